This is an optimization exercise on Yosys and OpenROAD, whose aim is small area, not a production implementation. At most, simulation tests tie the RTL to the original design; equivalence was not proved. The runs stand in the order in which they began. Some may have run side by side, so a run need not build on the results above it, and the first need not be the original design. Not every run is shown, and edits may drop behaviour that the tests do not exercise. The RTL of runs 5 and 6 was laid out without a check of its function. Power figures rest on the tool's default switching activity, not on a simulated workload.

==> design.v <==
`timescale 1ns/10ps
package dbg_pkg;
  localparam int NUM_PE  = 3;
  localparam int NUM_CNT = 11;
  typedef logic [19:0]       bus_addr_t;
  typedef logic [31:0]       bus_data_t;
  typedef logic [31:0]       cnt_t;
  typedef logic [3:0]        region_t;
  typedef logic [2:0]        offset_t;
  typedef logic [5:0]        reg_id_t;
  typedef logic [8:0]        pe_irq_t;
  typedef logic [3:0]        ready_t;
  typedef logic [3:0]        state_nib_t;
  typedef logic [6:0]        usedw7_t;
  typedef logic [29:0]       usedw30_t;
  typedef logic [NUM_PE-1:0] pe_vec_t;
  localparam region_t REGION_IRQ  = 4'd6;
  localparam region_t REGION_PKT  = 4'd7;
  localparam region_t REGION_DMA  = 4'd8;
  localparam region_t REGION_CORE = 4'd10;
  localparam logic [3:0] CNT_RX_TOTAL = 4'd0;
  localparam logic [3:0] CNT_RX_DMA   = 4'd1;
  localparam logic [3:0] CNT_RX_DRA   = 4'd2;
  localparam logic [3:0] CNT_RX_CONF  = 4'd3;
  localparam logic [3:0] CNT_MUX_DRA  = 4'd4;
  localparam logic [3:0] CNT_MUX_DMA  = 4'd5;
  localparam logic [3:0] CNT_MUX_CONF = 4'd6;
  localparam logic [3:0] CNT_DIST_PE0 = 4'd7;
  localparam logic [3:0] CNT_DIST_PE1 = 4'd8;
  localparam logic [3:0] CNT_DIST_PE2 = 4'd9;
  typedef enum logic [1:0] {
    IDLE,
    PROBE_WAIT,
    RESP_ACK,
    WAIT_END
  } bus_state_e;
endpackage
`timescale 1ns/10ps
`timescale 1ns/10ps
`timescale 1ns/10ps
`timescale 1ns/10ps
`timescale 1ns/10ps
module pe_debug_top (
  input  logic                i_clk,
  input  logic                i_rst_n,
  input  logic                i_cs,
  input  logic                i_wr_rd,
  input  dbg_pkg::bus_addr_t  i_addr,
  input  dbg_pkg::bus_data_t  i_wdata,
  output logic                o_ack_n,
  output dbg_pkg::bus_data_t  o_rdata,
  input  dbg_pkg::ready_t     i_rx_inc,
  input  logic                i_mux_inc_dra,
  input  logic                i_mux_inc_dma,
  input  logic                i_mux_inc_conf,
  input  dbg_pkg::pe_vec_t    i_dist_inc,
  input  dbg_pkg::ready_t     i_peri_ready,
  input  dbg_pkg::pe_irq_t    i_pe_irq0,
  input  dbg_pkg::pe_irq_t    i_pe_irq1,
  input  dbg_pkg::pe_irq_t    i_pe_irq2,
  input  dbg_pkg::state_nib_t i_mux_state,
  input  dbg_pkg::usedw7_t    i_usedw_dma,
  input  dbg_pkg::usedw7_t    i_usedw_dra,
  input  dbg_pkg::usedw7_t    i_usedw_conf,
  input  logic                i_dist_state,
  input  dbg_pkg::state_nib_t i_out_state,
  input  dbg_pkg::pe_vec_t    i_dma_alf,
  input  dbg_pkg::usedw30_t   i_usedw_dmawr,
  input  dbg_pkg::usedw30_t   i_usedw_pbufrd,
  input  dbg_pkg::bus_data_t  i_pe_reg_value0,
  input  dbg_pkg::bus_data_t  i_pe_reg_value1,
  input  dbg_pkg::bus_data_t  i_pe_reg_value2,
  input  dbg_pkg::bus_data_t  i_pc0,
  input  dbg_pkg::bus_data_t  i_pc1,
  input  dbg_pkg::bus_data_t  i_pc2,
  output dbg_pkg::reg_id_t    o_pe_reg_id0,
  output dbg_pkg::reg_id_t    o_pe_reg_id1,
  output dbg_pkg::reg_id_t    o_pe_reg_id2
);
  localparam int NC = 10;
  localparam int LW = 6;
  localparam int UW = 32 - LW;
  logic [2:0] st_q;
  logic       ack_q;      
  logic       idle;
  logic       accept;
  dbg_pkg::region_t region;
  dbg_pkg::offset_t off;
  logic             is_core;
  assign region  = i_addr[19:16];
  assign off     = i_addr[2:0];
  assign is_core = (region == dbg_pkg::REGION_CORE);
  assign idle    = (st_q == 3'd0) && !ack_q;
  assign accept  = idle && !i_cs;
  always_ff @(posedge i_clk or negedge i_rst_n) begin
    if (!i_rst_n) begin
      st_q  <= 3'd0;
      ack_q <= 1'b0;
    end else begin
      case (st_q)
        3'd0: begin
          if (accept) st_q <= (is_core && !i_wr_rd) ? 3'd1 : 3'd4;
          if (ack_q && i_cs) ack_q <= 1'b0;
        end
        3'd4: begin
          st_q  <= 3'd0;
          ack_q <= 1'b1;
        end
        default: st_q <= st_q + 3'd1;
      endcase
    end
  end
  assign o_ack_n = !ack_q;
  dbg_pkg::reg_id_t reg_id_q;
  always_ff @(posedge i_clk or negedge i_rst_n) begin
    if (!i_rst_n) begin
      reg_id_q <= '0;
    end else if (accept && is_core && !i_wr_rd) begin
      reg_id_q <= i_addr[13:8];
    end
  end
  assign o_pe_reg_id0 = reg_id_q;
  assign o_pe_reg_id1 = reg_id_q;
  assign o_pe_reg_id2 = reg_id_q;
  dbg_pkg::bus_data_t probe_word;
  always_comb begin
    case (off)
      3'd0:    probe_word = i_pe_reg_value0;
      3'd1:    probe_word = i_pe_reg_value1;
      3'd2:    probe_word = i_pe_reg_value2;
      3'd4:    probe_word = i_pc0;
      3'd5:    probe_word = i_pc1;
      3'd6:    probe_word = i_pc2;
      default: probe_word = '0;
    endcase
  end
  logic [NC-1:0] asel;       
  logic [NC-1:0] ev;
  logic [NC-1:0] grant;
  logic [NC-1:0] sel;
  logic [NC-1:0] wr;
  logic          acc_cnt;
  logic          wr_any;
  logic [LW-1:0] lo_q [NC];
  logic [UW-1:0] up_q [NC];
  logic [NC-1:0] pend_q;
  logic [NC-1:0] vld_q;
  logic [LW-1:0] m_lo;
  logic [UW-1:0] m_up;
  logic          m_pend;
  logic          m_vld;
  logic [UW-1:0] up_inc;
  logic [UW-1:0] up_bus;
  assign ev = {i_dist_inc, i_mux_inc_conf, i_mux_inc_dma, i_mux_inc_dra, i_rx_inc};
  always_comb begin
    asel = '0;
    if (region == dbg_pkg::REGION_PKT) begin
      case (off)
        3'd6:    ;
        3'd7:    asel[6] = 1'b1;
        default: asel[off] = 1'b1;
      endcase
    end else if (region == dbg_pkg::REGION_DMA) begin
      case (off)
        3'd0: asel[7] = 1'b1;
        3'd1: asel[8] = 1'b1;
        3'd2: asel[9] = 1'b1;
        default: ;
      endcase
    end
  end
  assign acc_cnt = accept && (asel != '0);
  assign wr_any  = acc_cnt && i_wr_rd;
  assign wr      = wr_any ? asel : '0;
  assign grant   = pend_q & ~(pend_q - NC'(1));
  assign sel     = acc_cnt ? asel : grant;
  always_comb begin
    m_lo   = '0;
    m_up   = '0;
    m_pend = 1'b0;
    m_vld  = 1'b0;
    for (int k = 0; k < NC; k++) begin
      m_lo   = m_lo   | (lo_q[k] & {LW{sel[k]}});
      m_up   = m_up   | (up_q[k] & {UW{sel[k]}});
      m_pend = m_pend | (pend_q[k] & sel[k]);
      m_vld  = m_vld  | (vld_q[k] & sel[k]);
    end
  end
  assign up_inc = (m_up & {UW{m_vld}}) + UW'(m_pend);
  assign up_bus = wr_any ? i_wdata[31:LW] : up_inc;
  for (genvar k = 0; k < NC; k++) begin : g_cnt
    always_ff @(posedge i_clk or negedge i_rst_n) begin
      if (!i_rst_n) begin
        lo_q[k]   <= '0;
        pend_q[k] <= 1'b0;
        vld_q[k]  <= 1'b0;
      end else begin
        if (wr[k]) begin
          lo_q[k] <= i_wdata[LW-1:0];
        end else if (ev[k]) begin
          lo_q[k] <= lo_q[k] + LW'(1);
        end
        pend_q[k] <= !wr[k] && ((ev[k] && (&lo_q[k])) || (pend_q[k] && !sel[k]));
        if (sel[k]) begin
          vld_q[k] <= 1'b1;
        end
      end
    end
    always_ff @(posedge i_clk) begin
      if (sel[k]) begin
        up_q[k] <= up_bus;
      end
    end
  end
  dbg_pkg::bus_data_t word;
  always_comb begin
    word = '0;
    case (region)
      dbg_pkg::REGION_IRQ: word = {11'b0, i_peri_ready, i_pe_irq0, i_pe_irq1, i_pe_irq2};
      dbg_pkg::REGION_PKT: begin
        if (off == 3'd6) begin
          word = {4'b0, i_mux_state, 1'b0, i_usedw_dma,
                  1'b0, i_usedw_dra, 1'b0, i_usedw_conf};
        end else begin
          word = {up_inc, m_lo};
        end
      end
      dbg_pkg::REGION_DMA: begin
        case (off)
          3'd0, 3'd1, 3'd2: word = {up_inc, m_lo};
          3'd3: word = {15'b0, i_dist_state, 4'b0, i_out_state, 5'b0, i_dma_alf};
          3'd6: word = {2'b0, i_usedw_dmawr};
          3'd7: word = {2'b0, i_usedw_pbufrd};
          default: word = '0;
        endcase
      end
      dbg_pkg::REGION_CORE: word = i_wr_rd ? '0 : probe_word;
      default: word = '0;
    endcase
  end
  always_ff @(posedge i_clk) begin
    if (idle || st_q == 3'd2) begin
      o_rdata <= word;
    end
  end
endmodule
==> flow/run.sh <==
#!/bin/bash
# Standard layout, but the port buffers are plain buf_1 cells instead of the
# delay buffers buffer_ports picks by default.
set -euo pipefail
export BUFFER_PORTS_ARGS="-buffer_cell sky130_fd_sc_hd__buf_1"
bash standard.sh > standard_flow.log 2>&1
==> standard.sh <==
#!/bin/bash
# synth_recipe.tcl (not shown) runs the flow's synth.tcl, then flattens the netlist and writes it again
# the make line also repeats each setting of config.mk as NAME=value (left out here)
make -C /OpenROAD-flow-scripts/flow DESIGN_CONFIG=/design/flow/config.mk WORK_HOME=/design/flow/orfs CLKGATE_MAP_FILE= SYNTH_SCRIPT=/design/flow/synth_recipe.tcl "${@:-finish}"
==> config.mk <==
export PLATFORM = sky130hd
export DESIGN_NAME = pe_debug_top
export DESIGN_NICKNAME = pe_debug_top
export VERILOG_FILES = /design/flow/design.v
export SDC_FILE = /design/flow/constraint.sdc
export NUM_CORES = 4
export LEC_CHECK = 0
export CAP_MARGIN = 20
export CORE_MARGIN = 2
export CORE_UTILIZATION = 40
export SLEW_MARGIN = 20
==> constraint.sdc <==
create_clock -name core_clock -period 5.0 [get_ports {i_clk}]
set_input_delay 1.0000 -clock core_clock [delete_from_list [all_inputs] [get_ports {i_clk}]]
set_output_delay 1.0000 -clock core_clock [all_outputs]
set_load 0.01 [all_outputs]
==> results of run 1 <==
worst max-delay path, delay by kind of cell:
family	cells	cell delay, ns
AND/OR/NAND/NOR	5	1.13
AO/OA/AOI/OAI	6	1.11
adder cells (fa/ha/maj)	4	0.79
buffers and inverters	5	0.63
multiplexers	1	0.34
XOR/XNOR	1	0.21
flip-flops by register name, indices dropped and copies added (netlist names):
name,flops
vld_q,10
reg_id_q,6
st_q,3
pend_q,10
up_q,260
ack_q,1
o_rdata,32
lo_q,60
logic make-up after synthesis:
| kind of cell | Yosys count | synth area share [%] |
|---|---|---|
| muxes | 27 | 1.34 |
| DFF | 382 | 51.3 |
| adders and majority gates | 21 | 1.22 |
| xor gates and xnor gates | 64 | 2.61 |
| buffers and inverters | 192 | 4.29 |
| and+or+nand+nor | 593 | 14.8 |
| AOI/OAI and AO/OA | 692 | 24.4 |
worst max-delay path by stage:
stage | end | slack, ns | start | cells past startpoint
finish | up_q[7][10] | 0.08 | i_addr[1] | 22
global route | up_q[6][10] | -0.04 | i_addr[0] | 23
CTS | up_q[7][14] | 0.001 | i_addr[1] | 22
detailed placement | up_q[6][16] | -0.74 | i_addr[1] | 21
global placement | up_q[4][16] | -0.65 | i_addr[0] | 20
floorplan | up_q[0][22] | -0.52 | i_addr[2] | 26
power by group through the flow:
| stage | clock network, mW | registers, mW | logic, mW |
|---|---|---|---|
| after floorplan | 0 | 6.39 | 5.04 |
| after global placement | 0 | 6.58 | 10.2 |
| after detailed placement | 0 | 6.60 | 10.3 |
| after CTS | 3.21 | 6.56 | 10.4 |
| after global routing | 3.35 | 6.69 | 11.4 |
| final | 3.18 | 6.60 | 10.9 |
through the flow:
| step | instances | worst slack (ns) |
|---|---|---|
| finish | 3423 | 0.0803 |
| global route | 3419 | -0.0427 |
| CTS | 3399 | 0.00139 |
| detailed placement | 3321 | -0.738 |
| global placement | 3321 | -0.652 |
| floorplan | 1971 | -0.525 |
cell type report:
| class | instances | area (µm²) | area share (%) |
|---|---|---|---|
| Multi-Input combinational cell | 1398 | 10200 | 35.5 |
| Clock buffer | 48 | 1090 | 3.83 |
| Tap cell | 688 | 861 | 3.01 |
| Antenna cell | 15 | 37.5 | 0.131 |
| Sequential cell | 382 | 11000 | 38.6 |
| Clock inverter | 28 | 290 | 1.02 |
| Timing Repair Buffer | 839 | 5010 | 17.5 |
| Inverter | 25 | 108 | 0.376 |
per-layer routing:
| layer | vias up | routed length, µm |
|---|---|---|
| met5 | - | 53 |
| met4 | 8 | 8310 |
| met3 | 350 | 11900 |
| met2 | 1568 | 48600 |
| met1 | 10800 | 42600 |
| li1 | 9339 | - |
cells in the final DEF (no fill, tap or decap), types with 18 or more instances in the layout:
cell type  count
buf_4        385
a22o_1        60
nand4_1       41
xor2_1        35
buf_1        421
o21ai_0       98
a221oi_1      37
a22oi_1      119
a222oi_1      80
a221o_1       18
clkbuf_16     43
nor2_1       123
nand3_1       39
a21oi_1      100
xnor2_1       23
buf_12        20
and2_1        24
and3_1        28
edfxtp_1     292
dfrtp_1       90
inv_1         19
nand2_1      172
timing repair:
action / 4_1_cts / 5_1_grt
pin swaps: 4 / 13
setup endpoints to repair: 115 / 248
resized for setup: 12 / 37
setup buffers: 2 / 6
gates cloned: 0 / 1
==> summary.txt, run 1 <==
Timing
  – # setup viols final: 0
  – Peak Freq: 0.203 GHz
  – Final slew viol count: 0
  – Fin crit period: 4.92 ns
  – RSZ-0062 raised after global routing: true
  – Clock Skew: 0.0102 ns
  – Minimum hold slack: 0.323 ns
  – Tcrit/Tclk final: 98.4%
  – Final Hold Fails: 0
  – Worst Tran Pin Value: 1.27 ns
  – Relative slew slack: 15.6%
  – Final setup TNS: 0 ns

Critical path
  – Critical path type: input pin to register
  – Cell breakdown of the critical path: clkbuf_2 -> inv_2 -> ha_4 -> ha_4 -> or4_4 -> a211oi_4 -> buf_4 -> o21ai_4 -> and4_4 -> or2_4 -> a22o_1 -> a221oi_2 -> a31oi_2 -> ha_4 -> ha_4 -> o311ai_4 -> or2_1 -> buf_6 -> buf_4 -> nor3_4 -> xor2_2 -> mux2_4
  – CP required: 5.31 ns
  – Worst-path fanout max: 6
  – R2r startpoint: pend_q[2]
  – R2R cell count: 15
  – R2R Path End: up_q[7][21]
  – Worst path most repeated cell: ha_4
  – Crit path launch type: input pin
  – Worst Path Arrival: 5.23 ns
  – CP max stage delay: 0.43 ns
  – Critical-path top delay cell: or4_4
  – Worst R2R Setup Slack: 0.13 ns
  – Crit path capture type: register

Synthesis
  – Async S/R FF share, synth: 23.6%
  – Seq/Total Area, Yosys: 51.3%
  – Top cell type by total area after synthesis: edfxtp_1
  – Cells after synthesis: 1971
  – Area share of the largest cell type after synthesis: 40.8%
  – Synth warnings: 3
  – Post-synthesis cell area: 21500 µm²
  – Top-count cell post-synth: edfxtp_1
  – Synth Flop Type: edfxtp_1
  – Synth cell types: 117
  – Main area contributors after synthesis: edfxtp_1 (41%), dfrtp_1 (10%), a22oi_1 (4.2%)
  – Number of flops mapped to enable cells by yosys: 292
  – Syn Area/Cell: 10.9 µm²
  – Post-Syn Nets: 2374
  – Synth top cells by count: edfxtp_1 (292), nand2_1 (174), nor2_1 (127), a22oi_1 (119), a21oi_1 (106)
  – Yosys reg bits: 382

CTS
  – Post-CTS Hold Fix Bufs: 0
  – Max Buffers Root-to-Sink: 3
  – Clock Sinks: 382
  – CTS root buf: clkbuf_16
  – Worst skew pair latency: 0.58 ns
  – Inserted Clock Buffers: 42
  – H-Tree Depth: 2
  – Clk slew on worst S/H paths: 0.06 ns
  – CTS tree: built

Global routing
  – Met2 Use GR: 59.7%
  – GRT met1 Usage: 50.7%
  – GR Layer Usage met3: 9.45%
  – Antenna violations before repair: 20
  – Largest net degree at the start of global routing: 70
  – GRT Total Usage: 39.3%
  – Number of global-route vias before repair: 21300
  – Global-route wire length before repair: 156000 µm
  – GR Overflow Total: 0
  – Layer with the highest usage: met2

Floorplan
  – Ports: 433
  – Die Y: 236 µm
  – Die area: 55600 µm²
  – Core Area: 52900 µm²
  – Initial core utilization: 40.6%
  – Chip width: 236 µm
  – Rows: 84

Drt
  – Vias per Instance: 6.44
  – Total Wirelength: 112000 µm
  – DRC violations left: 0
  – Pre-antenna DRT Iters: 8
  – Antenna Nets Post-Route: 0
  – Avg WL per Cell: 32.6 µm
  – Vias post-DR: 22000
  – Detailed Route Iter0 Violations: 3235

Final layout
  – Final instance area: 28600 µm²
  – Layout Nets: 3091
  – Fill count: 4745
  – Share of layout cells above drive strength 1: 23.8%
  – Area growth syn-to-layout: 33.1%
  – Finished Core Util: 54.1%

Power
  – Pleak: 10.4 nW
  – Switching share of power: 42.8%
  – Combinational share of power: 52.7%
  – Share of total power in the clock network: 15.4%
  – Net Sw Power: 8.86 mW
  – Power Internal: 11.8 mW
  – Pwr dens: 724 nW/µm²
  – Maximum vdd ir drop: 0.438 mV
  – Pwr Total: 20.7 mW
  – Seq pwr share: 31.9%

Placement
  – Detailed placement HPWL: 86700 µm
  – Placement Cell Area: 26800 µm²
  – # port buffers: 425
  – Routability cong.: 1.05

Run status
  – Outcome: timing/DRC/antenna clean

Run
  – Maxcap violations: 0

Min path
  – Tightest Hold Check Type: input pin to asynchronous set/reset pin
==> run 2: changes to the inputs <==
--- a/design.v
+++ b/design.v
@@ -78,7 +78,7 @@
   output dbg_pkg::reg_id_t    o_pe_reg_id2
 );
   localparam int NC = 10;
-  localparam int LW = 6;
+  localparam int LW = 4;
   localparam int UW = 32 - LW;
   logic [2:0] st_q;
   logic       ack_q;      
@@ -122,72 +122,90 @@
   assign o_pe_reg_id0 = reg_id_q;
   assign o_pe_reg_id1 = reg_id_q;
   assign o_pe_reg_id2 = reg_id_q;
-  dbg_pkg::bus_data_t probe_word;
-  always_comb begin
-    case (off)
-      3'd0:    probe_word = i_pe_reg_value0;
-      3'd1:    probe_word = i_pe_reg_value1;
-      3'd2:    probe_word = i_pe_reg_value2;
-      3'd4:    probe_word = i_pc0;
-      3'd5:    probe_word = i_pc1;
-      3'd6:    probe_word = i_pc2;
-      default: probe_word = '0;
-    endcase
-  end
   logic [NC-1:0] asel;       
   logic [NC-1:0] ev;
-  logic [NC-1:0] grant;
-  logic [NC-1:0] sel;
-  logic [NC-1:0] wr;
-  logic          acc_cnt;
-  logic          wr_any;
+  logic [NC-1:0] wr;         
+  logic [NC-1:0] ptr_sel;
+  logic [NC-1:0] aidx_sel;
+  logic [NC-1:0] up_sel;
+  logic [NC-1:0] svc;
+  logic [NC-1:0] load;
   logic [LW-1:0] lo_q [NC];
   logic [UW-1:0] up_q [NC];
   logic [NC-1:0] pend_q;
   logic [NC-1:0] vld_q;
+  logic [3:0]    ptr_q;
+  logic [3:0]    aidx_q;     
+  logic          cnt_q;      
+  logic          wr_q;       
+  logic          fix_q;      
+  logic          ans;        
   logic [LW-1:0] m_lo;
+  logic          m_pend;
   logic [UW-1:0] m_up;
-  logic          m_pend;
   logic          m_vld;
   logic [UW-1:0] up_inc;
   logic [UW-1:0] up_bus;
+  logic [3:0]    aidx;
   assign ev = {i_dist_inc, i_mux_inc_conf, i_mux_inc_dma, i_mux_inc_dra, i_rx_inc};
   always_comb begin
     asel = '0;
+    aidx = 4'd0;
     if (region == dbg_pkg::REGION_PKT) begin
       case (off)
         3'd6:    ;
-        3'd7:    asel[6] = 1'b1;
-        default: asel[off] = 1'b1;
+        3'd7:    begin asel[6] = 1'b1; aidx = 4'd6; end
+        default: begin asel[off] = 1'b1; aidx = {1'b0, off}; end
       endcase
     end else if (region == dbg_pkg::REGION_DMA) begin
       case (off)
-        3'd0: asel[7] = 1'b1;
-        3'd1: asel[8] = 1'b1;
-        3'd2: asel[9] = 1'b1;
+        3'd0: begin asel[7] = 1'b1; aidx = 4'd7; end
+        3'd1: begin asel[8] = 1'b1; aidx = 4'd8; end
+        3'd2: begin asel[9] = 1'b1; aidx = 4'd9; end
         default: ;
       endcase
     end
   end
-  assign acc_cnt = accept && (asel != '0);
-  assign wr_any  = acc_cnt && i_wr_rd;
-  assign wr      = wr_any ? asel : '0;
-  assign grant   = pend_q & ~(pend_q - NC'(1));
-  assign sel     = acc_cnt ? asel : grant;
+  assign ans = (st_q == 3'd4) && cnt_q;
+  assign wr  = (accept && i_wr_rd) ? asel : '0;
+  always_ff @(posedge i_clk or negedge i_rst_n) begin
+    if (!i_rst_n) begin
+      ptr_q <= '0;
+    end else if (!ans) begin
+      ptr_q <= (ptr_q >= 4'(NC - 1)) ? '0 : ptr_q + 4'd1;
+    end
+  end
+  always_comb begin
+    for (int k = 0; k < NC; k++) begin
+      ptr_sel[k]  = (ptr_q == 4'(k));
+      aidx_sel[k] = (aidx_q == 4'(k));
+    end
+  end
+  assign up_sel = ans ? aidx_sel : ptr_sel;
+  assign svc    = ans ? '0 : (ptr_sel & pend_q);
+  assign load   = svc | ((ans && wr_q) ? aidx_sel : '0);
   always_comb begin
     m_lo   = '0;
+    m_pend = 1'b0;
     m_up   = '0;
-    m_pend = 1'b0;
     m_vld  = 1'b0;
     for (int k = 0; k < NC; k++) begin
-      m_lo   = m_lo   | (lo_q[k] & {LW{sel[k]}});
-      m_up   = m_up   | (up_q[k] & {UW{sel[k]}});
-      m_pend = m_pend | (pend_q[k] & sel[k]);
-      m_vld  = m_vld  | (vld_q[k] & sel[k]);
-    end
-  end
-  assign up_inc = (m_up & {UW{m_vld}}) + UW'(m_pend);
-  assign up_bus = wr_any ? i_wdata[31:LW] : up_inc;
+      m_lo   = m_lo   | (lo_q[k] & {LW{asel[k]}});
+      m_pend = m_pend | (pend_q[k] & asel[k]);
+      m_up   = m_up   | (up_q[k] & {UW{up_sel[k]}});
+      m_vld  = m_vld  | (vld_q[k] & up_sel[k]);
+    end
+  end
+  assign up_inc = (m_up & {UW{m_vld}}) + UW'(ans ? fix_q : 1'b1);
+  assign up_bus = ans ? i_wdata[31:LW] : up_inc;
+  always_ff @(posedge i_clk) begin
+    if (accept) begin
+      aidx_q <= aidx;
+      cnt_q  <= (asel != '0);
+      wr_q   <= i_wr_rd;
+      fix_q  <= m_pend && !((asel & svc) != '0);
+    end
+  end
   for (genvar k = 0; k < NC; k++) begin : g_cnt
     always_ff @(posedge i_clk or negedge i_rst_n) begin
       if (!i_rst_n) begin
@@ -200,47 +218,51 @@
         end else if (ev[k]) begin
           lo_q[k] <= lo_q[k] + LW'(1);
         end
-        pend_q[k] <= !wr[k] && ((ev[k] && (&lo_q[k])) || (pend_q[k] && !sel[k]));
-        if (sel[k]) begin
+        pend_q[k] <= !wr[k] && ((ev[k] && (&lo_q[k])) || (pend_q[k] && !svc[k]));
+        if (load[k]) begin
           vld_q[k] <= 1'b1;
         end
       end
     end
     always_ff @(posedge i_clk) begin
-      if (sel[k]) begin
+      if (load[k]) begin
         up_q[k] <= up_bus;
       end
     end
   end
+  logic s_irq, s_r7_6, s_cnt, s_r8_3, s_r8_6, s_r8_7, s_probe;
+  logic [5:0] s_pe;
   dbg_pkg::bus_data_t word;
-  always_comb begin
-    word = '0;
-    case (region)
-      dbg_pkg::REGION_IRQ: word = {11'b0, i_peri_ready, i_pe_irq0, i_pe_irq1, i_pe_irq2};
-      dbg_pkg::REGION_PKT: begin
-        if (off == 3'd6) begin
-          word = {4'b0, i_mux_state, 1'b0, i_usedw_dma,
-                  1'b0, i_usedw_dra, 1'b0, i_usedw_conf};
-        end else begin
-          word = {up_inc, m_lo};
-        end
-      end
-      dbg_pkg::REGION_DMA: begin
-        case (off)
-          3'd0, 3'd1, 3'd2: word = {up_inc, m_lo};
-          3'd3: word = {15'b0, i_dist_state, 4'b0, i_out_state, 5'b0, i_dma_alf};
-          3'd6: word = {2'b0, i_usedw_dmawr};
-          3'd7: word = {2'b0, i_usedw_pbufrd};
-          default: word = '0;
-        endcase
-      end
-      dbg_pkg::REGION_CORE: word = i_wr_rd ? '0 : probe_word;
-      default: word = '0;
-    endcase
-  end
+  assign s_irq   = (region == dbg_pkg::REGION_IRQ);
+  assign s_r7_6  = (region == dbg_pkg::REGION_PKT) && (off == 3'd6);
+  assign s_r8_3  = (region == dbg_pkg::REGION_DMA) && (off == 3'd3);
+  assign s_r8_6  = (region == dbg_pkg::REGION_DMA) && (off == 3'd6);
+  assign s_r8_7  = (region == dbg_pkg::REGION_DMA) && (off == 3'd7);
+  assign s_probe = is_core && !i_wr_rd;
+  assign s_pe[0] = s_probe && (off == 3'd0);
+  assign s_pe[1] = s_probe && (off == 3'd1);
+  assign s_pe[2] = s_probe && (off == 3'd2);
+  assign s_pe[3] = s_probe && (off == 3'd4);
+  assign s_pe[4] = s_probe && (off == 3'd5);
+  assign s_pe[5] = s_probe && (off == 3'd6);
+  assign word = ({32{s_irq}}  & {11'b0, i_peri_ready, i_pe_irq0, i_pe_irq1, i_pe_irq2}) |
+                ({32{s_r7_6}} & {4'b0, i_mux_state, 1'b0, i_usedw_dma,
+                                 1'b0, i_usedw_dra, 1'b0, i_usedw_conf}) |
+                {{UW{1'b0}}, m_lo} |
+                ({32{s_r8_3}} & {15'b0, i_dist_state, 4'b0, i_out_state, 5'b0, i_dma_alf}) |
+                ({32{s_r8_6}} & {2'b0, i_usedw_dmawr}) |
+                ({32{s_r8_7}} & {2'b0, i_usedw_pbufrd}) |
+                ({32{s_pe[0]}} & i_pe_reg_value0) |
+                ({32{s_pe[1]}} & i_pe_reg_value1) |
+                ({32{s_pe[2]}} & i_pe_reg_value2) |
+                ({32{s_pe[3]}} & i_pc0) |
+                ({32{s_pe[4]}} & i_pc1) |
+                ({32{s_pe[5]}} & i_pc2);
   always_ff @(posedge i_clk) begin
     if (idle || st_q == 3'd2) begin
       o_rdata <= word;
+    end else if (ans) begin
+      o_rdata[31:LW] <= up_inc;
     end
   end
 endmodule
==> flow/run.sh (replaced) <==
#!/bin/bash
# Standard layout (standard.sh, unchanged synthesis) with two changes:
#  - port buffers are plain buf_1 cells instead of the delay buffers
#    buffer_ports picks by default;
#  - clock tree built from clkbuf_4 with small sink clusters and no dummy
#    loads.
# standard.sh's full output goes to standard_flow.log; each ORFS step also
# writes its own log under orfs/logs.
set -euo pipefail
export BUFFER_PORTS_ARGS="-buffer_cell sky130_fd_sc_hd__buf_1"
export CTS_ARGS="-sink_clustering_enable -repair_clock_nets -dont_use_dummy_load -buf_list {sky130_fd_sc_hd__clkbuf_4} -sink_clustering_size 8 -sink_clustering_max_diameter 40"
bash standard.sh > standard_flow.log 2>&1
--- a/config.mk
+++ b/config.mk
@@ -8,4 +8,5 @@
 export CAP_MARGIN = 20
 export CORE_MARGIN = 2
 export CORE_UTILIZATION = 40
+export GPL_TIMING_DRIVEN = 0
 export SLEW_MARGIN = 20
==> summary.txt, run 2 <==
Global routing
  – Antenna violations before repair: 9
  – Number of global-route vias before repair: 16000
  – GR Overflow Total: 0
  – Global-route wire length before repair: 112000 µm
  – GRT Total Usage: 31.6%
  – Largest net degree at the start of global routing: 30
  – GR Layer Usage met3: 9.19%
  – Layer with the highest usage: met2
  – Met2 Use GR: 48.1%
  – GRT met1 Usage: 43.1%

Final layout
  – Share of layout cells above drive strength 1: 11.9%
  – Layout Nets: 2431
  – Commonest non-fill, non-tap cell in the layout: buf_1
  – Number of cells in the finished layout apart from fillers: 2632
  – Final instance area: 22700 µm²
  – Area growth syn-to-layout: 20.6%
  – Biggest register: up_q
  – Number of flip-flops in the largest register: 280
  – Finished Core Util: 48.8%
  – Most frequent cells in the layout: buf_1 (426), edfxtp_1 (319), nand2_1 (132)
  – Top Registers: up_q x280, lo_q x40, o_rdata x32

Synthesis
  – Post-synthesis cell area: 18800 µm²
  – Synth warnings: 3
  – Synth cell types: 67
  – Number of flops mapped to enable cells by yosys: 319
  – Area share of the largest cell type after synthesis: 50.9%
  – Top-count cell post-synth: edfxtp_1
  – Async S/R FF share, synth: 18.8%
  – Cells after synthesis: 1504
  – Seq/Total Area, Yosys: 60.8%
  – Syn Area/Cell: 12.5 µm²
  – Post-Syn Nets: 1914
  – Yosys reg bits: 393
  – Main area contributors after synthesis: edfxtp_1 (51%), dfrtp_1 (9.8%), a22oi_1 (4.7%)
  – Synth top cells by count: edfxtp_1 (319), nand2_1 (132), a22oi_1 (117), a21oi_1 (80), nor2_1 (80)
  – Top cell type by total area after synthesis: edfxtp_1
  – Synth Flop Type: edfxtp_1

Critical path
  – Critical-path top delay cell: xor2_1
  – R2r startpoint: st_q[1]
  – Worst path most repeated cell: buf_4
  – R2R cell count: 20
  – Cell breakdown of the critical path: inv_1 -> ha_1 -> buf_6 -> and3_1 -> buf_2 -> buf_6 -> mux2i_4 -> buf_8 -> buf_4 -> buf_4 -> a22oi_1 -> and3_1 -> a21oi_1 -> ha_2 -> buf_4 -> o21ai_2 -> nor4b_2 -> nand4_1 -> xor2_1 -> a21oi_1
  – Worst-path fanout max: 19
  – Crit path launch type: register
  – CP max stage delay: 0.50 ns
  – Worst R2R Setup Slack: 0.15 ns
  – Critical path type: register to register
  – Worst Path Arrival: 5.24 ns
  – CP required: 5.39 ns
  – R2R Path End: up_q[7][13]
  – Crit path capture type: register

Placement
  – Routability cong.: 1.03
  – Detailed placement HPWL: 60000 µm
  – # port buffers: 421
  – Placement Setup Slack: -0.984 ns
  – Placement Cell Area: 21700 µm²
  – DP Cell Count: 2550

Power
  – Seq pwr share: 39.8%
  – Power Internal: 8.15 mW
  – Combinational share of power: 48.3%
  – Switching share of power: 43.2%
  – Maximum vdd ir drop: 0.341 mV
  – Share of total power in the clock network: 11.9%
  – Pleak: 7.51 nW
  – Pwr dens: 632 nW/µm²
  – Net Sw Power: 6.20 mW

Timing
  – Clock Skew: 0.0616 ns
  – Worst Tran Pin Value: 1.31 ns
  – # setup viols final: 0
  – Tcrit/Tclk final: 97.1%
  – Final Hold Fails: 0
  – Final slew viol count: 0
  – Fin crit period: 4.85 ns
  – Peak Freq: 0.206 GHz
  – Relative slew slack: 12.8%
  – RSZ-0062 raised after global routing: true
  – Final worst setup slack: 0.147 ns

Floorplan
  – Ports: 433
  – Die area: 48800 µm²
  – Initial core utilization: 40.5%
  – Rows: 79
  – Chip width: 221 µm
  – Core Area: 46500 µm²
  – Die Y: 221 µm

Drt
  – Vias per Instance: 6.28
  – Avg WL per Cell: 30.1 µm
  – Pre-antenna DRT Iters: 8
  – Total Wirelength: 79300 µm
  – Vias post-DR: 16500
  – Detailed Route Iter0 Violations: 2069
  – Antenna Nets Post-Route: 0
  – DRC violations left: 0

Run status
  – Outcome: timing/DRC/antenna clean

CTS
  – Post-CTS Hold Fix Bufs: 0
  – Max Buffers Root-to-Sink: 3
  – CTS tree: built
  – Clock Sinks: 393
  – Clk slew on worst S/H paths: 0.10 ns
  – Inserted Clock Buffers: 68
  – H-Tree Depth: 3
  – Worst skew pair latency: 0.78 ns
  – CTS root buf: clkbuf_4

Min path
  – Tightest Hold Check Type: input pin to asynchronous set/reset pin

Run
  – Maxcap violations: 0
==> run 2: timing repair <==
action,in CTS,in global routing
setup buffers,4,9
resized for setup,50,44
setup endpoints to repair,283,271
pin swaps,8,9
cloned,0,2
==> run 2: worst max path at each step <==
| stage | from | to | slack (ns) |
|---|---|---|---|
| global placement | st_q[0] | vld_q[0] | -2.14 |
| global route | st_q[1] | up_q[8][24] | 0.002 |
| CTS | st_q[1] | up_q[8][24] | 0.003 |
| detailed placement | st_q[0] | up_q[8][22] | -0.98 |
| finish | st_q[1] | up_q[7][13] | 0.15 |
| floorplan | st_q[0] | up_q[0][22] | 0.62 |
==> run 2: metrics by stage <==
step           total power [mW]  hold WS (ns)  setup TNS (ns)
6_report                   14.3         0.260               0
5_1_grt                    14.9         0.245               0
4_1_cts                    14.0         0.202               0
3_5_place_dp               12.0         0.453         -153.98
3_3_place_gp               11.8         0.452         -508.24
2_1_floorplan              9.23         0.438               0
==> run 2: critical path, delay by kind of cell (launching register included) <==
| family | cells | cell delay, ns |
|---|---|---|
| compound gates | 4 | 0.71 |
| xor+xnor | 1 | 0.50 |
| fa+ha+maj | 2 | 0.40 |
| flops | 1 | 0.41 |
| simple gates | 4 | 0.87 |
| buf+inv | 8 | 1.29 |
| mux | 1 | 0.30 |
==> run 2: cell type report <==
class                           instances  area (µm²)
Sequential cell                       393       11400
Fill cell                            4314       23800
Inverter                               12        45.0
Multi-Input combinational cell        981        7210
Clock buffer                           68         510
Tap cell                              607         759
Antenna cell                            6        15.0
Buffer                                113         614
Timing Repair Buffer                  452        2100
==> run 2: cells by family after synthesis <==
| logic type | count (synthesis) | synth area share, % |
|---|---|---|
| flip-flops | 393 | 60.8 |
| AND/OR/NAND/NOR | 401 | 11.0 |
| multiplexers | 33 | 1.83 |
| XOR/XNOR | 53 | 2.47 |
| adder cells (fa/ha/maj) | 28 | 1.86 |
| buffers and inverters | 132 | 3.43 |
| AO/OA/AOI/OAI | 464 | 18.7 |
==> run 2: power groups by stage <==
stage / sequential (mW) / combinational, mW / clock [mW]
after floorplan: 5.72 / 3.51 / 0
after global placement: 5.79 / 5.96 / 0
after detailed placement: 5.77 / 6.22 / 0
after CTS: 5.70 / 6.52 / 1.76
after global routing: 5.78 / 7.29 / 1.88
final: 5.71 / 6.93 / 1.71
==> run 2: layer usage <==
layer  wire length [µm]  vias to the layer above
met5                 66                        -
met4               2580                       10
met1              32000                     8265
li1                   -                     7095
met2              35700                     1021
met3               8940                      135
==> run 3: changes to the inputs <==
--- a/config.mk
+++ b/config.mk
@@ -8,5 +8,4 @@
 export CAP_MARGIN = 20
 export CORE_MARGIN = 2
 export CORE_UTILIZATION = 40
-export GPL_TIMING_DRIVEN = 0
 export SLEW_MARGIN = 20
==> summary.txt, run 3 <==
Run status
  – Outcome: timing/DRC/antenna clean

Final layout
  – Layout Nets: 2368
  – Top Registers: up_q x280, lo_q x40, o_rdata x32
  – Area growth syn-to-layout: 16.8%
  – Most frequent cells in the layout: buf_1 (424), edfxtp_1 (319), nand2_1 (131)
  – Share of layout cells above drive strength 1: 10.8%
  – Fill count: 4318
  – Number of flip-flops in the largest register: 280
  – Commonest non-fill, non-tap cell in the layout: buf_1
  – Biggest register: up_q

Synthesis
  – Synth cell types: 67
  – Main area contributors after synthesis: edfxtp_1 (51%), dfrtp_1 (9.8%), a22oi_1 (4.7%)
  – Synth top cells by count: edfxtp_1 (319), nand2_1 (132), a22oi_1 (117), a21oi_1 (80), nor2_1 (80)
  – Post-Syn Nets: 1914
  – Synth Flop Type: edfxtp_1
  – Async S/R FF share, synth: 18.8%
  – Top cell type by total area after synthesis: edfxtp_1
  – Syn Area/Cell: 12.5 µm²
  – Top-count cell post-synth: edfxtp_1
  – Cells after synthesis: 1504
  – Number of flops mapped to enable cells by yosys: 319
  – Seq/Total Area, Yosys: 60.8%
  – Area share of the largest cell type after synthesis: 50.9%
  – Post-synthesis cell area: 18800 µm²
  – Synth warnings: 3
  – Yosys reg bits: 393

Critical path
  – Worst-path fanout max: 17
  – R2R cell count: 13
  – Critical path type: register to register
  – Crit path capture type: register
  – Start point of the critical path: st_q[0]
  – R2r startpoint: st_q[0]
  – R2R Path End: up_q[2][25]
  – Crit path launch type: register
  – Worst R2R Setup Slack: 0.39 ns
  – Worst Path Arrival: 5.23 ns
  – CP required: 5.61 ns

Global routing
  – Number of global-route vias before repair: 15800
  – Global-route wire length before repair: 106000 µm
  – Antenna violations before repair: 8
  – Largest net degree at the start of global routing: 47
  – GR Overflow Total: 0
  – GRT Total Usage: 29.6%

Timing
  – Fin crit period: 4.61 ns
  – Clock Skew: 0.101 ns
  – Tcrit/Tclk final: 92.3%
  – Final setup TNS: 0 ns
  – Minimum hold slack: 0.281 ns
  – RSZ-0062 raised after global routing: false
  – Worst Tran Pin Value: 1.17 ns
  – Relative slew slack: 22.2%
  – # setup viols final: 0
  – Final slew viol count: 0
  – Peak Freq: 0.217 GHz
  – Final Hold Fails: 0

Run
  – Maxcap violations: 0

CTS
  – CTS tree: built
  – H-Tree Depth: 3
  – Max Buffers Root-to-Sink: 3
  – Inserted Clock Buffers: 71
  – Clk slew on worst S/H paths: 0.09 ns
  – Worst skew pair latency: 0.82 ns
  – Clock Sinks: 393
  – CTS root buf: clkbuf_4
  – # Post-CTS Setup Buffers: 0

Min path
  – Tightest Hold Check Type: input pin to asynchronous set/reset pin

Power
  – Pleak: 7.28 nW
  – Maximum vdd ir drop: 0.353 mV
  – Pwr dens: 625 nW/µm²

Drt
  – Vias per Instance: 6.19
  – Avg WL per Cell: 28.7 µm
  – Pre-antenna DRT Iters: 6
  – Antenna Nets Post-Route: 0
  – Detailed Route Iter0 Violations: 1901
  – Total Wirelength: 73500 µm
  – DRC violations left: 0
  – Vias post-DR: 15900

Floorplan
  – Chip width: 221 µm
  – Rows: 79
  – Die area: 48800 µm²
  – Ports: 433
  – Initial core utilization: 40.5%
  – Core Area: 46500 µm²
  – Die Y: 221 µm

Placement
  – # port buffers: 425
  – Routability cong.: 0.975
  – Detailed placement HPWL: 53700 µm
## run 3: how the worst max path moves through the flow
stage,endpoint
after CTS,up_q[9][22]
after detailed placement,up_q[1][22]
after global routing,up_q[2][25]
after floorplan,up_q[0][22]
after global placement,up_q[3][22]
final,up_q[2][25]
## run 3: layout make-up
type                       instances  area, µm²  area share (%)
timing repair buffer             501       2220            10.1
antenna                            3       7.51          0.0342
tap                              607        759            3.46
inverter                          12       45.0           0.205
sequential                       393      11400            52.0
multi-input combinational        979       6970            31.7
clock buffer                      71        533            2.43
## run 3: layer usage
layer | track usage, % | up-vias | routed length [µm]
met5 | 0 | - | 59
met4 | 11.0 | 8 | 2500
met3 | 7.95 | 138 | 7540
met2 | 47.0 | 946 | 34200
met1 | 38.8 | 7841 | 29300
li1 | - | 6960 | -
## run 3: metrics by stage
step	utilization (%)	area, µm²	cells	total power, mW	worst slack (ns)
after floorplan	-	18800	1504	9.23	0.618
after global placement	46.0	21400	2492	11.8	0.237
after detailed placement	46.0	21400	2492	11.9	0.117
after CTS	47.2	21900	2563	13.7	0.108
after global routing	47.3	22000	2564	14.4	0.177
final	47.3	22000	2566	13.7	0.386
## run 3: worst max-delay path: stages, from the launching register on
cell      delay (ns)
dfrtp_1         0.41
inv_1           0.10
ha_1            0.31
and3_4          0.44
mux2i_4         0.37
buf_4           0.37
a22o_1          0.18
a221oi_1        0.04
and3_1          0.27
nor4_4          0.37
nand4_2         0.25
or4_1           0.56
a21oi_1         0.41
mux2_2          0.37
## run 3: power by group
part | leakage, nW | internal (mW) | switching [mW]
Sequential | 3.83 | 5.28 | 0.454
Combinational | 3.13 | 2.00 | 4.25
Clock | 0.327 | 0.649 | 1.09
## run 3: logic make-up (layout without fill, tap and decap cells)
logic type	after synthesis	after routing	share of synthesized area [%]
AO/OA/AOI/OAI	464	464	18.7
AND/OR/NAND/NOR	401	401	11.0
flip-flops	393	393	60.8
buffers and inverters	132	584	3.43
XOR/XNOR	53	53	2.47
multiplexers	33	33	1.83
adder cells (fa/ha/maj)	28	28	1.86
other	0	3	0
## run 3: what timing repair did
item | in CTS | in global routing
hold buffers | 0 | 0
resized for setup | 0 | 11
endpoints found under the setup margin | 0 | 98
==> run 4: changes to the inputs <==
==> flow/run.sh (replaced) <==
#!/bin/bash
# Standard layout (standard.sh, its synthesis unchanged) with three changes:
#  - after synthesis, every combinational cell is swapped to the smallest
#    drive strength of its family (downsize.tcl); the flow's own repair
#    steps upsize again where timing needs it. Registers are left as they are;
#  - port buffers are plain buf_1 cells instead of the delay buffers
#    buffer_ports picks by default;
#  - clock tree built from clkbuf_4 with small sink clusters and no dummy
#    loads.
# Each tool's full output goes to a log of its own in this folder; each ORFS
# step also writes its own log under orfs/logs.
set -euo pipefail
export BUFFER_PORTS_ARGS="-buffer_cell sky130_fd_sc_hd__buf_1"
export CTS_ARGS="-sink_clustering_enable -repair_clock_nets -dont_use_dummy_load -buf_list {sky130_fd_sc_hd__clkbuf_4} -sink_clustering_size 8 -sink_clustering_max_diameter 40"
bash standard.sh synth > standard_synth.log 2>&1
R=orfs/results/sky130hd/pe_debug_top/base
cat > downsize_run.tcl <<EOT
read_db $R/1_synth.odb
source flow/downsize.tcl
write_db $R/1_synth.odb
EOT
openroad -no_init -exit downsize_run.tcl > downsize.log 2>&1
bash standard.sh > standard_flow.log 2>&1
==> flow/downsize.tcl (new file) <==
# Swap every combinational cell of the synthesized netlist to the smallest
# drive strength of the same cell family (same function and pins); the
# flow's repair steps upsize again where timing needs it. Registers are kept.
set db [ord::get_db]
set block [ord::get_db_block]
set dont_use {}
# smallest master per family (name without the _N drive suffix)
array set best {}
foreach lib [$db getLibs] {
  foreach m [$lib getMasters] {
    set n [$m getName]
    if {![regexp {^(sky130_fd_sc_hd__[a-z0-9]+)_([0-9]+)$} $n -> fam drv]} { continue }
    if {[lsearch -exact $dont_use $n] >= 0} { continue }
    set a [expr {[$m getWidth] * [$m getHeight]}]
    if {![info exists best($fam)] || $a < [lindex $best($fam) 1]} {
      set best($fam) [list $m $a]
    }
  }
}
set nswap 0
foreach inst [$block getInsts] {
  set m [$inst getMaster]
  set n [$m getName]
  if {![regexp {^(sky130_fd_sc_hd__[a-z0-9]+)_([0-9]+)$} $n -> fam drv]} { continue }
  # keep registers, clock gates, latches as they are
  if {[regexp {__(df|edf|sdf|dl|sdl|ebuf|einv)} $n]} { continue }
  set bm [lindex $best($fam) 0]
  if {[$bm getName] ne $n} {
    $inst swapMaster $bm
    incr nswap
  }
}
puts "downsize: swapped $nswap cells"
==> summary.txt, run 4 <==
Drt
  – Avg WL per Cell: 28.7 µm
  – DRC violations left: 0
  – Vias per Instance: 6.20
  – Pre-antenna DRT Iters: 8
  – Vias post-DR: 16000
  – Detailed Route Iter0 Violations: 2094
  – Antenna Nets Post-Route: 0
  – Total Wirelength: 73900 µm

Global routing
  – Antenna violations before repair: 7
  – Largest net degree at the start of global routing: 75
  – Number of global-route vias before repair: 15800
  – GR Overflow Total: 0
  – GRT Total Usage: 30.4%
  – Global-route wire length before repair: 106000 µm

Power
  – Net Sw Power: 5.64 mW
  – Combinational share of power: 45.1%
  – Pleak: 7.33 nW
  – Power Internal: 7.93 mW
  – Pwr dens: 618 nW/µm²
  – Seq pwr share: 42.5%
  – Switching share of power: 41.5%
  – Maximum vdd ir drop: 0.287 mV
  – Share of total power in the clock network: 12.4%
  – Pwr Total: 13.6 mW

Placement
  – # port buffers: 425
  – Placement Cell Area: 21400 µm²
  – Routability cong.: 1.02
  – Placement Setup Slack: 0.313 ns
  – DP Cell Count: 2503
  – Detailed placement HPWL: 53400 µm

Timing
  – Clock Skew: 0.108 ns
  – Final setup TNS: 0 ns
  – Minimum hold slack: 0.428 ns
  – RSZ-0062 raised after global routing: false
  – Tcrit/Tclk final: 94.2%
  – # setup viols final: 0
  – Final slew viol count: 0
  – Final Hold Fails: 0
  – Final worst setup slack: 0.288 ns
  – Worst Tran Pin Value: 1.01 ns
  – Relative slew slack: 31.7%
  – Peak Freq: 0.212 GHz
  – Fin crit period: 4.71 ns

Synthesis
  – Synth warnings: 3
  – Post-Syn Nets: 1914
  – Post-synthesis cell area: 18600 µm²
  – Syn Area/Cell: 12.3 µm²
  – Cells after synthesis: 1504

Critical path
  – Crit path capture type: register
  – Worst R2R Setup Slack: 0.29 ns
  – Worst Path Arrival: 5.20 ns
  – Worst-path fanout max: 12
  – Setup crit end: up_q[8][25]
  – Start point of the critical path: st_q[0]
  – Critical path type: register to register
  – R2R cell count: 13
  – R2R Path End: up_q[8][25]
  – R2r startpoint: st_q[0]
  – Crit path launch type: register
  – CP required: 5.49 ns

CTS
  – Clk slew on worst S/H paths: 0.10 ns
  – CTS tree: built
  – Post-CTS Hold Fix Bufs: 0
  – Clock Sinks: 393
  – H-Tree Depth: 3
  – CTS root buf: clkbuf_4
  – Worst skew pair latency: 0.77 ns
  – Max Buffers Root-to-Sink: 3
  – Inserted Clock Buffers: 68

Final layout
  – Commonest non-fill, non-tap cell in the layout: buf_1
  – Area growth syn-to-layout: 18.3%
  – Finished Core Util: 48.2%
  – Top Registers: up_q x280, lo_q x40, o_rdata x32
  – Layout Nets: 2384
  – Number of cells in the finished layout apart from fillers: 2579
  – Share of layout cells above drive strength 1: 9.53%
  – Number of flip-flops in the largest register: 280
  – Final instance area: 22000 µm²
  – Most frequent cells in the layout: buf_1 (424), edfxtp_1 (319), nand2_1 (132)
  – Biggest register: up_q

Floorplan
  – Die Y: 219 µm
  – Chip width: 219 µm
  – Rows: 78
  – Die area: 48100 µm²
  – Initial core utilization: 40.7%
  – Core Area: 45600 µm²
  – Ports: 433

Run status
  – Outcome: timing/DRC/antenna clean

Run
  – Maxcap violations: 0

Min path
  – Tightest Hold Check Type: input pin to register
run 4: changes by cell type in the layout (fill, tap and decap cells not counted), moves of 4 or more:
cell,change
a21oi_1,+7
a21oi_2,-7
and2_0,+11
and2_1,-10
buf_4,+17
diode_2,+4
mux2_1,+11
mux2_2,-11
nor4_1,+4
o21ai_0,+4
o21ai_1,-4
or2_0,+10
or2_2,-10
run 4: critical path, stage by stage, from the launching register on:
cell and delay (ns):
dfrtp_1 0.42, inv_1 0.10, ha_1 0.22, and3_4 0.40
mux2i_4 0.47, buf_4 0.30, a222oi_1 0.11, and3_1 0.16
and2_0 0.21, nor4_1 0.34, nand4_1 0.36, or4_1 0.59
a21oi_1 0.38, mux2_1 0.35
run 4: worst min-delay path by stage:
| stage | slack [ns] | endpoint | startpoint | cells after the start |
|---|---|---|---|---|
| 2_1_floorplan | 0.44 | vld_q[9] | vld_q[9] | 1 |
| 3_3_place_gp | 0.46 | vld_q[1] | vld_q[1] | 1 |
| 3_5_place_dp | 0.47 | vld_q[1] | vld_q[1] | 1 |
| 4_1_cts | 0.38 | reg_id_q[1] | i_addr[9] | 2 |
| 5_1_grt | 0.41 | reg_id_q[0] | i_addr[8] | 2 |
| 6_report | 0.43 | reg_id_q[1] | i_addr[9] | 2 |
run 4: repair_timing:
action	4_1_cts	5_1_grt
setup endpoints to repair	0	71
setup buffers	0	0
resized for setup	0	2
run 4: layout make-up:
type                            count  area, µm²
Tap cell                          600        751
Inverter                           12       45.0
Antenna cell                        7       17.5
Fill cell                        4234      23600
Sequential cell                   393      11400
Clock buffer                       68        510
Multi-Input combinational cell    979       6840
Timing Repair Buffer              520       2370
run 4: power by group through the flow:
stage	clock, mW	sequential (mW)	combinational (mW)
floorplan	0	5.72	3.27
global placement	0	5.79	5.93
detailed placement	0	5.81	6.02
CTS	1.73	5.74	6.04
global route	1.86	5.83	6.55
finish	1.69	5.76	6.12
run 4: per-layer routing:
layer | up-vias | global-route usage, % | part of all wire (%)
li1 | 6987 | - | -
met1 | 7928 | 42.2 | 41
met2 | 959 | 48.1 | 46
met3 | 114 | 6.21 | 10
met4 | 4 | 8.94 | 2.6
met5 | - | 0 | 0.037
==> run 5: changes to the inputs <==
--- a/design.v
+++ b/design.v
@@ -143,7 +143,7 @@
   logic [LW-1:0] m_lo;
   logic          m_pend;
   logic [UW-1:0] m_up;
-  logic          m_vld;
+  logic [NC-1:0] up_rd;      
   logic [UW-1:0] up_inc;
   logic [UW-1:0] up_bus;
   logic [3:0]    aidx;
@@ -182,29 +182,26 @@
     end
   end
   assign up_sel = ans ? aidx_sel : ptr_sel;
+  assign up_rd  = up_sel & vld_q;
   assign svc    = ans ? '0 : (ptr_sel & pend_q);
   assign load   = svc | ((ans && wr_q) ? aidx_sel : '0);
   always_comb begin
     m_lo   = '0;
     m_pend = 1'b0;
     m_up   = '0;
-    m_vld  = 1'b0;
     for (int k = 0; k < NC; k++) begin
       m_lo   = m_lo   | (lo_q[k] & {LW{asel[k]}});
       m_pend = m_pend | (pend_q[k] & asel[k]);
-      m_up   = m_up   | (up_q[k] & {UW{up_sel[k]}});
-      m_vld  = m_vld  | (vld_q[k] & up_sel[k]);
-    end
-  end
-  assign up_inc = (m_up & {UW{m_vld}}) + UW'(ans ? fix_q : 1'b1);
+      m_up   = m_up   | (up_q[k] & {UW{up_rd[k]}});
+    end
+  end
+  assign up_inc = m_up + UW'(ans ? fix_q : 1'b1);
   assign up_bus = ans ? i_wdata[31:LW] : up_inc;
   always_ff @(posedge i_clk) begin
-    if (accept) begin
-      aidx_q <= aidx;
-      cnt_q  <= (asel != '0);
-      wr_q   <= i_wr_rd;
-      fix_q  <= m_pend && !((asel & svc) != '0);
-    end
+    aidx_q <= aidx;
+    cnt_q  <= (asel != '0);
+    wr_q   <= i_wr_rd;
+    fix_q  <= m_pend && !((asel & svc) != '0);
   end
   for (genvar k = 0; k < NC; k++) begin : g_cnt
     always_ff @(posedge i_clk or negedge i_rst_n) begin
@@ -260,9 +257,10 @@
                 ({32{s_pe[5]}} & i_pc2);
   always_ff @(posedge i_clk) begin
     if (idle || st_q == 3'd2) begin
-      o_rdata <= word;
-    end else if (ans) begin
-      o_rdata[31:LW] <= up_inc;
+      o_rdata[LW-1:0] <= word[LW-1:0];
+    end
+    if (idle || st_q == 3'd2 || ans) begin
+      o_rdata[31:LW] <= word[31:LW] | (ans ? up_inc : '0);
     end
   end
 endmodule
==> flow/run.sh (replaced) <==
#!/bin/bash
# Standard layout (standard.sh, unchanged synthesis) with two changes:
#  - port buffers are plain buf_1 cells instead of the delay buffers
#    buffer_ports picks by default;
#  - clock tree built from clkbuf_4 with small sink clusters and no dummy
#    loads.
# standard.sh's full output goes to standard_flow.log; each ORFS step also
# writes its own log under orfs/logs.
set -euo pipefail
export BUFFER_PORTS_ARGS="-buffer_cell sky130_fd_sc_hd__buf_1"
export CTS_ARGS="-sink_clustering_enable -repair_clock_nets -dont_use_dummy_load -buf_list {sky130_fd_sc_hd__clkbuf_4} -sink_clustering_size 8 -sink_clustering_max_diameter 40"
bash standard.sh > standard_flow.log 2>&1
removed: flow/downsize.tcl
==> summary.txt, run 5 <==
Synthesis
  – Adder-cell share of the synthesized area: 1.85%
  – Yosys reg bits: 393
  – Xor and xnor area share after synthesis: 2.54%
  – Synth warnings: 3
  – Synth Flop Type: edfxtp_1
  – Main combinational cell family by area after synthesis: compound AO/OA/AOI/OAI gates
  – Area share of the largest cell type after synthesis: 49.6%
  – Top-count cell post-synth: edfxtp_1
  – Number of flops mapped to enable cells by yosys: 312
  – Post-synthesis cell area: 18900 µm²
  – Seq/Total Area, Yosys: 60.1%
  – Post-synthesis simple-gate area fraction: 11.8%
  – Main area contributors after synthesis: edfxtp_1 (50%), dfrtp_1 (9.8%), a22oi_1 (4.4%)
  – Cells after synthesis: 1493
  – Async S/R FF share, synth: 18.8%
  – Syn Area/Cell: 12.7 µm²
  – Synth cell types: 82
  – Post-Syn Nets: 1903
  – Synth top cells by count: edfxtp_1 (312), nand2_1 (142), a22oi_1 (111), a221oi_1 (78), dfrtp_1 (74)
  – Compound-Gate Fraction of Synth Area: 18.7%
  – Multiplexer area fraction after synthesis: 1.75%
  – Top cell type by total area after synthesis: edfxtp_1

Timing
  – # setup viols final: 0
  – Worst Tran Pin Value: 1.09 ns
  – Peak Freq: 0.212 GHz
  – Tcrit/Tclk final: 94.3%
  – Fin crit period: 4.72 ns
  – Final setup TNS: 0 ns
  – Final Hold Fails: 0
  – Clock Skew: 0.103 ns
  – Relative slew slack: 26.9%
  – RSZ-0062 raised after global routing: false
  – Final worst setup slack: 0.285 ns
  – Final slew viol count: 0

Power
  – Pwr dens: 561 nW/µm²
  – Pleak: 7.39 nW
  – Maximum vdd ir drop: 0.358 mV

Floorplan
  – Ports: 433
  – Initial core utilization: 40.6%
  – Rows: 79
  – Die Y: 221 µm
  – Die area: 49000 µm²
  – Chip width: 221 µm
  – Core Area: 46600 µm²

Placement
  – Detailed placement HPWL: 52400 µm
  – Routability cong.: 1.00
  – # port buffers: 425
  – Placement Setup Slack: 0.171 ns

Global routing
  – Largest net degree at the start of global routing: 61
  – Global-route wire length before repair: 104000 µm
  – GR Overflow Total: 0
  – GRT Total Usage: 28.7%
  – Antenna violations before repair: 11
  – Number of global-route vias before repair: 15500

Critical path
  – Critical path type: register to register
  – Crit path capture type: register
  – CP required: 5.42 ns
  – Crit path launch type: register
  – Worst Path Arrival: 5.14 ns
  – Worst-path fanout max: 24

Drt
  – Pre-antenna DRT Iters: 6
  – Detailed Route Iter0 Violations: 1982
  – Avg WL per Cell: 28.0 µm
  – Antenna Nets Post-Route: 0
  – Vias per Instance: 6.16
  – Vias post-DR: 15900
  – Total Wirelength: 72200 µm
  – DRC violations left: 0

Final layout
  – Number of flip-flops in the largest register: 280
  – Biggest register: up_q
  – Layout Nets: 2380
  – Most frequent cells in the layout: buf_1 (424), edfxtp_1 (312), nand2_1 (142)
  – Top Registers: up_q x280, lo_q x40, o_rdata x32
  – Share of layout cells above drive strength 1: 11.5%
  – Commonest non-fill, non-tap cell in the layout: buf_1
  – Area growth syn-to-layout: 16.7%

CTS
  – Post-CTS Hold Fix Bufs: 0
  – H-Tree Depth: 3
  – CTS tree: built
  – Inserted Clock Buffers: 66
  – Post-CTS sizing: 0
  – Max Buffers Root-to-Sink: 3
  – Worst skew pair latency: 0.79 ns
  – Clock Sinks: 393
  – # Post-CTS Setup Buffers: 0
  – CTS root buf: clkbuf_4
  – Clk slew on worst S/H paths: 0.10 ns

Run status
  – Outcome: timing/DRC/antenna clean

Min path
  – Tightest Hold Check Type: input pin to asynchronous set/reset pin

Run
  – Maxcap violations: 0
==> run 5: cell types whose count changed in the layout (fill, tap and decap cells not counted), sizes merged, moves of 20 or more <==
| cell | delta |
|---|---|
| a21oi | -44 |
| a222oi | -42 |
| a22o | +29 |
| nor2 | -23 |
| a32o | +20 |
| o21ai | +20 |
==> run 5: report_power, final <==
group	leakage (nW)	internal, mW	switching [mW]
Sequential	3.79	5.27	0.509
Clock	0.304	0.606	1.08
Combinational	3.30	1.66	3.26
Total	7.39	7.53	4.85
==> run 5: through the flow <==
step | instance area (µm²) | hold WS (ns) | utilization [%] | instances | power [mW]
after floorplan | 18900 | 0.446 | - | 1493 | 8.48
after global placement | 21500 | 0.459 | 46.2 | 2508 | 10.5
after detailed placement | 21500 | 0.463 | 46.2 | 2508 | 10.7
after CTS | 22000 | 0.105 | 47.3 | 2574 | 12.3
after global routing | 22000 | 0.111 | 47.4 | 2578 | 13.0
final | 22100 | 0.154 | 47.4 | 2583 | 12.4
==> run 5: worst max-delay path, cell delays in order (launching register included) <==
cell and delay [ns]:
dfrtp_1 0.37, inv_1 0.08, ha_1 0.34, nand3_4 0.24, buf_4 0.28, o22a_2 0.20
buf_4 0.40, a32o_1 0.21, nor4_1 0.06, buf_4 0.17, nor2_1 0.22, nand3_1 0.17
or4b_1 0.60, nor3_1 0.20, xor2_1 0.11, o21ai_0 0.79
==> run 5: path summary, 6_finish.rpt <==
kind,from,end,slack (ns),cells after the start
worst max-delay path,st_q[0],up_q[6][14],0.28,15
worst min register to register,vld_q[2],vld_q[2],0.48,1
worst min-delay path,i_rst_n,vld_q[9],0.15,1
min in group core_clock,vld_q[2],vld_q[2],0.48,1
max in group asynchronous,i_rst_n,lo_q[8][1],3.75,2
worst max register to register,st_q[0],up_q[6][14],0.28,15
==> run 5: layout make-up <==
cell class | instances | area [µm²]
inverter | 20 | 75.1
fill | 4297 | 24500
clock buffer | 66 | 495
tap | 607 | 759
multi-input combinational | 973 | 7010
timing repair buffer | 516 | 2340
sequential | 393 | 11400
antenna | 8 | 20.0
==> run 5: logic make-up (layout without fill, tap and decap cells) <==
family / Yosys count / count (layout)
AOI/OAI and AO/OA: 460 / 460
other: 0 / 8
and+or+nand+nor: 401 / 401
adders and majority gates: 28 / 28
muxes: 30 / 30
DFF: 393 / 393
xor gates and xnor gates: 54 / 54
buffers and inverters: 127 / 602
==> run 5: layer usage <==
layer,share of wire (%),vias up,global-route usage [%],wire length [µm]
met3,10,115,7.75,7230
met1,42,7872,39.6,30400
met4,2.2,10,7.34,1620
met5,0.089,-,0,64
li1,-,6985,-,-
met2,46,926,44.7,32900
==> run 6: changes to the inputs <==
--- a/design.v
+++ b/design.v
@@ -123,30 +123,33 @@
   assign o_pe_reg_id1 = reg_id_q;
   assign o_pe_reg_id2 = reg_id_q;
   logic [NC-1:0] asel;       
+  logic [3:0]    aidx;       
   logic [NC-1:0] ev;
   logic [NC-1:0] wr;         
-  logic [NC-1:0] ptr_sel;
-  logic [NC-1:0] aidx_sel;
-  logic [NC-1:0] up_sel;
-  logic [NC-1:0] svc;
-  logic [NC-1:0] load;
+  logic          is_cnt;     
+  logic          wen;        
+  logic [4:0]    pos_sum;
+  logic [3:0]    pos;        
+  logic [NC-1:0] pos_sel;
+  logic [NC-1:0] rd_sel;
+  logic [NC-1:0] wplace;     
+  logic [NC-1:0] at9;        
+  logic [NC-1:0] up_wr;      
   logic [LW-1:0] lo_q [NC];
-  logic [UW-1:0] up_q [NC];
+  logic [UW-1:0] ring_q [NC];
   logic [NC-1:0] pend_q;
   logic [NC-1:0] vld_q;
-  logic [3:0]    ptr_q;
-  logic [3:0]    aidx_q;     
+  logic [3:0]    ph_q;
   logic          cnt_q;      
-  logic          wr_q;       
   logic          fix_q;      
   logic          ans;        
   logic [LW-1:0] m_lo;
   logic          m_pend;
+  logic          m_vld;
   logic [UW-1:0] m_up;
-  logic [NC-1:0] up_rd;      
-  logic [UW-1:0] up_inc;
-  logic [UW-1:0] up_bus;
-  logic [3:0]    aidx;
+  logic          s_pend;
+  logic          s_vld;
+  logic [UW-1:0] s_up;
   assign ev = {i_dist_inc, i_mux_inc_conf, i_mux_inc_dma, i_mux_inc_dra, i_rx_inc};
   always_comb begin
     asel = '0;
@@ -166,42 +169,59 @@
       endcase
     end
   end
-  assign ans = (st_q == 3'd4) && cnt_q;
-  assign wr  = (accept && i_wr_rd) ? asel : '0;
+  assign is_cnt = (asel != '0);
+  assign ans    = (st_q == 3'd4) && cnt_q;
+  assign wr     = (accept && i_wr_rd) ? asel : '0;
+  assign wen    = (accept || ans) && i_wr_rd && is_cnt;
   always_ff @(posedge i_clk or negedge i_rst_n) begin
     if (!i_rst_n) begin
-      ptr_q <= '0;
-    end else if (!ans) begin
-      ptr_q <= (ptr_q >= 4'(NC - 1)) ? '0 : ptr_q + 4'd1;
-    end
-  end
-  always_comb begin
-    for (int k = 0; k < NC; k++) begin
-      ptr_sel[k]  = (ptr_q == 4'(k));
-      aidx_sel[k] = (aidx_q == 4'(k));
-    end
-  end
-  assign up_sel = ans ? aidx_sel : ptr_sel;
-  assign up_rd  = up_sel & vld_q;
-  assign svc    = ans ? '0 : (ptr_sel & pend_q);
-  assign load   = svc | ((ans && wr_q) ? aidx_sel : '0);
+      ph_q <= '0;
+    end else begin
+      ph_q <= (ph_q >= 4'(NC - 1)) ? '0 : ph_q + 4'd1;
+    end
+  end
+  assign pos_sum = {1'b0, aidx} + {1'b0, ph_q};
+  assign pos     = (pos_sum >= 5'(NC)) ? 4'(pos_sum - 5'(NC)) : pos_sum[3:0];
+  always_comb begin
+    for (int p = 0; p < NC; p++) begin
+      pos_sel[p] = (pos == 4'(p));
+      at9[p]     = (ph_q == 4'(NC - 1 - p));
+    end
+  end
+  always_comb begin
+    wplace = '0;
+    for (int p = 1; p < NC; p += 2) begin
+      wplace[p] = wen && pos_sel[p-1];
+    end
+  end
+  assign up_wr = (wen && !pos[0]) ? asel : '0;
+  assign rd_sel = pos_sel & {NC{m_vld}};
   always_comb begin
     m_lo   = '0;
     m_pend = 1'b0;
+    m_vld  = 1'b0;
+    s_pend = 1'b0;
+    s_vld  = 1'b0;
     m_up   = '0;
     for (int k = 0; k < NC; k++) begin
       m_lo   = m_lo   | (lo_q[k] & {LW{asel[k]}});
       m_pend = m_pend | (pend_q[k] & asel[k]);
-      m_up   = m_up   | (up_q[k] & {UW{up_rd[k]}});
-    end
-  end
-  assign up_inc = m_up + UW'(ans ? fix_q : 1'b1);
-  assign up_bus = ans ? i_wdata[31:LW] : up_inc;
+      m_vld  = m_vld  | (vld_q[k] & asel[k]);
+      s_pend = s_pend | (pend_q[k] & at9[k]);
+      s_vld  = s_vld  | (vld_q[k] & at9[k]);
+      m_up   = m_up   | (ring_q[k] & {UW{rd_sel[k]}});
+    end
+  end
+  assign s_up = (ring_q[NC-1] & {UW{s_vld}}) + UW'(s_pend);
   always_ff @(posedge i_clk) begin
-    aidx_q <= aidx;
-    cnt_q  <= (asel != '0);
-    wr_q   <= i_wr_rd;
-    fix_q  <= m_pend && !((asel & svc) != '0);
+    ring_q[0] <= s_up;
+    for (int p = 1; p < NC; p++) begin
+      ring_q[p] <= wplace[p] ? i_wdata[31:LW] : ring_q[p-1];
+    end
+  end
+  always_ff @(posedge i_clk) begin
+    cnt_q <= is_cnt;
+    fix_q <= m_pend;
   end
   for (genvar k = 0; k < NC; k++) begin : g_cnt
     always_ff @(posedge i_clk or negedge i_rst_n) begin
@@ -215,15 +235,10 @@
         end else if (ev[k]) begin
           lo_q[k] <= lo_q[k] + LW'(1);
         end
-        pend_q[k] <= !wr[k] && ((ev[k] && (&lo_q[k])) || (pend_q[k] && !svc[k]));
-        if (load[k]) begin
+        pend_q[k] <= !wr[k] && ((ev[k] && (&lo_q[k])) || (pend_q[k] && !at9[k]));
+        if (at9[k] || up_wr[k]) begin
           vld_q[k] <= 1'b1;
         end
-      end
-    end
-    always_ff @(posedge i_clk) begin
-      if (load[k]) begin
-        up_q[k] <= up_bus;
       end
     end
   end
@@ -245,7 +260,7 @@
   assign word = ({32{s_irq}}  & {11'b0, i_peri_ready, i_pe_irq0, i_pe_irq1, i_pe_irq2}) |
                 ({32{s_r7_6}} & {4'b0, i_mux_state, 1'b0, i_usedw_dma,
                                  1'b0, i_usedw_dra, 1'b0, i_usedw_conf}) |
-                {{UW{1'b0}}, m_lo} |
+                {m_up, m_lo} |
                 ({32{s_r8_3}} & {15'b0, i_dist_state, 4'b0, i_out_state, 5'b0, i_dma_alf}) |
                 ({32{s_r8_6}} & {2'b0, i_usedw_dmawr}) |
                 ({32{s_r8_7}} & {2'b0, i_usedw_pbufrd}) |
@@ -257,10 +272,9 @@
                 ({32{s_pe[5]}} & i_pc2);
   always_ff @(posedge i_clk) begin
     if (idle || st_q == 3'd2) begin
-      o_rdata[LW-1:0] <= word[LW-1:0];
-    end
-    if (idle || st_q == 3'd2 || ans) begin
-      o_rdata[31:LW] <= word[31:LW] | (ans ? up_inc : '0);
+      o_rdata <= word;
+    end else if (ans && fix_q) begin
+      o_rdata[31:LW] <= o_rdata[31:LW] + UW'(1);
     end
   end
 endmodule
==> summary.txt, run 6 <==
Floorplan
  – Chip width: 222 µm
  – Initial core utilization: 40.7%
  – Die Y: 222 µm
  – Ports: 433
  – Core Area: 46700 µm²
  – Die area: 49200 µm²
  – Rows: 79

Critical path
  – CP max stage delay: 0.52 ns
  – CP required: 5.46 ns
  – Worst-path fanout max: 5
  – Critical path type: input pin to register
  – Crit path capture type: register
  – Cell breakdown of the critical path: buf_1 -> inv_1 -> ha_1 -> o21ai_0 -> nand3_1 -> nand3b_1 -> ha_4 -> inv_2 -> fa_2 -> xnor2_2 -> inv_2 -> ha_4 -> inv_1 -> a2111oi_0 -> a221oi_1 -> o311ai_1 -> buf_4 -> nand2b_1 -> nor3_2 -> a2111oi_0 -> a32oi_1
  – Critical-path top delay cell: a2111oi_0
  – Worst Path Arrival: 5.03 ns
  – Crit path launch type: input pin

Synthesis
  – Synth warnings: 3
  – Seq/Total Area, Yosys: 44.6%
  – Area share of the largest cell type after synthesis: 29.8%
  – Post-synthesis simple-gate area fraction: 13.5%
  – Synth cell types: 90
  – Synth Flop Type: dfxtp_1
  – Xor and xnor area share after synthesis: 3.74%
  – Top-count cell post-synth: dfxtp_1
  – Synth top cells by count: dfxtp_1 (282), nand2_1 (145), mux2_2 (137), nor2_1 (113), a21oi_1 (96)
  – Yosys reg bits: 388
  – Number of flops mapped to enable cells by yosys: 32
  – Post-synthesis cell area: 19000 µm²
  – Main combinational cell family by area after synthesis: compound AO/OA/AOI/OAI gates
  – Cells after synthesis: 1864
  – Main area contributors after synthesis: dfxtp_1 (30%), dfrtp_1 (9.8%), mux2_2 (8.1%)
  – Post-Syn Nets: 2279
  – Top cell type by total area after synthesis: dfxtp_1
  – Adder-cell share of the synthesized area: 2.22%
  – Compound-Gate Fraction of Synth Area: 19.0%
  – Multiplexer area fraction after synthesis: 13.0%
  – Async S/R FF share, synth: 19.1%
  – Syn Area/Cell: 10.2 µm²

Drt
  – Antenna Nets Post-Route: 0
  – Avg WL per Cell: 27.7 µm
  – Total Wirelength: 84100 µm
  – Vias per Instance: 6.08
  – Pre-antenna DRT Iters: 21
  – Vias post-DR: 18500
  – Detailed Route Iter0 Violations: 2172
  – DRC violations left: 0

CTS
  – CTS tree: built
  – Post-CTS sizing: 0
  – Clock Sinks: 388
  – Inserted Clock Buffers: 71
  – Post-CTS Hold Fix Bufs: 0
  – CTS root buf: clkbuf_4
  – Worst skew pair latency: 0.79 ns
  – Clk slew on worst S/H paths: 0.08 ns
  – Max Buffers Root-to-Sink: 3
  – H-Tree Depth: 3
  – # Post-CTS Setup Buffers: 0

Global routing
  – GR Overflow Total: 0
  – Met2 Use GR: 52.8%
  – Layer with the highest usage: met2
  – GRT Total Usage: 33.4%
  – Antenna violations before repair: 6
  – GR Layer Usage met3: 8.10%
  – GRT met1 Usage: 42.2%
  – Global-route wire length before repair: 122000 µm
  – Largest net degree at the start of global routing: 49
  – Number of global-route vias before repair: 18600

Power
  – Pwr dens: 389 nW/µm²
  – Combinational share of power: 32.6%
  – Switching share of power: 38.2%
  – Maximum vdd ir drop: 0.186 mV
  – Power Internal: 5.54 mW
  – Share of total power in the clock network: 19.5%
  – Net Sw Power: 3.42 mW
  – Seq pwr share: 47.9%
  – Pleak: 9.03 nW
  – Pwr Total: 8.96 mW

Timing
  – Clock Skew: 0.0854 ns
  – Final setup TNS: 0 ns
  – Relative slew slack: 26.7%
  – Final slew viol count: 0
  – Minimum hold slack: 0.222 ns
  – Worst Tran Pin Value: 1.10 ns
  – RSZ-0062 raised after global routing: false
  – Peak Freq: 0.219 GHz
  – # setup viols final: 0
  – Fin crit period: 4.57 ns
  – Tcrit/Tclk final: 91.4%
  – Final worst setup slack: 0.430 ns
  – Final Hold Fails: 0

Placement
  – Detailed placement HPWL: 64700 µm
  – DP Cell Count: 2959
  – Placement Setup Slack: -0.286 ns
  – # port buffers: 425
  – Routability cong.: 0.979

Run
  – Maxcap violations: 0

Final layout
  – Biggest register: ring_q
  – Top Registers: ring_q x280, lo_q x40, o_rdata x32
  – Layout Nets: 2840
  – Area growth syn-to-layout: 21.3%
  – Share of layout cells above drive strength 1: 19.7%
  – Most frequent cells in the layout: buf_1 (424), dfxtp_1 (282), buf_4 (182)
  – Number of cells in the finished layout apart from fillers: 3036
  – Commonest non-fill, non-tap cell in the layout: buf_1
  – Number of flip-flops in the largest register: 280

Min path
  – Tightest Hold Check Type: input pin to asynchronous set/reset pin

Run status
  – Outcome: timing/DRC/antenna clean
run 6: changes by cell type after synthesis, moves of 32 or more:
cell and change:
edfxtp_1 -280, dfxtp_1 +275, mux2_2 +125, a21oi_1 +60
nor2_1 +56, nand3_1 +49, a22oi_1 -42, a22o_1 -32
run 6: critical path, delay by kind of cell:
family                   cells  cell delay (ns)
XOR/XNOR                     1             0.20
AND/OR/NAND/NOR              4             0.63
AO/OA/AOI/OAI                6             1.52
buffers and inverters        6             0.67
adder cells (fa/ha/maj)      4             1.00
run 6: cell families after synthesis:
kind of cell               Yosys count
AOI/OAI and AO/OA                  478
muxes                              213
DFF                                388
xor gates and xnor gates            81
and+or+nand+nor                    512
adders and majority gates           33
buffers and inverters              159
run 6: power groups by stage:
stage	logic, mW	registers, mW	clock network (mW)
2_1_floorplan	1.59	4.22	0
6_report	2.92	4.29	1.75
3_3_place_gp	2.83	4.33	0
4_1_cts	2.88	4.28	1.79
5_1_grt	3.13	4.35	1.92
3_5_place_dp	2.87	4.35	0
run 6: final timing paths:
path                               start            end  depth (start not counted)  slack [ns]
max                            i_addr[0]    o_rdata[24]                         21        0.43
min                              i_rst_n     lo_q[3][0]                          1        0.22
max reg2reg                      ph_q[0]  ring_q[0][23]                         16        0.75
min reg2reg                ring_q[1][10]  ring_q[2][10]                          0        0.32
max in group asynchronous        i_rst_n        ph_q[2]                          2        3.72
min in group core_clock    ring_q[1][10]  ring_q[2][10]                          0        0.32
run 6: area by class of cell:
class	instances	area, µm²
Fill cell	4528	23600
Multi-Input combinational cell	1317	9920
Sequential cell	388	8460
Timing Repair Buffer	620	3230
Tap cell	607	759
Clock buffer	71	533
Inverter	27	101
Antenna cell	6	15.0
run 6: per-layer routing:
layer	vias to the layer above	part of all wire (%)	wire length [µm]
li1	8188	-	-
met1	9041	40	33700
met5	-	0.013	11
met2	1050	45	38200
met4	2	5.3	4480
met3	188	9.1	7690
run 6: stage by stage:
step           area [µm²]  utilization [%]
2_1_floorplan       19100                -
3_3_place_gp        22500             48.2
3_5_place_dp        22500             48.2
4_1_cts             23000             49.3
5_1_grt             23000             49.3
6_report            23000             49.3
==> run 7: changes to the inputs <==
--- a/design.v
+++ b/design.v
@@ -128,9 +128,7 @@
   logic [NC-1:0] wr;         
   logic          is_cnt;     
   logic          wen;        
-  logic [4:0]    pos_sum;
-  logic [3:0]    pos;        
-  logic [NC-1:0] pos_sel;
+  logic [NC-1:0] pos_sel;    
   logic [NC-1:0] rd_sel;
   logic [NC-1:0] wplace;     
   logic [NC-1:0] at9;        
@@ -139,7 +137,7 @@
   logic [UW-1:0] ring_q [NC];
   logic [NC-1:0] pend_q;
   logic [NC-1:0] vld_q;
-  logic [3:0]    ph_q;
+  logic [NC-1:0] ph_q;
   logic          cnt_q;      
   logic          fix_q;      
   logic          ans;        
@@ -175,17 +173,18 @@
   assign wen    = (accept || ans) && i_wr_rd && is_cnt;
   always_ff @(posedge i_clk or negedge i_rst_n) begin
     if (!i_rst_n) begin
-      ph_q <= '0;
+      ph_q <= NC'(1);
     end else begin
-      ph_q <= (ph_q >= 4'(NC - 1)) ? '0 : ph_q + 4'd1;
-    end
-  end
-  assign pos_sum = {1'b0, aidx} + {1'b0, ph_q};
-  assign pos     = (pos_sum >= 5'(NC)) ? 4'(pos_sum - 5'(NC)) : pos_sum[3:0];
+      ph_q <= {ph_q[NC-2:0], ph_q[NC-1]};
+    end
+  end
   always_comb begin
     for (int p = 0; p < NC; p++) begin
-      pos_sel[p] = (pos == 4'(p));
-      at9[p]     = (ph_q == 4'(NC - 1 - p));
+      pos_sel[p] = 1'b0;
+      for (int c = 0; c < NC; c++) begin
+        pos_sel[p] = pos_sel[p] | (asel[c] & ph_q[(p - c + NC) % NC]);
+      end
+      at9[p] = ph_q[NC - 1 - p];
     end
   end
   always_comb begin
@@ -194,7 +193,7 @@
       wplace[p] = wen && pos_sel[p-1];
     end
   end
-  assign up_wr = (wen && !pos[0]) ? asel : '0;
+  assign up_wr = (wen && (pos_sel[0] | pos_sel[2] | pos_sel[4] | pos_sel[6] | pos_sel[8])) ? asel : '0;
   assign rd_sel = pos_sel & {NC{m_vld}};
   always_comb begin
     m_lo   = '0;
==> summary.txt, run 7 <==
Run status
  – Outcome: timing/DRC/antenna clean

Floorplan
  – Initial core utilization: 40.8%
  – Ports: 433
  – Chip width: 217 µm
  – Core Area: 44400 µm²
  – Die Y: 217 µm
  – Rows: 77
  – Die area: 47000 µm²

CTS
  – # Post-CTS Setup Buffers: 0
  – Max Buffers Root-to-Sink: 3
  – Worst skew pair latency: 0.77 ns
  – Clock Sinks: 394
  – Clk slew on worst S/H paths: 0.10 ns
  – Inserted Clock Buffers: 67
  – Post-CTS Hold Fix Bufs: 0
  – H-Tree Depth: 3
  – Post-CTS sizing: 0
  – CTS tree: built
  – CTS root buf: clkbuf_4

Synthesis
  – Top cell type by total area after synthesis: dfxtp_1
  – Syn Area/Cell: 10.5 µm²
  – Cells after synthesis: 1730
  – Area share of the largest cell type after synthesis: 31.2%
  – Main area contributors after synthesis: dfxtp_1 (31%), dfrtp_1 (11%), mux2_2 (9.2%)
  – Synth cell types: 73
  – Synth warnings: 3
  – Number of flops mapped to enable cells by yosys: 32
  – Post-Syn Nets: 2135
  – Seq/Total Area, Yosys: 47.5%
  – Synth Flop Type: dfxtp_1
  – Yosys reg bits: 394
  – Top-count cell post-synth: dfxtp_1
  – Async S/R FF share, synth: 20.3%
  – Synth top cells by count: dfxtp_1 (282), a22oi_1 (161), mux2_2 (148), nor2_1 (98), a21oi_1 (95)
  – Post-synthesis cell area: 18100 µm²

Timing
  – Fin crit period: 4.23 ns
  – Relative slew slack: 20.6%
  – # setup viols final: 0
  – Clock Skew: 0.0970 ns
  – Final setup TNS: 0 ns
  – Final worst setup slack: 0.774 ns
  – Tcrit/Tclk final: 84.5%
  – Peak Freq: 0.237 GHz
  – Worst Tran Pin Value: 1.19 ns
  – Final Hold Fails: 0
  – RSZ-0062 raised after global routing: false
  – Final slew viol count: 0

Critical path
  – CP required: 5.44 ns
  – R2R cell count: 11
  – Worst-path fanout max: 10
  – Crit path capture type: register
  – Critical path type: input pin to register
  – Crit path launch type: input pin
  – Worst Path Arrival: 4.66 ns

Power
  – Pleak: 7.74 nW
  – Net Sw Power: 2.99 mW
  – Power Internal: 5.24 mW
  – Combinational share of power: 28.9%
  – Maximum vdd ir drop: 0.176 mV
  – Switching share of power: 36.3%
  – Seq pwr share: 50.5%
  – Share of total power in the clock network: 20.6%
  – Pwr dens: 386 nW/µm²

Global routing
  – GR Layer Usage met3: 6.37%
  – Number of global-route vias before repair: 17200
  – GRT met1 Usage: 42.1%
  – Met2 Use GR: 52.0%
  – Largest net degree at the start of global routing: 48
  – Antenna violations before repair: 6
  – GR Overflow Total: 0
  – GRT Total Usage: 32.6%
  – Layer with the highest usage: met2
  – Global-route wire length before repair: 113000 µm

Placement
  – Detailed placement HPWL: 57300 µm
  – Placement Setup Slack: 0.115 ns
  – # port buffers: 425
  – Routability cong.: 1.01

Drt
  – DRC violations left: 0
  – Avg WL per Cell: 28.2 µm
  – Antenna Nets Post-Route: 0
  – Total Wirelength: 78500 µm
  – Vias per Instance: 6.28
  – Detailed Route Iter0 Violations: 1907
  – Vias post-DR: 17400
  – Pre-antenna DRT Iters: 8

Final layout
  – Commonest non-fill, non-tap cell in the layout: buf_1
  – Most frequent cells in the layout: buf_1 (424), dfxtp_1 (282), a22oi_1 (161)
  – Share of layout cells above drive strength 1: 15.5%
  – Top Registers: ring_q x280, lo_q x40, o_rdata x32
  – Finished Core Util: 48.0%
  – Layout Nets: 2586
  – Number of flip-flops in the largest register: 280
  – Biggest register: ring_q
  – Area growth syn-to-layout: 17.7%

Run
  – Maxcap violations: 0

Min path
  – Tightest Hold Check Type: register to register
  – Hold Path Cell Cnt: 0
==> run 7: changes by cell type after synthesis, moves of 11 or more <==
cell      previous run  this run
nor2_1             113        98
xnor2_1             43        28
nand3_1             85        48
nand2_1            145        89
o21ai_0             45        15
a222oi_1            20        56
a22oi_1             69       161
mux4_2              11         0
mux2i_1             44        10
mux2_2             137       148
a31o_2              13         0
a221oi_1            63        40
mux2_1              21         0
==> run 7: cells by family (layout without fill, tap and decap cells) <==
| logic type | count (synthesis) | after routing | synth area share (%) |
|---|---|---|---|
| AND/OR/NAND/NOR | 398 | 398 | 11.1 |
| flip-flops | 394 | 394 | 47.5 |
| adder cells (fa/ha/maj) | 23 | 23 | 1.59 |
| buffers and inverters | 152 | 601 | 3.66 |
| multiplexers | 158 | 158 | 9.75 |
| AO/OA/AOI/OAI | 531 | 531 | 22.8 |
| other | 0 | 7 | 0 |
| XOR/XNOR | 74 | 74 | 3.58 |
==> run 7: critical path: stages <==
cell and delay [ns]:
buf_1 0.20, inv_1 0.10, ha_1 0.25, ha_1 0.34
clkinv_1 0.11, a32o_1 0.31, a221o_1 0.37, a2111oi_4 0.99
a31oi_2 0.14, buf_4 0.27, a22o_1 0.19, a221oi_1 0.24
a32oi_1 0.14
==> run 7: layout make-up <==
| type | instances | area [µm²] |
|---|---|---|
| fillers | 4271 | 23100 |
| inverters | 21 | 78.8 |
| flip-flops and latches | 394 | 8610 |
| clock buffers | 67 | 503 |
| multi-input cells | 1184 | 8940 |
| well taps | 592 | 741 |
| repair buffers | 513 | 2430 |
| diodes | 7 | 17.5 |
==> run 7: power groups by stage <==
stage / Combinational [mW] / Sequential [mW] / Clock, mW
final: 2.38 / 4.15 / 1.69
after CTS: 2.37 / 4.14 / 1.73
after global routing: 2.57 / 4.20 / 1.86
after detailed placement: 2.36 / 4.21 / 0
after floorplan: 1.31 / 4.13 / 0
after global placement: 2.33 / 4.20 / 0
==> run 7: worst paths after layout <==
kind,endpoint,slack (ns),start
min in group asynchronous,lo_q[5][3],0.35,i_rst_n
worst min-delay path,ring_q[8][23],0.29,ring_q[7][23]
worst min register to register,ring_q[8][23],0.29,ring_q[7][23]
worst max-delay path,o_rdata[4],0.77,i_addr[0]
worst max register to register,ring_q[0][26],1.40,ph_q[5]
max in group asynchronous,lo_q[1][0],3.68,i_rst_n
==> run 7: layer usage <==
layer	wire, µm	share of wire (%)	up-vias
met3	7560	9.6	162
met5	0	0	-
met2	35800	46	1056
met1	31100	40	8597
li1	-	-	7630
met4	3960	5.0	0
==> run 7: per-stage QoR <==
| stage | instances | power [mW] | area, µm² | hold WS, ns |
|---|---|---|---|---|
| finish | 2778 | 8.23 | 21300 | 0.292 |
| CTS | 2771 | 8.25 | 21300 | 0.283 |
| global route | 2776 | 8.64 | 21300 | 0.290 |
| detailed placement | 2704 | 6.57 | 20800 | 0.337 |
| global placement | 2704 | 6.53 | 20800 | 0.334 |
| floorplan | 1730 | 5.44 | 18100 | 0.330 |
==> run 8: changes to the inputs <==
--- a/flow/run.sh
+++ b/flow/run.sh
@@ -8,5 +8,5 @@
 # writes its own log under orfs/logs.
 set -euo pipefail
 export BUFFER_PORTS_ARGS="-buffer_cell sky130_fd_sc_hd__buf_1"
-export CTS_ARGS="-sink_clustering_enable -repair_clock_nets -dont_use_dummy_load -buf_list {sky130_fd_sc_hd__clkbuf_4} -sink_clustering_size 8 -sink_clustering_max_diameter 40"
+export CTS_ARGS="-sink_clustering_enable -repair_clock_nets -dont_use_dummy_load -buf_list {sky130_fd_sc_hd__clkbuf_4} -sink_clustering_size 10 -sink_clustering_max_diameter 40"
 bash standard.sh > standard_flow.log 2>&1
--- a/config.mk
+++ b/config.mk
@@ -7,5 +7,5 @@
 export LEC_CHECK = 0
 export CAP_MARGIN = 20
 export CORE_MARGIN = 2
-export CORE_UTILIZATION = 40
+export CORE_UTILIZATION = 60
 export SLEW_MARGIN = 20
==> summary.txt, run 8 <==
Floorplan
  – Ports: 433
  – Die area: 31600 µm²
  – Core Area: 29700 µm²
  – Initial core utilization: 61.0%
  – Rows: 63
  – Die Y: 178 µm
  – Chip width: 178 µm

Final layout
  – Share of layout cells above drive strength 1: 14.3%
  – Number of cells in the finished layout apart from fillers: 2547
  – Biggest register: ring_q
  – Number of flip-flops in the largest register: 280
  – Fill count: 2357
  – Area growth syn-to-layout: 15.0%
  – Layout Nets: 2554
  – Most frequent cells in the layout: buf_1 (424), dfxtp_1 (282), a22oi_1 (161)
  – Top Registers: ring_q x280, lo_q x40, o_rdata x32
  – Commonest non-fill, non-tap cell in the layout: buf_1

Timing
  – Relative slew slack: 22.8%
  – Tcrit/Tclk final: 86.7%
  – RSZ-0062 raised after global routing: false
  – Fin crit period: 4.33 ns
  – # setup viols final: 0
  – Final Hold Fails: 0
  – Final slew viol count: 0
  – Clock Skew: 0.153 ns
  – Final setup TNS: 0 ns
  – Peak Freq: 0.231 GHz
  – Worst Tran Pin Value: 1.15 ns

CTS
  – # Post-CTS Setup Buffers: 0
  – Clock Sinks: 394
  – Max Buffers Root-to-Sink: 3
  – Worst skew pair latency: 0.77 ns
  – Post-CTS Hold Fix Bufs: 0
  – CTS tree: built
  – H-Tree Depth: 2
  – Inserted Clock Buffers: 50
  – CTS root buf: clkbuf_4
  – Clk slew on worst S/H paths: 0.09 ns
  – Post-CTS sizing: 0

Critical path
  – CP required: 5.35 ns
  – Crit path max-delay family: compound AO/OA/AOI/OAI gates
  – Crit path launch type: input pin
  – Cell breakdown of the critical path: buf_1 -> inv_1 -> ha_1 -> ha_1 -> clkinv_1 -> a32o_1 -> a221o_1 -> a2111oi_4 -> nor2_4 -> buf_12 -> a211o_1 -> a221oi_2 -> a32oi_1
  – Critical path type: input pin to register
  – Crit path capture type: register
  – Worst Path Arrival: 4.68 ns
  – R2r startpoint: st_q[0]
  – CP max stage delay: 0.99 ns
  – Worst path most repeated cell: ha_1
  – Buf+Inv Stages, Crit Path: 4
  – Worst R2R Setup Slack: 1.35 ns
  – R2R Path End: o_rdata[25]
  – R2R cell count: 10
  – Worst-path fanout max: 26
  – Critical-path top delay cell: a2111oi_4

Placement
  – Detailed placement HPWL: 49900 µm
  – # port buffers: 425
  – DP Cell Count: 2487
  – Routability cong.: 1.01

Synthesis
  – Main area contributors after synthesis: dfxtp_1 (31%), dfrtp_1 (11%), mux2_2 (9.2%)
  – Synth cell types: 73
  – Top-count cell post-synth: dfxtp_1
  – Async S/R FF share, synth: 20.3%
  – Seq/Total Area, Yosys: 47.5%
  – Syn Area/Cell: 10.5 µm²
  – Area share of the largest cell type after synthesis: 31.2%
  – Synth top cells by count: dfxtp_1 (282), a22oi_1 (161), mux2_2 (148), nor2_1 (98), a21oi_1 (95)
  – Cells after synthesis: 1730
  – Synth warnings: 3
  – Post-synthesis cell area: 18100 µm²
  – Number of flops mapped to enable cells by yosys: 32
  – Yosys reg bits: 394
  – Post-Syn Nets: 2135
  – Synth Flop Type: dfxtp_1
  – Top cell type by total area after synthesis: dfxtp_1

Global routing
  – Largest net degree at the start of global routing: 63
  – GR Overflow Total: 0
  – Number of global-route vias before repair: 17200
  – Antenna violations before repair: 10
  – Global-route wire length before repair: 102000 µm
  – GRT Total Usage: 43.4%

Drt
  – Vias post-DR: 17700
  – Total Wirelength: 70700 µm
  – Vias per Instance: 6.96
  – Detailed Route Iter0 Violations: 2884
  – DRC violations left: 0
  – Pre-antenna DRT Iters: 10
  – Antenna Nets Post-Route: 0
  – Avg WL per Cell: 27.8 µm

Run status
  – Outcome: timing/DRC/antenna clean

Run
  – Maxcap violations: 0

Power
  – Pleak: 7.57 nW
  – Pwr dens: 382 nW/µm²
  – Maximum vdd ir drop: 0.210 mV

Min path
  – Tightest Hold Check Type: input pin to asynchronous set/reset pin
==> run 8: cell counts after synthesis <==
Identical to the previous run, type by type.
==> run 8: final cells by class <==
class / count / area, µm² / area share, %
clock buffer: 50 / 375 / 1.80
timing repair buffer: 498 / 2320 / 11.2
tap: 390 / 488 / 2.34
antenna: 10 / 25.0 / 0.120
inverter: 21 / 78.8 / 0.379
multi-input combinational: 1184 / 8920 / 42.9
sequential: 394 / 8610 / 41.3
==> run 8: metrics by stage <==
stage | power (mW) | utilization (%) | cell area, µm² | setup slack (ns) | hold WS, ns
global placement | 6.38 | 68.7 | 20400 | 0.132 | 0.333
finish | 7.95 | 70.1 | 20800 | 0.665 | 0.227
detailed placement | 6.46 | 68.7 | 20400 | 0.0509 | 0.337
global route | 8.27 | 70.1 | 20800 | 0.472 | 0.216
CTS | 7.88 | 70.0 | 20800 | 0.772 | 0.194
floorplan | 5.44 | - | 18100 | 0.423 | 0.330
==> run 8: worst reg2reg max path, delay by kind of cell, from the launching register on <==
kind            cells  cell delay (ns)
buf+inv             1             0.09
simple gates        3             0.51
fa+ha+maj           1             0.30
compound gates      5             2.17
flops               1             0.42
==> run 8: worst max path at each step <==
stage                          from     endpoint  slack (ns)  cells past startpoint
after global placement    i_addr[0]  o_rdata[20]        0.13                     13
after CTS                 i_addr[0]   o_rdata[4]        0.77                     13
after detailed placement  i_addr[0]  o_rdata[22]        0.05                     13
after floorplan           i_addr[2]  o_rdata[21]        0.42                     14
after global routing      i_addr[0]   o_rdata[4]        0.47                     13
final                     i_addr[0]   o_rdata[4]        0.67                     13
==> run 8: kinds of logic (layout without fill, tap and decap cells) <==
| family | Yosys count | in the layout | share of synthesized area, % |
|---|---|---|---|
| xor+xnor | 74 | 74 | 3.58 |
| mux | 158 | 158 | 9.75 |
| flops | 394 | 394 | 47.5 |
| fa+ha+maj | 23 | 23 | 1.59 |
| compound gates | 531 | 531 | 22.8 |
| simple gates | 398 | 398 | 11.1 |
| other cells | 0 | 10 | 0 |
| buf+inv | 152 | 569 | 3.66 |
==> run 8: layer usage <==
metal | vias to the layer above | part of all wire [%] | GRT usage [%] | wire, µm
li1 | 7573 | - | - | -
met1 | 8446 | 37 | 54.8 | 26300
met2 | 1462 | 44 | 66.3 | 30900
met3 | 254 | 12 | 10.2 | 8670
met4 | 0 | 6.9 | 28.6 | 4850
met5 | - | 0 | 0 | 0
==> run 8: report_power, final <==
part           switching, mW  internal (mW)
registers              0.480           3.69
clock network           1.01          0.457
logic                   1.39          0.929
total                   2.88           5.07
==> run 9: changes to the inputs <==
==> flow/run.sh (replaced) <==
#!/bin/bash
# Standard layout (standard.sh, its synthesis unchanged) with three changes:
#  - after synthesis, every combinational cell is swapped to the smallest
#    drive strength of its family (downsize.tcl); the flow's own repair
#    steps upsize again where timing needs it. Registers are left as they are;
#  - port buffers are plain buf_1 cells instead of the delay buffers
#    buffer_ports picks by default;
#  - clock tree built from clkbuf_4 with small sink clusters and no dummy
#    loads.
# Each tool's full output goes to a log of its own in this folder; each ORFS
# step also writes its own log under orfs/logs.
set -euo pipefail
export BUFFER_PORTS_ARGS="-buffer_cell sky130_fd_sc_hd__buf_1"
export CTS_ARGS="-sink_clustering_enable -repair_clock_nets -dont_use_dummy_load -buf_list {sky130_fd_sc_hd__clkbuf_4} -sink_clustering_size 8 -sink_clustering_max_diameter 40"
bash standard.sh synth > standard_synth.log 2>&1
R=orfs/results/sky130hd/pe_debug_top/base
cat > downsize_run.tcl <<EOT
read_db $R/1_synth.odb
source flow/downsize.tcl
write_db $R/1_synth.odb
EOT
openroad -no_init -exit downsize_run.tcl > downsize.log 2>&1
bash standard.sh > standard_flow.log 2>&1
==> flow/downsize.tcl (new file) <==
# Swap every combinational cell of the synthesized netlist to the smallest
# drive strength of the same cell family (same function and pins); the
# flow's repair steps upsize again where timing needs it. Registers are kept.
set db [ord::get_db]
set block [ord::get_db_block]
set dont_use {}
# smallest master per family (name without the _N drive suffix)
array set best {}
foreach lib [$db getLibs] {
  foreach m [$lib getMasters] {
    set n [$m getName]
    if {![regexp {^(sky130_fd_sc_hd__[a-z0-9]+)_([0-9]+)$} $n -> fam drv]} { continue }
    if {[lsearch -exact $dont_use $n] >= 0} { continue }
    set a [expr {[$m getWidth] * [$m getHeight]}]
    if {![info exists best($fam)] || $a < [lindex $best($fam) 1]} {
      set best($fam) [list $m $a]
    }
  }
}
set nswap 0
foreach inst [$block getInsts] {
  set m [$inst getMaster]
  set n [$m getName]
  if {![regexp {^(sky130_fd_sc_hd__[a-z0-9]+)_([0-9]+)$} $n -> fam drv]} { continue }
  # keep registers, clock gates, latches as they are
  if {[regexp {__(df|edf|sdf|dl|sdl|ebuf|einv)} $n]} { continue }
  set bm [lindex $best($fam) 0]
  if {[$bm getName] ne $n} {
    $inst swapMaster $bm
    incr nswap
  }
}
puts "downsize: swapped $nswap cells"
==> summary.txt, run 9 <==
Critical path
  – Start point of the critical path: i_addr[0]
  – Crit path launch type: input pin
  – Critical path type: input pin to register
  – Crit path capture type: register
  – R2R cell count: 12
  – R2r startpoint: ph_q[9]
  – Worst-path fanout max: 28
  – CP required: 5.53 ns
  – Worst Path Arrival: 4.77 ns

Timing
  – Clock Skew: 0.118 ns
  – RSZ-0062 raised after global routing: false
  – Tcrit/Tclk final: 84.9%
  – # setup viols final: 0
  – Peak Freq: 0.235 GHz
  – Worst Tran Pin Value: 1.17 ns
  – Fin crit period: 4.25 ns
  – Final Hold Fails: 0
  – Relative slew slack: 22.0%
  – Final slew viol count: 0
  – Final worst setup slack: 0.753 ns
  – Final setup TNS: 0 ns

Synthesis
  – Seq/Total Area, Yosys: 47.5%
  – Post-synthesis simple-gate area fraction: 11.1%
  – Xor and xnor area share after synthesis: 3.58%
  – Main combinational cell family by area after synthesis: compound AO/OA/AOI/OAI gates
  – Multiplexer area fraction after synthesis: 9.75%
  – Compound-Gate Fraction of Synth Area: 22.8%
  – Yosys reg bits: 394
  – Synth cell types: 73
  – Synth Flop Type: dfxtp_1
  – Async S/R FF share, synth: 20.3%
  – Synth top cells by count: dfxtp_1 (282), a22oi_1 (161), mux2_2 (148), nor2_1 (98), a21oi_1 (95)
  – Top-count cell post-synth: dfxtp_1
  – Adder-cell share of the synthesized area: 1.59%
  – Top cell type by total area after synthesis: dfxtp_1
  – Syn Area/Cell: 10.4 µm²
  – Main area contributors after synthesis: dfxtp_1 (31%), dfrtp_1 (11%), mux2_2 (9.2%)
  – Chip Area, Yosys: 18100 µm²
  – Post-synthesis cell area: 17900 µm²
  – Cells after synthesis: 1730
  – Number of flops mapped to enable cells by yosys: 32
  – Synth warnings: 3
  – Post-Syn Nets: 2135
  – Area share of the largest cell type after synthesis: 31.2%

CTS
  – Worst skew pair latency: 0.76 ns
  – # Post-CTS Setup Buffers: 0
  – CTS tree: built
  – H-Tree Depth: 2
  – Inserted Clock Buffers: 58
  – Clk slew on worst S/H paths: 0.09 ns
  – Post-CTS Hold Fix Bufs: 0
  – CTS root buf: clkbuf_4
  – Post-CTS sizing: 0
  – Max Buffers Root-to-Sink: 3
  – Clock Sinks: 394

Floorplan
  – Core Area: 29600 µm²
  – Die area: 31300 µm²
  – Rows: 63
  – Initial core utilization: 60.7%
  – Die Y: 177 µm
  – Chip width: 177 µm
  – Ports: 433

Placement
  – # port buffers: 425
  – Routability cong.: 1.03
  – Placement Setup Slack: 0.227 ns
  – Detailed placement HPWL: 49500 µm

Final layout
  – Biggest register: ring_q
  – Number of flip-flops in the largest register: 280
  – Commonest non-fill, non-tap cell in the layout: buf_1
  – Share of layout cells above drive strength 1: 7.54%
  – Top Registers: ring_q x280, lo_q x40, o_rdata x32
  – Area growth syn-to-layout: 16.4%
  – Most frequent cells in the layout: buf_1 (424), dfxtp_1 (282), a22oi_1 (161)
  – Layout Nets: 2569

Drt
  – Total Wirelength: 69500 µm
  – Vias post-DR: 17600
  – Detailed Route Iter0 Violations: 2528
  – Antenna Nets Post-Route: 0
  – DRC violations left: 0
  – Pre-antenna DRT Iters: 7
  – Vias per Instance: 6.89
  – Avg WL per Cell: 27.2 µm

Power
  – Pleak: 7.79 nW
  – Maximum vdd ir drop: 0.225 mV
  – Pwr dens: 383 nW/µm²

Global routing
  – Largest net degree at the start of global routing: 43
  – Antenna violations before repair: 7
  – GR Overflow Total: 0
  – Number of global-route vias before repair: 17000
  – Global-route wire length before repair: 101000 µm
  – GRT Total Usage: 43.2%

Run status
  – Outcome: timing/DRC/antenna clean

Min path
  – Tightest Hold Check Type: input pin to asynchronous set/reset pin

Run
  – Maxcap violations: 0
## run 9: metal layers
layer / up-vias / part of all wire, % / track usage [%] / routed length, µm
met3: 234 / 12 / 9.34 / 8060
li1: 7597 / - / - / -
met4: 0 / 5.9 / 24.2 / 4120
met1: 8455 / 38 / 55.7 / 26300
met2: 1343 / 45 / 67.3 / 31100
met5: - / 0 / 0 / 0
## run 9: cell type report
type / count / area (µm²)
Antenna cell: 8 / 20.0
Clock buffer: 58 / 435
Fill cell: 2361 / 8670
Inverter: 21 / 78.8
Multi-Input combinational cell: 1184 / 8880
Sequential cell: 394 / 8610
Tap cell: 390 / 488
Timing Repair Buffer: 505 / 2370
## run 9: cell families after synthesis
family / after synthesis
AOI/OAI and AO/OA: 531
and+or+nand+nor: 398
DFF: 394
muxes: 158
buffers and inverters: 152
xor gates and xnor gates: 74
adders and majority gates: 23
## run 9: path summary, 6_finish.rpt
path	slack [ns]	to
max in group asynchronous	3.66	lo_q[3][0]
min in group core_clock	0.31	ring_q[6][4]
hold / removal	0.28	lo_q[7][1]
hold reg to reg	0.31	ring_q[6][4]
setup / recovery	0.75	ring_q[5][4]
setup reg to reg	1.39	ring_q[0][27]
## run 9: power breakdown
| part | leakage [nW] | switching (mW) | internal (mW) |
|---|---|---|---|
| Clock | 0.267 | 1.03 | 0.528 |
| Sequential | 3.56 | 0.470 | 3.68 |
| Combinational | 3.96 | 1.38 | 0.908 |
| Total | 7.79 | 2.88 | 5.12 |
## run 9: worst max-delay path, cell delays in order
cell,delay [ns]
buf_1,0.19
inv_1,0.10
ha_1,0.25
ha_1,0.30
nor3b_1,0.93
o21a_1,0.35
nor4_1,0.09
nand3_1,0.18
o211ai_1,0.33
or2_1,0.34
buf_4,0.32
mux2_1,0.38
## run 9: per-stage QoR
stage          power [mW]  cells  hold slack, ns  utilization, %  area [µm²]
4_1_cts              7.93   2552           0.266            70.6       20900
5_1_grt              8.33   2559           0.304            70.7       20900
3_3_place_gp         6.36   2494           0.333            69.1       20400
3_5_place_dp         6.43   2494           0.336            69.1       20400
6_report             8.00   2560           0.280            70.7       20900
2_1_floorplan        5.42   1730           0.330               -       18000
==> run 10: changes to the inputs <==
==> flow/run.sh (replaced) <==
#!/bin/bash
# Standard layout (standard.sh, unchanged synthesis) with two changes:
#  - port buffers are plain buf_1 cells instead of the delay buffers
#    buffer_ports picks by default;
#  - clock tree built from clkbuf_4 with small sink clusters and no dummy
#    loads.
# standard.sh's full output goes to standard_flow.log; each ORFS step also
# writes its own log under orfs/logs.
set -euo pipefail
export BUFFER_PORTS_ARGS="-buffer_cell sky130_fd_sc_hd__buf_1"
export CTS_ARGS="-sink_clustering_enable -repair_clock_nets -dont_use_dummy_load -buf_list {sky130_fd_sc_hd__clkbuf_4} -sink_clustering_size 8 -sink_clustering_max_diameter 40"
bash standard.sh > standard_flow.log 2>&1
removed: flow/downsize.tcl
==> summary.txt, run 10 <==
Floorplan
  – Core Area: 29700 µm²
  – Die area: 31600 µm²
  – Ports: 433
  – Chip width: 178 µm
  – Rows: 63
  – Initial core utilization: 61.0%
  – Die Y: 178 µm

Synthesis
  – Synth Flop Type: dfxtp_1
  – Top cell type by total area after synthesis: dfxtp_1
  – Post-synthesis simple-gate area fraction: 11.1%
  – Number of flops mapped to enable cells by yosys: 32
  – Synth top cells by count: dfxtp_1 (282), a22oi_1 (161), mux2_2 (148), nor2_1 (98), a21oi_1 (95)
  – Seq/Total Area, Yosys: 47.5%
  – Adder-cell share of the synthesized area: 1.59%
  – Post-synthesis cell area: 18100 µm²
  – Xor and xnor area share after synthesis: 3.58%
  – Synth warnings: 3
  – Synth cell types: 73
  – Cells after synthesis: 1730
  – Post-Syn Nets: 2135
  – Multiplexer area fraction after synthesis: 9.75%
  – Syn Area/Cell: 10.5 µm²
  – Area share of the largest cell type after synthesis: 31.2%
  – Yosys reg bits: 394
  – Compound-Gate Fraction of Synth Area: 22.8%
  – Main combinational cell family by area after synthesis: compound AO/OA/AOI/OAI gates
  – Main area contributors after synthesis: dfxtp_1 (31%), dfrtp_1 (11%), mux2_2 (9.2%)
  – Top-count cell post-synth: dfxtp_1
  – Async S/R FF share, synth: 20.3%

Power
  – Seq pwr share: 51.8%
  – Share of total power in the clock network: 19.4%
  – Combinational share of power: 28.8%
  – Maximum vdd ir drop: 0.225 mV
  – Net Sw Power: 2.90 mW
  – Power Internal: 5.14 mW
  – Pleak: 7.61 nW
  – Pwr dens: 385 nW/µm²
  – Switching share of power: 36.0%
  – Pwr Total: 8.04 mW

Run status
  – Outcome: timing/DRC/antenna clean

Run
  – Maxcap violations: 0

Timing
  – Final slew viol count: 0
  – Final setup TNS: 0 ns
  – Final Hold Fails: 0
  – Final worst setup slack: 0.731 ns
  – Relative slew slack: 23.1%
  – Tcrit/Tclk final: 85.4%
  – Fin crit period: 4.27 ns
  – Peak Freq: 0.234 GHz
  – # setup viols final: 0
  – RSZ-0062 raised after global routing: false
  – Clock Skew: 0.0813 ns
  – Worst Tran Pin Value: 1.15 ns

Global routing
  – Number of global-route vias before repair: 17300
  – Largest net degree at the start of global routing: 63
  – GRT Total Usage: 43.5%
  – Global-route wire length before repair: 103000 µm
  – Antenna violations before repair: 13
  – GR Overflow Total: 0

Critical path
  – R2R cell count: 10
  – Worst-path fanout max: 28
  – Critical path type: input pin to register
  – CP required: 5.45 ns
  – Worst Path Arrival: 4.72 ns
  – Crit path launch type: input pin
  – Crit path capture type: register

CTS
  – Post-CTS sizing: 0
  – # Post-CTS Setup Buffers: 0
  – Max Buffers Root-to-Sink: 3
  – H-Tree Depth: 2
  – Clk slew on worst S/H paths: 0.09 ns
  – Worst skew pair latency: 0.73 ns
  – Post-CTS Hold Fix Bufs: 0
  – Clock Sinks: 394
  – Inserted Clock Buffers: 58
  – CTS root buf: clkbuf_4
  – CTS tree: built

Min path
  – Tightest Hold Check Type: input pin to asynchronous set/reset pin

Final layout
  – Top Registers: ring_q x280, lo_q x40, o_rdata x32
  – Share of layout cells above drive strength 1: 14.6%
  – Layout Nets: 2562
  – Most frequent cells in the layout: buf_1 (424), dfxtp_1 (282), a22oi_1 (161)
  – Area growth syn-to-layout: 15.3%
  – Biggest register: ring_q
  – Commonest non-fill, non-tap cell in the layout: buf_1
  – Final instance area: 20900 µm²
  – Number of flip-flops in the largest register: 280
  – Fill count: 2340
  – Finished Core Util: 70.3%

Placement
  – # port buffers: 425
  – Placement Cell Area: 20400 µm²
  – Detailed placement HPWL: 49900 µm
  – Placement Setup Slack: 0.0509 ns
  – Routability cong.: 1.01

Drt
  – Pre-antenna DRT Iters: 7
  – Vias post-DR: 17800
  – Avg WL per Cell: 27.7 µm
  – Total Wirelength: 70700 µm
  – Antenna Nets Post-Route: 0
  – Detailed Route Iter0 Violations: 2746
  – Vias per Instance: 6.95
  – DRC violations left: 0
## run 10: worst paths after layout
kind                                    from           end  slack (ns)
worst max-delay path               i_addr[0]   o_rdata[19]        0.73
max in group asynchronous            i_rst_n    lo_q[3][0]        3.64
min in group core_clock         ring_q[5][1]  ring_q[6][1]        0.33
worst min-delay path                 i_rst_n      vld_q[9]        0.20
worst max register to register       st_q[0]   o_rdata[25]        1.32
worst min register to register  ring_q[5][1]  ring_q[6][1]        0.33
## run 10: cell families (layout without fill, tap and decap cells)
family,after synthesis,after routing
AND/OR/NAND/NOR,398,398
XOR/XNOR,74,74
multiplexers,158,158
other,0,11
adder cells (fa/ha/maj),23,23
buffers and inverters,152,577
AO/OA/AOI/OAI,531,531
flip-flops,394,394
## run 10: critical path, cell delays in order
cell	delay [ns]
buf_1	0.21
inv_1	0.10
ha_1	0.25
ha_1	0.35
clkinv_1	0.16
a32o_1	0.27
a221o_1	0.36
a2111oi_4	0.96
a31oi_2	0.12
buf_12	0.25
a222oi_1	0.38
and3_1	0.21
a32oi_1	0.09
## run 10: power by group through the flow
stage          Sequential, mW  Combinational (mW)  Clock [mW]
2_1_floorplan            4.13                1.31           0
3_3_place_gp             4.19                2.19           0
4_1_cts                  4.14                2.27        1.56
5_1_grt                  4.20                2.49        1.67
3_5_place_dp             4.21                2.25           0
6_report                 4.16                2.32        1.56
## run 10: final cells by class
type / count / area (µm²) / area share, %
diodes: 11 / 27.5 / 0.132
clock buffers: 58 / 435 / 2.08
multi-input cells: 1184 / 8920 / 42.7
flip-flops and latches: 394 / 8610 / 41.2
repair buffers: 498 / 2320 / 11.1
well taps: 390 / 488 / 2.34
inverters: 21 / 78.8 / 0.377
## run 10: layer usage
metal / track usage [%] / share of wire (%) / routed length, µm / vias to the layer above
met5: 0 / 0.016 / 11 / -
met3: 10.5 / 12 / 8640 / 262
met4: 27.9 / 6.5 / 4570 / 2
met1: 54.7 / 37 / 26100 / 8487
li1: - / - / - / 7598
met2: 67.0 / 44 / 31400 / 1413
## run 10: per-stage QoR
step | cells | hold WS (ns)
after floorplan | 1730 | 0.330
after global placement | 2487 | 0.333
after detailed placement | 2487 | 0.337
after CTS | 2545 | 0.158
after global routing | 2555 | 0.183
final | 2556 | 0.202
==> run 11: changes to the inputs <==
--- a/config.mk
+++ b/config.mk
@@ -7,5 +7,5 @@
 export LEC_CHECK = 0
 export CAP_MARGIN = 20
 export CORE_MARGIN = 2
-export CORE_UTILIZATION = 60
+export CORE_UTILIZATION = 70
 export SLEW_MARGIN = 20
==> summary.txt, run 11 <==
Run status
  – Outcome: timing/DRC/antenna clean

Synthesis
  – Synth Flop Type: dfxtp_1
  – Synth top cells by count: dfxtp_1 (282), a22oi_1 (161), mux2_2 (148), nor2_1 (98), a21oi_1 (95)
  – Synth cell types: 73
  – Cells after synthesis: 1730
  – Top cell type by total area after synthesis: dfxtp_1
  – Area share of the largest cell type after synthesis: 31.2%
  – Synth warnings: 3
  – Main area contributors after synthesis: dfxtp_1 (31%), dfrtp_1 (11%), mux2_2 (9.2%)
  – Number of flops mapped to enable cells by yosys: 32
  – Yosys reg bits: 394
  – Async S/R FF share, synth: 20.3%
  – Syn Area/Cell: 10.5 µm²
  – Post-Syn Nets: 2135
  – Post-synthesis cell area: 18100 µm²
  – Top-count cell post-synth: dfxtp_1
  – Seq/Total Area, Yosys: 47.5%

Global routing
  – GRT Total Usage: 52.6%
  – Antenna violations before repair: 11
  – GR Overflow Total: 0
  – Largest net degree at the start of global routing: 51
  – Global-route wire length before repair: 106000 µm
  – Number of global-route vias before repair: 18200

CTS
  – Clk slew on worst S/H paths: 0.09 ns
  – Max Buffers Root-to-Sink: 3
  – Inserted Clock Buffers: 58
  – CTS tree: built
  – CTS root buf: clkbuf_4
  – Clock Sinks: 394
  – Post-CTS Hold Fix Bufs: 0
  – # Post-CTS Setup Buffers: 0
  – Post-CTS sizing: 0
  – H-Tree Depth: 2
  – Worst skew pair latency: 0.79 ns

Timing
  – Fin crit period: 4.21 ns
  – Peak Freq: 0.238 GHz
  – Final worst setup slack: 0.790 ns
  – Worst Tran Pin Value: 1.07 ns
  – Final Hold Fails: 0
  – Minimum hold slack: 0.280 ns
  – Final setup TNS: 0 ns
  – Clock Skew: 0.131 ns
  – Tcrit/Tclk final: 84.2%
  – Relative slew slack: 28.4%
  – # setup viols final: 0
  – Final slew viol count: 0
  – RSZ-0062 raised after global routing: false

Final layout
  – Number of flip-flops in the largest register: 280
  – Top Registers: ring_q x280, lo_q x40, o_rdata x32
  – Commonest non-fill, non-tap cell in the layout: buf_1
  – Number of cells in the finished layout apart from fillers: 2495
  – Layout Nets: 2563
  – Most frequent cells in the layout: buf_1 (424), dfxtp_1 (282), a22oi_1 (161)
  – Share of layout cells above drive strength 1: 14.7%
  – Area growth syn-to-layout: 14.6%
  – Biggest register: ring_q

Run
  – Maxcap violations: 0

Floorplan
  – Chip width: 165 µm
  – Die area: 27200 µm²
  – Rows: 58
  – Initial core utilization: 71.5%
  – Core Area: 25300 µm²
  – Ports: 433
  – Die Y: 165 µm

Drt
  – Pre-antenna DRT Iters: 10
  – Vias per Instance: 7.51
  – Total Wirelength: 73000 µm
  – DRC violations left: 0
  – Avg WL per Cell: 29.2 µm
  – Detailed Route Iter0 Violations: 3599
  – Antenna Nets Post-Route: 0
  – Vias post-DR: 18700

Critical path
  – Crit path capture type: register
  – CP required: 5.54 ns
  – Worst-path fanout max: 28
  – Worst Path Arrival: 4.75 ns
  – Crit path launch type: input pin
  – Critical path type: input pin to register

Placement
  – Placement Setup Slack: 0.324 ns
  – Routability cong.: 1.05
  – Detailed placement HPWL: 50300 µm
  – # port buffers: 425
  – DP Cell Count: 2428

Power
  – Maximum vdd ir drop: 0.360 mV
  – Pleak: 7.60 nW
  – Pwr dens: 390 nW/µm²

Min path
  – Tightest Hold Check Type: input pin to asynchronous set/reset pin
## run 11: cell types whose count changed in the layout (fill, tap and decap cells not counted), sizes merged
cell | previous run | this run
diode | 11 | 9
buf | 497 | 498
## run 11: metrics by stage
step                      util (%)  total power, mW  cell area (µm²)
after floorplan                  -             5.44            18100
after global placement        80.2             6.30            20300
after detailed placement      80.2             6.43            20300
after CTS                     81.9             7.94            20700
after global routing          81.9             8.38            20800
final                         82.0             8.11            20800
## run 11: critical path, stage by stage
cell and delay, ns:
buf_1 0.19, inv_1 0.11, ha_1 0.25, ha_1 0.34, clkinv_1 0.13, buf_4 0.20, o2111ai_1 0.10, nand2_1 0.24
buf_4 0.26, nor4_1 0.29, nand3_1 0.22, o211ai_1 0.31, or2_2 0.20, buf_4 0.50, mux2_2 0.40
## run 11: path summary, 6_finish.rpt
path                            slack (ns)     startpoint  cells after the start             to
worst max-delay path                  0.79      i_addr[0]                     15   ring_q[7][1]
worst min-delay path                  0.28        i_rst_n                      1     lo_q[5][2]
worst max register to register        1.15        ph_q[4]                     12  ring_q[0][26]
worst min register to register        0.30  ring_q[5][25]                      0  ring_q[6][25]
min in group core_clock               0.30  ring_q[5][25]                      0  ring_q[6][25]
max in group asynchronous             3.64        i_rst_n                      2        ph_q[8]
## run 11: cell type report
class / count / area (µm²)
antenna: 9 / 22.5
clock buffer: 58 / 435
tap: 330 / 413
timing repair buffer: 499 / 2280
multi-input combinational: 1184 / 8930
sequential: 394 / 8610
inverter: 21 / 78.8
fill: 1498 / 4560
## run 11: cells by family (layout without fill, tap and decap cells)
group                    after synthesis  count (layout)  share of synthesized area, %
other                                  0               9                             0
adder cells (fa/ha/maj)               23              23                          1.59
AND/OR/NAND/NOR                      398             398                          11.1
XOR/XNOR                              74              74                          3.58
AO/OA/AOI/OAI                        531             531                          22.8
flip-flops                           394             394                          47.5
multiplexers                         158             158                          9.75
buffers and inverters                152             578                          3.66
## run 11: power breakdown
part           switching, mW  internal, mW  leakage (nW)
combinational           1.45         0.915          3.78
clock                   1.05         0.528         0.267
sequential             0.484          3.69          3.56
total                   2.98          5.13          7.60
## run 11: layer usage
| metal | vias to the layer above | track usage (%) | routed length, µm |
|---|---|---|---|
| met2 | 1979 | 75.9 | 30700 |
| met5 | - | 1.52 | 109 |
| met1 | 8668 | 62.9 | 23800 |
| met3 | 502 | 21.9 | 12100 |
| li1 | 7579 | - | - |
| met4 | 10 | 38.2 | 6260 |

## re-timing with driven ports
The flow's constraints put no driver on any port. The routed layouts listed below were extracted and timed again, unchanged, in two steps.
Step 1 assumes that a clkbuf_16 drives the clock port and a buf_2 every other input.
Step 2 adds t to the input delays and takes it off the output delays; t is the mean of the earliest and latest rising clock arrival at the registers after step 1. Input paths then give back, and output paths get back, about the clock's delay inside the block.
Three values: ideal, step 1, step 2; two values: the first two.
run | t (ns) | setup slack, ns | hold slack, ns | worst register clock-pin slew, ns | worst slew at a driven data input, ns
run 1 | 0.642 | 0.080 / 0.097 / -0.545 | 0.323 / 0.286 / 0.479 | 0.06 / 0.06 | 0.22
run 2 | 0.800 | 0.147 / 0.147 / -0.291 | 0.260 / 0.228 / 0.474 | 0.10 / 0.10 | 0.13
run 3 | 0.803 | 0.386 / 0.386 / 0.386 | 0.281 / 0.257 / 0.471 | 0.10 / 0.10 | 0.13
run 4 | 0.774 | 0.288 / 0.288 / 0.288 | 0.428 / 0.415 / 0.483 | 0.10 / 0.10 | 0.12
run 5 | 0.778 | 0.285 / 0.285 / 0.285 | 0.154 / 0.130 / 0.483 | 0.10 / 0.10 | 0.17
run 6 | 0.803 | 0.430 / 0.417 / -0.387 | 0.222 / 0.189 / 0.317 | 0.10 / 0.10 | 0.15
run 7 | 0.780 | 0.774 / 0.782 / 0.001 | 0.292 / 0.292 / 0.292 | 0.10 / 0.10 | 0.13
run 8 | 0.736 | 0.665 / 0.690 / -0.046 | 0.227 / 0.208 / 0.283 | 0.12 / 0.12 | 0.15
run 9 | 0.750 | 0.753 / 0.772 / 0.022 | 0.280 / 0.261 / 0.307 | 0.10 / 0.10 | 0.12
run 10 | 0.738 | 0.731 / 0.757 / 0.019 | 0.202 / 0.182 / 0.325 | 0.10 / 0.10 | 0.14
run 11 | 0.773 | 0.790 / 0.793 / 0.020 | 0.280 / 0.257 / 0.300 | 0.10 / 0.10 | 0.17
With both steps, setup timing fails in run 1, run 2, run 6 and run 8, where it was met with ideal ports. For run 6, which loses most, drivers alone change the setup slack by -0.013 ns; drivers and shift together by -0.817 ns.
